Context: an optimization exercise on an open-source flow, tuned for small area and a short achievable clock period. The choices shown serve that exercise and are no tape-out recipe.
Only simulation tests tie the RTL to the original design; equivalence was not proved.
The runs stand in the order in which they began. Some may have run side by side, so a run need not build on the results above it, and the first need not be the original design.
The series may have gaps, and a smaller design here may also do less where the tests do not look.
In runs 2 to 10 the design's own scripts or RTL, not TritonCTS, make the clock network.
The clock input has no modelled driver; a real chip could not lean on it and would need a root buffer or a full tree.
No activity file was given, so power comes from the tool's default toggle rates.

==> flow/design.v <==
module mem_responder #(
  parameter int WORDS = 64,
  parameter int WAIT  = 2
) (
  input  logic        clk,
  input  logic        reset,
  input  logic        req,
  input  logic        we,
  input  logic [31:0] adr,
  input  logic [31:0] wd,
  input  logic [3:0]  be,
  output logic [31:0] rd,
  output logic        ready,
  output logic        err
);
  logic [3:0] be_in;
  assign be_in = be;
  logic idle_q, b1_q, b2_q, resp_q, err_q;
  logic        we_q;
  logic [5:0]  idx_q;
  logic [31:0] wd_q;
  logic [3:0]  be_q;
  logic        wr_q;
  logic [31:0] rd_q;
  logic adr_ok, acc;
  assign adr_ok = (adr[1:0] == 2'b00) && (adr[31:8] == 24'd0);
  assign acc    = idle_q && req;
  always_ff @(posedge clk) begin
    if (reset) begin
      idle_q <= 1'b1;
      b1_q   <= 1'b0;
      b2_q   <= 1'b0;
      resp_q <= 1'b0;
      err_q  <= 1'b0;
      wr_q   <= 1'b0;
    end else begin
      idle_q <= resp_q || (idle_q && !req);
      b1_q   <= acc && adr_ok;
      b2_q   <= b1_q;
      resp_q <= b2_q || (acc && !adr_ok);
      err_q  <= acc && !adr_ok;
      wr_q   <= resp_q && we_q && !err_q;
    end
  end
  always_ff @(posedge clk) begin
    if (idle_q) begin
      we_q  <= we;
      idx_q <= adr[7:2];
      wd_q  <= wd;
      be_q  <= be_in;
    end
  end
  logic p_q;
  always_ff @(posedge clk) p_q <= !p_q;
  logic [7:0]  hi, lo;
  logic [63:0] row;     
  logic [63:0] wsel_n;  
  always_comb begin
    for (int i = 0; i < 8; i++) begin
      hi[i] = (idx_q[5:3] == 3'(i));
      lo[i] = (idx_q[2:0] == 3'(i));
    end
    for (int w = 0; w < 64; w++) begin
      row[w]    = hi[w / 8] && lo[w % 8];
      wsel_n[w] = !(hi[w / 8] && lo[w % 8] && wr_q);
    end
  end
  logic [31:0]   wdp;
  logic [2047:0] mem_q, mem_d;
  logic [255:0]  ld;
  logic [3:0]    be_n;
  always_comb begin
    for (int b = 0; b < 4; b++) be_n[b] = !be_q[b];
    for (int i = 0; i < 32; i++) wdp[i] = (wd_q[i] ^ p_q) || be_n[i / 8];
    for (int w = 0; w < 64; w++)
      for (int b = 0; b < 4; b++) ld[4*w+b] = !(wsel_n[w] || be_n[b]);
  end
  genvar gw, gi, gg;
  generate
    for (gw = 0; gw < 64; gw++) begin : g_w
      for (gi = 0; gi < 32; gi++) begin : g_b
        mr_o22ai u_cell (
          .a1(mem_q[32*gw+gi]), .a2(ld[4*gw+gi/8]),
          .b1(wdp[gi]),         .b2(wsel_n[gw]),
          .y(mem_d[32*gw+gi])
        );
      end
    end
  endgenerate
  always_ff @(posedge clk) mem_q <= mem_d;
  logic rd_en_n;
  assign rd_en_n = !(b2_q && !we_q && !reset);
  logic [31:0] rd_d;
  generate
    for (gi = 0; gi < 32; gi++) begin : g_rd
      logic [21:0] t;    
      logic [5:0]  g;    
      logic [1:0]  n;    
      logic        x, xp_n;
      for (gg = 0; gg < 21; gg++) begin : g_t
        mr_a222oi u_t (
          .a1(mem_q[32*(3*gg)+gi]),   .a2(row[3*gg]),
          .b1(mem_q[32*(3*gg+1)+gi]), .b2(row[3*gg+1]),
          .c1(mem_q[32*(3*gg+2)+gi]), .c2(row[3*gg+2]),
          .y(t[gg])
        );
      end
      mr_nand2 u_t21 (.a(mem_q[32*63+gi]), .b(row[63]), .y(t[21]));
      for (gg = 0; gg < 5; gg++) begin : g_g
        mr_nand4 u_g (.a(t[4*gg]), .b(t[4*gg+1]), .c(t[4*gg+2]), .d(t[4*gg+3]), .y(g[gg]));
      end
      mr_nand2 u_g5 (.a(t[20]), .b(t[21]), .y(g[5]));
      mr_nor3 u_n0 (.a(g[0]), .b(g[1]), .c(g[2]), .y(n[0]));
      mr_nor3 u_n1 (.a(g[3]), .b(g[4]), .c(g[5]), .y(n[1]));
      mr_nand2 u_x (.a(n[0]), .b(n[1]), .y(x));
      mr_xnor2 u_p (.a(x), .b(p_q), .y(xp_n));
      mr_nor2 u_o (.a(xp_n), .b(rd_en_n), .y(rd_d[gi]));
    end
  endgenerate
  always_ff @(posedge clk) rd_q <= rd_d;
  assign ready = resp_q;
  assign err   = err_q;
  assign rd    = rd_q;
endmodule
module mr_o22ai (input logic a1, a2, b1, b2, output logic y);
  assign y = !((a1 || a2) && (b1 || b2));
endmodule
module mr_a222oi (input logic a1, a2, b1, b2, c1, c2, output logic y);
  assign y = !((a1 && a2) || (b1 && b2) || (c1 && c2));
endmodule
module mr_nand2 (input logic a, b, output logic y);
  assign y = !(a && b);
endmodule
module mr_nand4 (input logic a, b, c, d, output logic y);
  assign y = !(a && b && c && d);
endmodule
module mr_nor3 (input logic a, b, c, output logic y);
  assign y = !(a || b || c);
endmodule
module mr_nor2 (input logic a, b, output logic y);
  assign y = !(a || b);
endmodule
module mr_xnor2 (input logic a, b, output logic y);
  assign y = !(a ^ b);
endmodule
==> flow/run.sh <==
#!/bin/bash
# synth_recipe.tcl (not shown) runs the flow's synth.tcl, then flattens the netlist and writes it again
# the make line also repeats each setting of config.mk as NAME=value (left out here)
make -C /OpenROAD-flow-scripts/flow DESIGN_CONFIG=/design/flow/config.mk WORK_HOME=/design/flow/orfs CLKGATE_MAP_FILE= SYNTH_SCRIPT=/design/flow/synth_recipe.tcl finish
==> flow/config.mk <==
export PLATFORM = sky130hd
export DESIGN_NAME = mem_responder
export DESIGN_NICKNAME = mem_responder
export VERILOG_FILES = /design/flow/design.v
export SDC_FILE = /design/flow/constraint.sdc
export NUM_CORES = 4
export LEC_CHECK = 0
export CAP_MARGIN = 20
export CORE_MARGIN = 2
export CORE_UTILIZATION = 40
export SLEW_MARGIN = 20
export SYNTH_HIERARCHICAL = 1
export SYNTH_MINIMUM_KEEP_SIZE = 0
==> flow/constraint.sdc <==
create_clock -name core_clock -period 5.5 [get_ports {clk}]
set_input_delay 1.1000 -clock core_clock [delete_from_list [all_inputs] [get_ports {clk}]]
set_output_delay 1.1000 -clock core_clock [all_outputs]
set_load 0.01 [all_outputs]
==> metrics.log, run 1 <==
[metrics] vias after detailed routing: 62067
[metrics] top cell family by delay on the critical path: simple AND/OR/NAND/NOR gates
[metrics] async set-reset flop share out of synthesis: 0%
[metrics] Ports: 106
[metrics] Die Height: 418 um
[metrics] number of cell instances on the worst register-to-register path: 10
[metrics] proportion of power drawn by the clock network: 43.7%
[metrics] detailed-placement wirelength estimate: 176000 um
[metrics] register area: 0.0431 mm^2
[metrics] number of nets in the synthesized netlist: 5942
[metrics] outcome: no timing/DRC/antenna violations
[metrics] clk slew on worst S/H paths: 0.06 ns
[metrics] htree depth: 4
[metrics] critical path class: reg2reg
[metrics] number of placement rows: 151
[metrics] end of the worst register-to-register path: rd_q[13]$_DFF_P_
[metrics] fraction of synthesized cell area taken by the top area cell type: 61.0%
[metrics] Logic pwr share: 6.8%
[metrics] simple-gate share of the synthesized area: 7.03%
[metrics] most prevalent standard cell on the critical path: sky130_fd_sc_hd__nand2_1
[metrics] unrepaired setup endpoints after global routing: no
[metrics] Post-Synthesis Cell Area: 0.0685 mm^2
[metrics] data arrival at the endpoint of the critical path: 5.01 ns
[metrics] number of violations of the max-capacitance limit: 0
[metrics] combinational family with the most area after synthesis: compound AO/OA/AOI/OAI gates
[metrics] Max rail drop VDD: 0.303 mV
[metrics] slowest cell delay on critical path: 0.77 ns
[metrics] library cell with the largest summed area after synthesis: sky130_fd_sc_hd__dfxtp_1
[metrics] synthesized-area fraction occupied by adder cells: 0%
[metrics] sort of element at the start of the critical path: register
[metrics] violation count after the first detailed-route iteration: 11487
[metrics] number of remaining DRC errors: 0
[metrics] Post-CTS Setup Inserts: 0
[metrics] Max-Slew Margin vs Limit: 19.1%
[metrics] post-synthesis share of cell area spent on xor and xnor gates: 0.818%
[metrics] source-to-sink clock delay at the later pin of the worst-skew pair: 0.84 ns
[metrics] Filler Cell Count: 15493
[metrics] launch instance of the worst register-to-register path: idx_q[1]$_DFFE_PP_
[metrics] endpoints failing hold: 0
[metrics] Area growth syn-to-layout: 17.4%
[metrics] final-stage net count: 6325
[metrics] count of instances resized after the clock tree is built: 0
[metrics] share of the synthesized area in compound gates (AO/OA/AOI/OAI): 28.6%
[metrics] CTS tree: built
[metrics] via/cell ratio: 7.19
[metrics] number of port buffers: 105
[metrics] min cycle time layout: 4.33 ns
[metrics] fraction of power spent switching nets: 24.0%
[metrics] die span in x: 418 um
[metrics] cell internal pwr: 24500 uW
[metrics] slowest cell on the critical path: sky130_fd_sc_hd__nor3_2
[metrics] clock tree sinks: 2130
[metrics] most common cell in the synthesized netlist: sky130_fd_sc_hd__dfxtp_1
[metrics] worst hold-check path type: reg2reg
[metrics] switching power: 7750 uW
[metrics] via count of the first global-routing pass: 58520
[metrics] Inserted Clock Buffers: 198
[metrics] Longest Clk Path Bufs: 3
[metrics] period utilization: 78.7%
[metrics] worst path setup slack after routing: 1.17 ns
[metrics] global route overflow: 0
[metrics] area of combinational cells with multiple inputs: 0.0255 mm^2
[metrics] multiplexer fraction of the synthesized cell area: 0%
[metrics] fmax: 231 MHz
[metrics] Place WS: 1.33 ns
[metrics] predominant post-synthesis flop cell: sky130_fd_sc_hd__dfxtp_1
[metrics] post-DR wirelength/cell: 32.7 um
[metrics] number of instances in the synthesized netlist: 5870
[metrics] max-slew violation count: 0
[metrics] Max Fanout on Critical Path: 32
[metrics] total power density per cell area: 401 mW/mm^2
[metrics] kind of capture point of the worst setup path: register
[metrics] list of most frequent post-synthesis cells: 2087 x sky130_fd_sc_hd__dfxtp_1, 2048 x sky130_fd_sc_hd__o22ai_1, 672 x sky130_fd_sc_hd__a222oi_1
[metrics] share of cells above drive strength 1: 10.5%
[metrics] Post-CTS Hold Buffers: 0
[metrics] total global routing track utilization: 31.0%
[metrics] Setup violations, final: 0
[metrics] sequential area share after synthesis: 62.9%
[metrics] Crit path required time: 6.18 ns
[metrics] hold worst-path end: b2_q$_SDFF_PP0_
[metrics] Total Neg Setup Slack: 0 ns
[metrics] number of synthesized flops with an enable pin: 43
[metrics] Min-Delay Path Depth: 1
[metrics] worst reg-to-reg setup slack: 1.17 ns
[metrics] area enclosed by the die boundary: 0.175 mm^2
[metrics] standard cell core area: 0.170 mm^2
[metrics] number of distinct library cells after synthesis: 41
[metrics] wire length of the first global-routing pass: 405000 um
[metrics] top area cells in the synthesized netlist: sky130_fd_sc_hd__dfxtp_1 61%, sky130_fd_sc_hd__o22ai_1 19%, sky130_fd_sc_hd__a222oi_1 9.8%
[metrics] detailed-router iteration count before antenna repair: 13
[metrics] count of nets left with antenna violations after detail routing: 0
[metrics] cell chosen for the clock root: sky130_fd_sc_hd__clkbuf_16
[metrics] number of warnings printed during yosys synthesis: 7
[metrics] number of buffer and inverter instances along the worst setup path: 1
[metrics] worst slew pin tran: 1.21 ns
[metrics] wire length after detailed routing: 283000 um
[metrics] starting density of the core: 40.4%
[metrics] routability congestion estimate from global placement: 0.914
[metrics] hold path startpoint: b1_q$_SDFF_PP0_
[metrics] cells traversed along the worst timing path: nand2_1, or2_2, nor2_2, buf_4, a222oi_1, nand4_1, nor3_2, nand2_1, xnor2_1, nor2_1
[metrics] mean instance size in the synthesized netlist: 11.7 um^2
[metrics] Lkg Pwr: 0.0306 uW
[metrics] Fin Clk Skew: 0.0211 ns
[metrics] number of synthesized register bits: 2130
[metrics] pin count of the biggest net entering global routing: 73
[metrics] antenna violations before repair: 10
[metrics] Sequential Power Share: 49.5%
## how the worst max path moves through the flow
stage	cells past startpoint	end	slack (ns)	startpoint
CTS	8	rd_q[15]$_DFF_P_	1.31	idx_q[1]$_DFFE_PP_
global placement	8	rd_q[12]$_DFF_P_	1.36	idx_q[1]$_DFFE_PP_
global route	10	rd_q[13]$_DFF_P_	1.25	idx_q[1]$_DFFE_PP_
floorplan	5	mem_q[1001]$_DFF_P_	2.25	p_q$_DFF_P_
detailed placement	8	rd_q[12]$_DFF_P_	1.33	idx_q[0]$_DFFE_PP_
finish	10	rd_q[13]$_DFF_P_	1.17	idx_q[1]$_DFFE_PP_
## Yosys stat by module (local to each module, per instance)
module / area [um^2] / cells / flip-flops and latches
mr_nor2: 3.75 / 1 / 0
mr_xnor2: 8.76 / 1 / 0
mr_a222oi: 10.0 / 1 / 0
mr_nand4: 6.26 / 1 / 0
mr_nor3: 10.0 / 1 / 0
mr_nand2: 3.75 / 1 / 0
mr_o22ai: 6.26 / 1 / 0
mem_responder: 46600 / 2766 / 2130
## power groups by stage
| stage | clock network, uW | logic [uW] | registers, uW |
|---|---|---|---|
| final | 14100 | 2200 | 16000 |
| after global routing | 14800 | 2220 | 16000 |
| after CTS | 14200 | 2100 | 16000 |
| after detailed placement | 0 | 2100 | 16300 |
| after global placement | 0 | 2090 | 16300 |
| after floorplan | 0 | 1110 | 16300 |
## sequential cells by signal, summed over array words and instances, names as in the netlist, 4 cells and up
signal,flops
be_q,4
idx_q,6
mem_q,2048
rd_q,32
wd_q,32
## through the flow
step	instance area, um^2	util, %	power [uW]	hold WS, ns	cells
finish	80500	47.4	32300	0.440	8637
floorplan	68500	-	17400	0.414	5870
detailed placement	73700	43.5	18400	0.428	8269
global placement	73700	43.4	18400	0.422	8267
global route	80400	47.4	33100	0.451	8627
CTS	80400	47.4	32200	0.441	8624
## final cells by class
class | instances | share of cell area [%]
inverter | 36 | 0.168
clock inverter | 63 | 0.866
clock buffer | 292 | 7.41
tap | 2218 | 3.45
antenna | 11 | 0.0342
sequential | 2130 | 53.5
timing repair buffer | 267 | 2.86
multi-input combinational | 3620 | 31.7
## cell usage in the layout (no fill, tap or decap), drive strengths merged, types with 64 or more instances in the layout
master,instances
a222oi,672
and2,136
and3,122
buf,162
clkbuf,292
clkdlybuf4s50,105
dfxtp,2087
nand2,164
nand4,161
nor2,141
nor3,69
o22ai,2048
xnor2,64
## cell families (layout without fill, tap and decap cells)
| group | after synthesis | after routing |
|---|---|---|
| compound gates | 2724 | 2724 |
| buf+inv | 120 | 658 |
| other cells | 0 | 11 |
| simple gates | 832 | 832 |
| xor+xnor | 64 | 64 |
| flops | 2130 | 2130 |
## metal layers
layer / up-vias / global-route usage (%) / wire, um
met3: 720 / 6.51 / 29800
met4: 6 / 19.9 / 19600
met2: 4014 / 46.3 / 123000
met5: - / 0 / 32
met1: 31128 / 40.7 / 110000
li1: 26199 / - / -
==> run 2: changes to the inputs <==
==> flow/design.v (replaced) <==
module mem_responder #(
  parameter int WORDS = 64,
  parameter int WAIT  = 2
) (
  input  logic        clk,
  input  logic        reset,
  input  logic        req,
  input  logic        we,
  input  logic [31:0] adr,
  input  logic [31:0] wd,
  input  logic [3:0]  be,
  output logic [31:0] rd,
  output logic        ready,
  output logic        err
);
  logic [3:0] be_in;
  assign be_in = be;
  logic idle_q, b1_q, b2_q, resp_q, err_q;
  logic        we_q;
  logic [63:0] row_q;            
  logic [31:0] wd_q;
  logic [3:0]  be_q;
  logic [7:0]  wrg_q;
  logic [31:0] rd_q;
  logic adr_ok, acc;
  assign adr_ok = (adr[1:0] == 2'b00) && (adr[31:8] == 24'd0);
  assign acc    = idle_q && req;
  always_ff @(posedge clk) begin
    if (reset) begin
      idle_q <= 1'b1;
      b1_q   <= 1'b0;
      b2_q   <= 1'b0;
      resp_q <= 1'b0;
      err_q  <= 1'b0;
      wrg_q  <= '0;
    end else begin
      idle_q <= resp_q || (idle_q && !req);
      b1_q   <= acc && adr_ok;
      b2_q   <= b1_q;
      resp_q <= b2_q || (acc && !adr_ok);
      err_q  <= acc && !adr_ok;
      for (int i = 0; i < 8; i++) wrg_q[i] <= resp_q && we_q && !err_q && (row_q[8*i +: 8] != '0);
    end
  end
  always_ff @(posedge clk) begin
    if (idle_q) begin
      we_q  <= we;
      for (int w = 0; w < 64; w++) row_q[w] <= (adr[7:2] == 6'(w));
      wd_q  <= wd;
      be_q  <= be_in;
    end
  end
  logic p_q;
  always_ff @(posedge clk) p_q <= !p_q;
  logic [63:0] wsel_n;       
  logic [31:0]   wdp;
  logic [2047:0] mem_q, mem_d;
  logic [255:0]  ld;
  logic [3:0]    be_n;
  always_comb begin
    for (int b = 0; b < 4; b++) be_n[b] = !be_q[b];
    for (int i = 0; i < 32; i++) wdp[i] = (wd_q[i] ^ p_q) || be_n[i / 8];
  end
  genvar gw, gi, gg;
  generate
    for (gw = 0; gw < 64; gw++) begin : g_dec
      mr_nand2 u_ws  (.a(row_q[gw]), .b(wrg_q[gw / 8]), .y(wsel_n[gw]));
      for (gi = 0; gi < 4; gi++) begin : g_ld
        mr_nor2 u_ld (.a(wsel_n[gw]), .b(be_n[gi]), .y(ld[4*gw+gi]));
      end
    end
  endgenerate
  generate
    for (gw = 0; gw < 64; gw++) begin : g_w
      for (gi = 0; gi < 32; gi++) begin : g_b
        mr_o22ai u_cell (
          .a1(mem_q[32*gw+gi]), .a2(ld[4*gw+gi/8]),
          .b1(wdp[gi]),         .b2(wsel_n[gw]),
          .y(mem_d[32*gw+gi])
        );
      end
    end
  endgenerate
  always_ff @(posedge clk) mem_q <= mem_d;
  logic [31:0] raw_d, raw_q;
  generate
    for (gi = 0; gi < 32; gi++) begin : g_rd
      logic [7:0] g;    
      logic [3:0] n;    
      for (gg = 0; gg < 8; gg++) begin : g_g
        logic [7:0] m;
        for (gw = 0; gw < 8; gw++) begin : g_m
          assign m[gw] = mem_q[32*(8*gg+gw)+gi];
        end
        mr_or8 u_g (.m(m), .s(row_q[8*gg +: 8]), .y(g[gg]));
      end
      for (gg = 0; gg < 4; gg++) begin : g_n
        mr_nor2 u_n (.a(g[2*gg]), .b(g[2*gg+1]), .y(n[gg]));
      end
      mr_nand4 u_x (.a(n[0]), .b(n[1]), .c(n[2]), .d(n[3]), .y(raw_d[gi]));
    end
  endgenerate
  always_ff @(posedge clk) raw_q <= raw_d;
  logic rd_en_n;
  assign rd_en_n = !(b2_q && !we_q && !reset);
  logic [31:0] rd_d;
  generate
    for (gi = 0; gi < 32; gi++) begin : g_out
      logic xp;
      mr_xor2 u_p (.a(raw_q[gi]), .b(p_q), .y(xp));
      mr_nor2 u_o (.a(xp), .b(rd_en_n), .y(rd_d[gi]));
    end
  endgenerate
  always_ff @(posedge clk) rd_q <= rd_d;
  assign ready = resp_q;
  assign err   = err_q;
  assign rd    = rd_q;
endmodule
module mr_o22ai (input logic a1, a2, b1, b2, output logic y);
  assign y = !((a1 || a2) && (b1 || b2));
endmodule
module mr_or8 (input logic [7:0] m, input logic [7:0] s, output logic y);
  logic [3:0] t;
  always_comb begin
    for (int i = 0; i < 4; i++) t[i] = !((m[2*i] && s[2*i]) || (m[2*i+1] && s[2*i+1]));
  end
  assign y = !(t[0] && t[1] && t[2] && t[3]);
endmodule
module mr_nand2 (input logic a, b, output logic y);
  assign y = !(a && b);
endmodule
module mr_nand4 (input logic a, b, c, d, output logic y);
  assign y = !(a && b && c && d);
endmodule
module mr_nor2 (input logic a, b, output logic y);
  assign y = !(a || b);
endmodule
module mr_xor2 (input logic a, b, output logic y);
  assign y = a ^ b;
endmodule
==> flow/flow/run.sh (new file) <==
#!/bin/bash
# The standard layout (standard.sh) with the CTS step replaced and two ORFS settings changed:
#  - port buffers are buf_4 cells (buffer_ports picks a slow delay cell by default);
#  - timing repair may resize a cell to any footprint (sky130hd sets MATCH_CELL_FOOTPRINT=1);
#  - the clock tree is built by flow/cts.tcl (two buffer levels, see flow/clock_tree.tcl)
#    between ORFS's place and route steps.
# Each tool's output goes to its own log here; each ORFS step also keeps its log under orfs/logs.
set -euo pipefail
VARS=(MATCH_CELL_FOOTPRINT=0 "BUFFER_PORTS_ARGS=-buffer_cell sky130_fd_sc_hd__buf_4")
bash standard.sh "${VARS[@]}" place > flow_place.log 2>&1
CTS_SETUP_MARGIN=3.3 openroad -no_init -threads "${NUM_CORES:-4}" -exit flow/cts.tcl > flow_cts.log 2>&1
bash standard.sh "${VARS[@]}" finish > flow_finish.log 2>&1
==> flow/flow/clock_tree.tcl (new file) <==
# Clock tree in two levels: the clock port drives four root buffers (buf_16), one per quadrant
# of the flip-flops; each root drives leaf buffers (buf_12), each of which drives a compact
# cluster of at most LEAF_SIZE flip-flop clock pins. Every flip-flop sees the same two buffer
# stages.
set leaf_size [expr {[info exists ::env(LEAF_SIZE)] ? $::env(LEAF_SIZE) : 24}]
set nroot 4
set block [ord::get_db_block]
set db [ord::get_db]
set mbuf [$db findMaster [expr {[info exists ::env(LEAF_CELL)] ? $::env(LEAF_CELL) : "sky130_fd_sc_hd__buf_12"}]]
set mroot [$db findMaster [expr {[info exists ::env(ROOT_CELL)] ? $::env(ROOT_CELL) : "sky130_fd_sc_hd__buf_16"}]]
set clkport [$block findBTerm clk]
set clknet [$clkport getNet]

# sinks: every instance pin on the clock net
set sinks {}
foreach it [$clknet getITerms] {
  set inst [$it getInst]
  set b [$inst getBBox]
  set x [expr {([$b xMin] + [$b xMax]) / 2}]
  set y [expr {([$b yMin] + [$b yMax]) / 2}]
  lappend sinks [list $x $y $it]
}
set n [llength $sinks]
puts "CTS: $n sinks"

# split into nroot groups by x then y (2 x 2)
proc median {vals} { set s [lsort -integer $vals]; return [lindex $s [expr {[llength $s] / 2}]] }
set xs {}; foreach s $sinks { lappend xs [lindex $s 0] }
set xm [median $xs]
set halves [list {} {}]
foreach s $sinks { if {[lindex $s 0] < $xm} { lset halves 0 [concat [lindex $halves 0] [list $s]] } else { lset halves 1 [concat [lindex $halves 1] [list $s]] } }
set groups {}
foreach h $halves {
  set ys {}; foreach s $h { lappend ys [lindex $s 1] }
  set ym [median $ys]
  set lo {}; set hi {}
  foreach s $h { if {[lindex $s 1] < $ym} { lappend lo $s } else { lappend hi $s } }
  lappend groups $lo $hi
}

# cluster each group: columns of sinks sorted by x, each column cut by y into chunks
proc cluster {g k} {
  set n [llength $g]
  set nc [expr {int(ceil(double($n) / $k))}]
  set ncol [expr {max(1, int(round(sqrt($nc))))}]
  set g [lsort -integer -index 0 $g]
  set per [expr {int(ceil(double($n) / $ncol))}]
  set out {}
  for {set c 0} {$c < $ncol} {incr c} {
    set col [lrange $g [expr {$c * $per}] [expr {($c + 1) * $per - 1}]]
    set col [lsort -integer -index 1 $col]
    set m [llength $col]
    set nch [expr {int(ceil(double($m) / $k))}]
    if {$nch == 0} continue
    set sz [expr {int(ceil(double($m) / $nch))}]
    for {set i 0} {$i < $m} {incr i $sz} { lappend out [lrange $col $i [expr {$i + $sz - 1}]] }
  }
  return $out
}

proc centroid {pts} {
  set sx 0; set sy 0
  foreach p $pts { incr sx [lindex $p 0]; incr sy [lindex $p 1] }
  set m [llength $pts]
  return [list [expr {$sx / $m}] [expr {$sy / $m}]]
}

set leafid 0
set rootid 0
foreach g $groups {
  if {[llength $g] == 0} continue
  set rnet [odb::dbNet_create $block "clknet_root_$rootid"]
  $rnet setSigType CLOCK
  set rinst [odb::dbInst_create $block $mroot "clkbuf_root_$rootid"]
  set leaves {}
  foreach cl [cluster $g $leaf_size] {
    set c [centroid $cl]
    set lnet [odb::dbNet_create $block "clknet_leaf_$leafid"]
    $lnet setSigType CLOCK
    set linst [odb::dbInst_create $block $mbuf "clkbuf_leaf_$leafid"]
    $linst setLocation [expr {[lindex $c 0] - 1380}] [expr {[lindex $c 1] - 1360}]
    $linst setPlacementStatus PLACED
    foreach s $cl {
      set it [lindex $s 2]
      $it disconnect
      $it connect $lnet
    }
    [$linst findITerm X] connect $lnet
    [$linst findITerm A] connect $rnet
    lappend leaves $c
    incr leafid
  }
  set c [centroid $leaves]
  $rinst setLocation [expr {[lindex $c 0] - 1380}] [expr {[lindex $c 1] - 1360}]
  $rinst setPlacementStatus PLACED
  [$rinst findITerm X] connect $rnet
  [$rinst findITerm A] connect $clknet
  incr rootid
}
puts "CTS: $rootid roots, $leafid leaves"
==> flow/flow/cts.tcl (new file) <==
# Replaces ORFS's CTS step: reads the placed design, builds the clock tree (clock_tree.tcl),
# legalizes, repairs setup and hold as ORFS's cts.tcl does, and writes the files ORFS's next
# step reads.
set res orfs/results/sky130hd/mem_responder/base
set plat $::env(FLOW_HOME)/platforms/sky130hd
read_liberty $plat/lib/sky130_fd_sc_hd__tt_025C_1v80.lib
read_db $res/3_place.odb
read_sdc $res/3_place.sdc
source $plat/setRC.tcl
set_dont_use {sky130_fd_sc_hd__probe_p_8 sky130_fd_sc_hd__probec_p_8 sky130_fd_sc_hd__lpflow_*}

source flow/clock_tree.tcl
set_propagated_clock [all_clocks]
detailed_placement
estimate_parasitics -placement
report_clock_latency
report_clock_skew

repair_timing -setup_margin $::env(CTS_SETUP_MARGIN) -hold_margin 0 -repair_tns 100 -verbose
detailed_placement
check_placement -verbose
estimate_parasitics -placement
report_clock_latency
report_checks -format end -group_path_count 5
report_design_area

write_db $res/4_1_cts.odb
write_sdc -no_timestamp $res/4_cts.sdc
==> flow/standard.sh (new file) <==
#!/bin/bash
# synth_recipe.tcl (not shown) runs the flow's synth.tcl, then flattens the netlist and writes it again
# the make line also repeats each setting of config.mk as NAME=value (left out here)
make -C /OpenROAD-flow-scripts/flow DESIGN_CONFIG=/design/flow/config.mk WORK_HOME=/design/flow/orfs CLKGATE_MAP_FILE= SYNTH_SCRIPT=/design/flow/synth_recipe.tcl "${@:-finish}"
--- a/flow/config.mk
+++ b/flow/config.mk
@@ -9,4 +9,5 @@
 export CORE_MARGIN = 2
 export CORE_UTILIZATION = 40
+export SETUP_SLACK_MARGIN = 3.3
 export SLEW_MARGIN = 20
 export SYNTH_HIERARCHICAL = 1
removed: flow/run.sh
==> run 2 against run 1 <==
Net effect: still clean on timing, DRC and antenna; register-to-register slack improved by 2.0 ns; design area fell by 0.14%; via count fell by 2.2%; first-iteration DRC count fell by 40%; final cell count rose by 5.1%; sequential share of layout area rose by 3.2 points; global-route usage fell by 5.2 points; largest power group unchanged.
==> metrics.log, run 2 <==
[metrics] async set-reset flop share out of synthesis: 0% (unchanged)
[metrics] number of synthesized register bits: 2227 (+4.6%)
[metrics] number of nets in the synthesized netlist: 6392 (+7.6%)
[metrics] Die Height: 426 um (+1.9%)
[metrics] Min-Delay Path Depth: 1 (unchanged)
[metrics] list of most frequent post-synthesis cells: 2126 x sky130_fd_sc_hd__dfxtp_1, 2048 x sky130_fd_sc_hd__o22ai_1, 1024 x sky130_fd_sc_hd__a22oi_1
[metrics] sort of element at the start of the critical path: register
[metrics] core occupancy in the finished layout: 45.6% (-1.9 points)
[metrics] Total Neg Setup Slack: 0 ns (unchanged)
[metrics] total power: 31900 uW (-1.1%)
[metrics] share of the synthesized area in compound gates (AO/OA/AOI/OAI): 28.9% (+0.37 points)
[metrics] most common cell after layout, fill and taps aside: sky130_fd_sc_hd__dfxtp_1
[metrics] non-filler instance count after layout: 9078 (+5.1%)
[metrics] most common cell in the synthesized netlist: sky130_fd_sc_hd__dfxtp_1
[metrics] number of violations of the max-capacitance limit: 0 (unchanged)
[metrics] number of cell instances on the worst register-to-register path: 6 (-4)
[metrics] number of distinct library cells after synthesis: 24 (-41%)
[metrics] antenna violations before repair: 12 (+2)
[metrics] number of warnings printed during yosys synthesis: 8 (+1)
[metrics] wire length of the first global-routing pass: 365000 um (-9.9%)
[metrics] largest registers: mem_q x2048, row_q x64
[metrics] share of cells above drive strength 1: 10.9% (+0.47 points)
[metrics] source-to-sink clock delay at the later pin of the worst-skew pair: 0.58 ns (-0.26 ns)
[metrics] Fin Clk Skew: 0.0337 ns (+0.0126 ns)
[metrics] number of flip-flops under the largest register name: 2048 (unchanged)
[metrics] outcome: no timing/DRC/antenna violations
[metrics] area enclosed by the die boundary: 0.181 mm^2 (+3.8%)
[metrics] kind of capture point of the worst setup path: register
[metrics] min cycle time layout: 2.29 ns (-2.04 ns)
[metrics] hold path startpoint: b1_q$_SDFF_PP0_
[metrics] wire length after detailed routing: 248000 um (-12%)
[metrics] post-DR wirelength/cell: 27.3 um (-17%)
[metrics] Crit path required time: 5.88 ns (-0.30 ns)
[metrics] Area growth syn-to-layout: 13.0%
[metrics] Lkg Pwr: 0.0291 uW (-4.9%)
[metrics] number of placement rows: 154 (+2.0%)
[metrics] DP Cell Count: 8842 (+6.9%)
[metrics] number of instances in the synthesized netlist: 6320 (+7.7%)
[metrics] worst setup path startpoint: row_q[8]$_DFFE_PP_
[metrics] final-stage net count: 6802 (+7.5%)
[metrics] multiplexer fraction of the synthesized cell area: 0% (unchanged)
[metrics] starting density of the core: 40.3% (-0.045 points)
[metrics] hold slack final: 0.442 ns (+0.00189 ns)
[metrics] Filler Cell Count: 16464 (+6.3%)
[metrics] data arrival at the endpoint of the critical path: 2.66 ns (-2.35 ns)
[metrics] register containing the most flip-flops in the final layout: mem_q
[metrics] fmax: 438 MHz (+89%)
[metrics] Ports: 106 (unchanged)
[metrics] critical path class: reg2reg
[metrics] sequential area share after synthesis: 64.1% (+1.2 points)
[metrics] count of nets left with antenna violations after detail routing: 0 (unchanged)
[metrics] vias after detailed routing: 60732 (-2.2%)
[metrics] die span in x: 426 um (+1.9%)
[metrics] unrepaired setup endpoints after global routing: yes
[metrics] fraction of synthesized cell area taken by the top area cell type: 59.9% (-1.1 points)
[metrics] simple-gate share of the synthesized area: 6.04% (-0.99 points)
[metrics] library cell with the largest summed area after synthesis: sky130_fd_sc_hd__dfxtp_1
[metrics] Post-Synthesis Cell Area: 0.0711 mm^2 (+3.8%)
[metrics] launch instance of the worst register-to-register path: row_q[8]$_DFFE_PP_
[metrics] period utilization: 41.6% (-37 points)
[metrics] clk slew on worst S/H paths: 0.10 ns (+0.04 ns)
[metrics] post-synthesis share of cell area spent on xor and xnor gates: 0.788% (-0.030 points)
[metrics] commonest non-fill, non-tap cells in the layout: 2120 x sky130_fd_sc_hd__dfxtp_1, 2048 x sky130_fd_sc_hd__o22ai_1, 1022 x sky130_fd_sc_hd__a22oi_1
[metrics] total power density per cell area: 397 mW/mm^2 (-0.97%)
[metrics] max-slew violation count: 0 (unchanged)
[metrics] global route overflow: 0 (unchanged)
[metrics] detailed-placement wirelength estimate: 157000 um (-11%)
[metrics] number of synthesized flops with an enable pin: 101 (+130%)
[metrics] standard cell core area: 0.176 mm^2 (+3.9%)
[metrics] pin count of the biggest net entering global routing: 65 (-11%)
[metrics] number of port buffers: 105 (unchanged)
[metrics] Max-Slew Margin vs Limit: 31.7% (+13 points)
[metrics] top area cells in the synthesized netlist: sky130_fd_sc_hd__dfxtp_1 60%, sky130_fd_sc_hd__o22ai_1 18%, sky130_fd_sc_hd__a22oi_1 11%
[metrics] synthesized-area fraction occupied by adder cells: 0% (unchanged)
[metrics] number of remaining DRC errors: 0 (unchanged)
[metrics] mean instance size in the synthesized netlist: 11.3 um^2 (-3.6%)
[metrics] total global routing track utilization: 25.9% (-5.2 points)
[metrics] violation count after the first detailed-route iteration: 6937 (-40%)
[metrics] via/cell ratio: 6.69 (-6.9%)
[metrics] worst hold-check path type: reg2reg
[metrics] endpoints failing hold: 0 (unchanged)
[metrics] routability congestion estimate from global placement: 0.868 (-5.0%)
[metrics] detailed-router iteration count before antenna repair: 6 (-7)
[metrics] Max rail drop VDD: 0.438 mV (+44%)
[metrics] via count of the first global-routing pass: 56246 (-3.9%)
[metrics] predominant post-synthesis flop cell: sky130_fd_sc_hd__dfxtp_1
[metrics] worst slew pin tran: 1.02 ns (-0.189 ns)
[metrics] Max Fanout on Critical Path: 13 (-59%)
[metrics] Setup violations, final: 0 (unchanged)
[metrics] combinational family with the most area after synthesis: compound AO/OA/AOI/OAI gates
run 2: changes by cell type in the layout (fill, tap and decap cells not counted), moves of 124 or more:
cell                        change
sky130_fd_sc_hd__buf_4        +124
sky130_fd_sc_hd__a22oi_1     +1022
sky130_fd_sc_hd__nor2_1       +225
sky130_fd_sc_hd__nand4_1      +129
sky130_fd_sc_hd__and2_1       -136
sky130_fd_sc_hd__a222oi_1     -672
sky130_fd_sc_hd__clkbuf_16    -207
run 2: metrics by stage:
stage / instance area [um^2] / setup slack [ns]
after floorplan: 71500 / 3.04
after global placement: 75900 / 2.32
after detailed placement: 75900 / 2.24
after global routing: 80300 / 3.10
final: 80300 / 3.21
run 2: per-module statistics from Yosys, one instance, submodules excluded:
module | cells inside | flip-flops and latches | copies in the design
mr_xor2 | 1 | 0 | 32
mem_responder | 2448 | 2227 | 1
mr_nand2 | 1 | 0 | 64
mr_nor2 | 1 | 0 | 416
mr_or8 | 5 | 0 | 256
mr_nand4 | 1 | 0 | 32
mr_o22ai | 1 | 0 | 2048
run 2: area by class of cell:
cell class | count | area [um^2] | area share [%]
sequential | 2227 | 45600 | 56.8
multi-input combinational | 4072 | 26900 | 33.5
tap | 2340 | 2930 | 3.64
timing repair buffer | 316 | 2690 | 3.35
buffer | 104 | 2110 | 2.63
inverter | 6 | 36.3 | 0.0452
antenna | 10 | 25.0 | 0.0311
timing repair inverter | 3 | 22.5 | 0.0280
run 2: critical path, stage by stage (launching register included):
cell	delay, ns
sky130_fd_sc_hd__edfxtp_1	0.42
sky130_fd_sc_hd__buf_12	0.18
sky130_fd_sc_hd__buf_6	0.17
sky130_fd_sc_hd__a22oi_1	0.24
sky130_fd_sc_hd__nand4_1	0.30
sky130_fd_sc_hd__nor2_1	0.47
sky130_fd_sc_hd__nand4_1	0.31
run 2: routing by layer:
metal  GRT usage (%)  vias to the layer above  part of all wire (%)
met5               0                        -                 0.012
met4            8.49                        4                   3.8
met2            39.1                     2875                    43
met1            37.7                    30458                    44
met3            3.91                      339                   8.9
li1                -                    27056                     -
run 2: report_power, final:
part	switching, uW	total, uW	internal [uW]
combinational	2600	4360	1760
sequential	1200	19700	18500
clock	4950	7900	2960
total	8740	31900	23200
run 2: worst paths after layout:
check                          end  slack [ns]
hold / removal     b2_q$_SDFF_PP0_        0.44
setup reg to reg  raw_q[4]$_DFF_P_        3.21
setup / recovery  raw_q[4]$_DFF_P_        3.21
hold reg to reg    b2_q$_SDFF_PP0_        0.44
run 2: cells by family after synthesis:
family                 after synthesis
AO/OA/AOI/OAI                     3084
flip-flops                        2227
AND/OR/NAND/NOR                    924
XOR/XNOR                            64
buffers and inverters               21
==> run 3: changes to the inputs <==
--- a/flow/flow/run.sh
+++ b/flow/flow/run.sh
@@ -9,4 +9,4 @@
 VARS=(MATCH_CELL_FOOTPRINT=0 "BUFFER_PORTS_ARGS=-buffer_cell sky130_fd_sc_hd__buf_4")
 bash standard.sh "${VARS[@]}" place > flow_place.log 2>&1
-CTS_SETUP_MARGIN=3.3 openroad -no_init -threads "${NUM_CORES:-4}" -exit flow/cts.tcl > flow_cts.log 2>&1
+CTS_SETUP_MARGIN=3.4 openroad -no_init -threads "${NUM_CORES:-4}" -exit flow/cts.tcl > flow_cts.log 2>&1
 bash standard.sh "${VARS[@]}" finish > flow_finish.log 2>&1
--- a/flow/flow/clock_tree.tcl
+++ b/flow/flow/clock_tree.tcl
@@ -3,5 +3,5 @@
 # cluster of at most LEAF_SIZE flip-flop clock pins. Every flip-flop sees the same two buffer
 # stages.
-set leaf_size [expr {[info exists ::env(LEAF_SIZE)] ? $::env(LEAF_SIZE) : 24}]
+set leaf_size [expr {[info exists ::env(LEAF_SIZE)] ? $::env(LEAF_SIZE) : 28}]
 set nroot 4
 set block [ord::get_db_block]
--- a/flow/config.mk
+++ b/flow/config.mk
@@ -9,5 +9,5 @@
 export CORE_MARGIN = 2
 export CORE_UTILIZATION = 40
-export SETUP_SLACK_MARGIN = 3.3
+export SETUP_SLACK_MARGIN = 3.4
 export SLEW_MARGIN = 20
 export SYNTH_HIERARCHICAL = 1
==> run 3 against run 2 <==
Net effect: sequential power is essentially flat; highest routed layer unchanged; sequential cell count is the same; clock power shrank 5.2%; critical endpoint is now mem_q[602]$_DFF_P_; critical path depth shrank 3; first-iteration DRC count shrank 0.82%; hold slack gained 0.0048 ns; area after synthesis is the same; register-to-register slack gained 0.13 ns.
==> metrics.log, run 3 <==
[metrics] outcome: no timing/DRC/antenna violations
[metrics] met2 WL: 108000 um (+0.63%)
[metrics] sort of element at the start of the critical path: register
[metrics] violation count after the first detailed-route iteration: 6880 (-0.82%)
[metrics] data arrival at the endpoint of the critical path: 2.56 ns (-0.10 ns)
[metrics] number of synthesized register bits: 2227 (unchanged)
[metrics] number of cell instances on the worst register-to-register path: 3 (-3)
[metrics] register containing the most flip-flops in the final layout: mem_q
[metrics] fmax: 463 MHz (+5.9%)
[metrics] starting density of the core: 40.3% (unchanged)
[metrics] largest registers: mem_q x2048, row_q x64
[metrics] Max rail drop VDD: 0.395 mV (-9.8%)
[metrics] min cycle time layout: 2.16 ns (-0.128 ns)
[metrics] async set-reset flop share out of synthesis: 0% (unchanged)
[metrics] Die Height: 426 um (unchanged)
[metrics] Ports: 106 (unchanged)
[metrics] number of port buffers: 105 (unchanged)
[metrics] list of most frequent post-synthesis cells: 2126 x sky130_fd_sc_hd__dfxtp_1, 2048 x sky130_fd_sc_hd__o22ai_1, 1024 x sky130_fd_sc_hd__a22oi_1
[metrics] number of flip-flops under the largest register name: 2048 (unchanged)
[metrics] Total Neg Setup Slack: 0 ns (unchanged)
[metrics] standard cell core area: 0.176 mm^2 (unchanged)
[metrics] area enclosed by the die boundary: 0.181 mm^2 (unchanged)
[metrics] max-slew violation count: 0 (unchanged)
[metrics] worst reg-to-reg setup slack: 3.34 ns (+0.13 ns)
[metrics] pin count of the biggest net entering global routing: 65 (unchanged)
[metrics] post-DR wirelength/cell: 27.1 um (-0.70%)
[metrics] via count of the first global-routing pass: 56720 (+0.84%)
[metrics] critical path class: reg2reg
[metrics] total global routing track utilization: 25.6% (-0.27 points)
[metrics] Area growth syn-to-layout: 12.9% (about the same)
[metrics] Place WS: 2.82 ns (+0.578 ns)
[metrics] top area cells in the synthesized netlist: sky130_fd_sc_hd__dfxtp_1 60%, sky130_fd_sc_hd__o22ai_1 18%, sky130_fd_sc_hd__a22oi_1 11%
[metrics] Max Fanout on Critical Path: 36 (+23)
[metrics] wire length after detailed routing: 246000 um (-0.87%)
[metrics] source-to-sink clock delay at the later pin of the worst-skew pair: 0.57 ns (about the same)
[metrics] predominant post-synthesis flop cell: sky130_fd_sc_hd__dfxtp_1
[metrics] Crit path required time: 5.90 ns (+0.02 ns)
[metrics] number of instances in the synthesized netlist: 6320 (unchanged)
[metrics] number of synthesized flops with an enable pin: 101 (unchanged)
[metrics] Fin Clk Skew: 0.0573 ns (+0.0236 ns)
[metrics] top metal layer carrying routed signals: met5
[metrics] die span in x: 426 um (unchanged)
[metrics] detailed-router iteration count before antenna repair: 6 (unchanged)
[metrics] number of warnings printed during yosys synthesis: 8 (unchanged)
[metrics] number of placement rows: 154 (unchanged)
[metrics] total power: 31600 uW (-1.1%)
[metrics] routability congestion estimate from global placement: 0.891 (+2.8%)
[metrics] CP Capture Point: mem_q[602]$_DFF_P_
[metrics] worst slew pin tran: 0.880 ns (-0.145 ns)
[metrics] vias after detailed routing: 60538 (-0.32%)
[metrics] total power density per cell area: 393 mW/mm^2 (-1.0%)
[metrics] launch instance of the worst register-to-register path: wrg_q[2]$_SDFF_PP0_
[metrics] Lkg Pwr: 0.0290 uW (-0.12%)
[metrics] mean instance size in the synthesized netlist: 11.3 um^2 (unchanged)
[metrics] global route overflow: 0 (unchanged)
[metrics] period utilization: 39.2% (-2.3 points)
[metrics] clk slew on worst S/H paths: 0.10 ns (about the same)
[metrics] via/cell ratio: 6.68 (-0.15%)
[metrics] most common cell after layout, fill and taps aside: sky130_fd_sc_hd__dfxtp_1
[metrics] detailed-placement wirelength estimate: 158000 um (+0.45%)
[metrics] sequential area share after synthesis: 64.1% (unchanged)
[metrics] commonest non-fill, non-tap cells in the layout: 2092 x sky130_fd_sc_hd__dfxtp_1, 2048 x sky130_fd_sc_hd__o22ai_1, 1022 x sky130_fd_sc_hd__a22oi_1
[metrics] met1 routed wirelength after detailed routing: 107000 um (-1.7%)
[metrics] endpoints failing hold: 0 (unchanged)
[metrics] Detail Route met3 WL: 19300 um (-12%)
[metrics] share of cells above drive strength 1: 11.8% (+0.92 points)
[metrics] kind of capture point of the worst setup path: register
[metrics] unrepaired setup endpoints after global routing: yes
[metrics] number of remaining DRC errors: 0 (unchanged)
[metrics] number of distinct library cells after synthesis: 24 (unchanged)
[metrics] hold slack final: 0.447 ns (+0.00480 ns)
[metrics] antenna violations before repair: 10 (-2)
[metrics] wire length of the first global-routing pass: 363000 um (-0.60%)
[metrics] count of nets left with antenna violations after detail routing: 0 (unchanged)
[metrics] most common cell in the synthesized netlist: sky130_fd_sc_hd__dfxtp_1
[metrics] worst path setup slack after routing: 3.34 ns (+0.128 ns)
[metrics] fraction of synthesized cell area taken by the top area cell type: 59.9% (unchanged)
[metrics] core occupancy in the finished layout: 45.5% (about the same)
[metrics] end of the worst register-to-register path: mem_q[602]$_DFF_P_
[metrics] worst setup path startpoint: wrg_q[2]$_SDFF_PP0_
[metrics] number of nets in the synthesized netlist: 6392 (unchanged)
[metrics] Post-Synthesis Cell Area: 0.0711 mm^2 (unchanged)
[metrics] Max-Slew Margin vs Limit: 41.3% (+9.7 points)
[metrics] number of violations of the max-capacitance limit: 0 (unchanged)
[metrics] final-stage net count: 6792 (-0.15%)
[metrics] library cell with the largest summed area after synthesis: sky130_fd_sc_hd__dfxtp_1
[metrics] worst hold-check path type: reg2reg
[metrics] Setup violations, final: 0 (unchanged)
run 3: cell families (layout without fill, tap and decap cells):
| group | Yosys count | after routing | share of synthesized area (%) |
|---|---|---|---|
| flip-flops | 2227 | 2227 | 64.1 |
| AO/OA/AOI/OAI | 3084 | 3084 | 28.9 |
| buffers and inverters | 21 | 418 | 0.123 |
| AND/OR/NAND/NOR | 924 | 925 | 6.04 |
| XOR/XNOR | 64 | 64 | 0.788 |
| other | 0 | 5 | 0 |
run 3: area by class of cell:
cell class / count / area (um^2)
Timing Repair Buffer: 320 / 2640
Antenna cell: 5 / 12.5
Fill cell: 16342 / 96000
Sequential cell: 2227 / 45600
Tap cell: 2340 / 2930
Multi-Input combinational cell: 4073 / 27100
Buffer: 92 / 1870
Inverter: 6 / 36.3
run 3: through the flow:
step / instance area, um^2 / instances
3_5_place_dp: 75900 / 8848
5_1_grt: 80300 / 9059
6_report: 80300 / 9063
2_1_floorplan: 71400 / 6320
3_3_place_gp: 75900 / 8848
run 3: worst min path at each step:
stage	from	to	slack (ns)	cells past startpoint
after floorplan	b1_q$_SDFF_PP0_	b2_q$_SDFF_PP0_	0.41	1
after global placement	b1_q$_SDFF_PP0_	b2_q$_SDFF_PP0_	0.43	1
after detailed placement	b1_q$_SDFF_PP0_	b2_q$_SDFF_PP0_	0.43	1
after global routing	mem_q[1158]$_DFF_P_	mem_q[1158]$_DFF_P_	0.46	1
final	mem_q[657]$_DFF_P_	mem_q[657]$_DFF_P_	0.45	1
run 3: worst max-delay path: stages, from the launching register on:
cell	delay (ns)
sky130_fd_sc_hd__dfxtp_1	0.74
sky130_fd_sc_hd__nand2_2	0.61
sky130_fd_sc_hd__nor2_2	0.49
sky130_fd_sc_hd__o22ai_1	0.16
run 3: power breakdown:
part,switching [uW],internal [uW],total (uW)
registers,1290,18500,19800
clock network,4860,2630,7490
logic,2590,1750,4330
total,8740,22800,31600
run 3: modules after synthesis (local to each module, per instance):
| module | copies in the design | flops+latches | cells inside |
|---|---|---|---|
| mr_or8 | 256 | 0 | 5 |
| mr_nand4 | 32 | 0 | 1 |
| mr_nor2 | 416 | 0 | 1 |
| mr_xor2 | 32 | 0 | 1 |
| mr_nand2 | 64 | 0 | 1 |
| mem_responder | 1 | 2227 | 2448 |
| mr_o22ai | 2048 | 0 | 1 |
run 3: per-layer routing:
| layer | global-route usage, % | up-vias |
|---|---|---|
| met5 | 0 | - |
| met4 | 10.3 | 6 |
| li1 | - | 27066 |
| met1 | 36.4 | 30507 |
| met3 | 3.47 | 356 |
| met2 | 39.2 | 2603 |
==> run 4: changes to the inputs <==
--- a/flow/flow/clock_tree.tcl
+++ b/flow/flow/clock_tree.tcl
@@ -3,5 +3,5 @@
 # cluster of at most LEAF_SIZE flip-flop clock pins. Every flip-flop sees the same two buffer
 # stages.
-set leaf_size [expr {[info exists ::env(LEAF_SIZE)] ? $::env(LEAF_SIZE) : 28}]
+set leaf_size [expr {[info exists ::env(LEAF_SIZE)] ? $::env(LEAF_SIZE) : 24}]
 set nroot 4
 set block [ord::get_db_block]
==> run 4 against run 3 <==
Net effect: still clean on timing, DRC and antenna; clock skew shrank 0.034 ns; worst setup slack lost 0.023 ns; sequential share of layout area fell by 0.14 points; highest routed layer unchanged.
==> metrics.log, run 4 <==
[metrics] number of nets in the synthesized netlist: 6392 (unchanged)
[metrics] Total Neg Setup Slack: 0 ns (unchanged)
[metrics] Max-Slew Margin vs Limit: 40.7% (-0.66 points)
[metrics] endpoints failing hold: 0 (unchanged)
[metrics] list of most frequent post-synthesis cells: 2126 x sky130_fd_sc_hd__dfxtp_1, 2048 x sky130_fd_sc_hd__o22ai_1, 1024 x sky130_fd_sc_hd__a22oi_1
[metrics] number of distinct library cells after synthesis: 24 (unchanged)
[metrics] min cycle time layout: 2.18 ns (+0.0227 ns)
[metrics] global route overflow: 0 (unchanged)
[metrics] Filler Cell Count: 16326 (-0.098%)
[metrics] Crit path required time: 5.93 ns (+0.03 ns)
[metrics] core occupancy in the finished layout: 45.7% (+0.12 points)
[metrics] area of combinational cells with multiple inputs: 0.0271 mm^2 (-0.31%)
[metrics] Post-Synthesis Cell Area: 0.0711 mm^2 (unchanged)
[metrics] detailed-router iteration count before antenna repair: 8 (+2)
[metrics] library cell with the largest summed area after synthesis: sky130_fd_sc_hd__dfxtp_1
[metrics] wire length of the first global-routing pass: 364000 um (+0.10%)
[metrics] kind of capture point of the worst setup path: register
[metrics] proportion of power drawn by the clock network: 24.8% (+1.1 points)
[metrics] hold path startpoint: mem_q[945]$_DFF_P_
[metrics] number of synthesized register bits: 2227 (unchanged)
[metrics] Min-Delay Path Depth: 1 (unchanged)
[metrics] fraction of power spent switching nets: 27.6% (-0.10 points)
[metrics] Max rail drop VDD: 0.456 mV (+16%)
[metrics] Lkg Pwr: 0.0292 uW (+0.43%)
[metrics] outcome: no timing/DRC/antenna violations
[metrics] count of nets left with antenna violations after detail routing: 0 (unchanged)
[metrics] number of cell instances on the worst register-to-register path: 5 (+2)
[metrics] number of synthesized flops with an enable pin: 101 (unchanged)
[metrics] mean instance size in the synthesized netlist: 11.3 um^2 (unchanged)
[metrics] worst hold-check path type: reg2reg
[metrics] slowest cell delay on critical path: 0.57 ns (-0.17 ns)
[metrics] detailed-placement wirelength estimate: 158000 um (unchanged)
[metrics] clk slew on worst S/H paths: 0.09 ns (about the same)
[metrics] worst slew pin tran: 0.890 ns (+0.00996 ns)
[metrics] hold slack final: 0.447 ns (-0.000332 ns)
[metrics] slowest cell on the critical path: sky130_fd_sc_hd__nor2_1
[metrics] post-detailed-placement cell area: 0.0759 mm^2 (unchanged)
[metrics] total power: 32000 uW (+1.3%)
[metrics] most common cell in the synthesized netlist: sky130_fd_sc_hd__dfxtp_1
[metrics] number of warnings printed during yosys synthesis: 8 (unchanged)
[metrics] share of cells above drive strength 1: 11.9% (+0.057 points)
[metrics] data arrival at the endpoint of the critical path: 2.61 ns (+0.05 ns)
[metrics] Area growth syn-to-layout: 13.2%
[metrics] routability congestion estimate from global placement: 0.891 (unchanged)
[metrics] post-DR wirelength/cell: 27.0 um (-0.54%)
[metrics] Final Instance Area: 0.0805 mm^2 (+0.27%)
[metrics] top area cells in the synthesized netlist: sky130_fd_sc_hd__dfxtp_1 60%, sky130_fd_sc_hd__o22ai_1 18%, sky130_fd_sc_hd__a22oi_1 11%
[metrics] largest registers: mem_q x2048, row_q x64
[metrics] most common cell after layout, fill and taps aside: sky130_fd_sc_hd__dfxtp_1
[metrics] wire length after detailed routing: 245000 um (-0.41%)
[metrics] critical path class: reg2reg
[metrics] async set-reset flop share out of synthesis: 0% (unchanged)
[metrics] standard cell core area: 0.176 mm^2 (unchanged)
[metrics] predominant post-synthesis flop cell: sky130_fd_sc_hd__dfxtp_1
[metrics] fmax: 459 MHz (-1.0%)
[metrics] commonest non-fill, non-tap cells in the layout: 2084 x sky130_fd_sc_hd__dfxtp_1, 2048 x sky130_fd_sc_hd__o22ai_1, 1022 x sky130_fd_sc_hd__a22oi_1
[metrics] hold worst-path end: mem_q[945]$_DFF_P_
[metrics] register containing the most flip-flops in the final layout: mem_q
[metrics] Sequential Power Share: 61.8% (-0.8 points)
[metrics] worst reg-to-reg setup slack: 3.32 ns (-0.02 ns)
[metrics] total global routing track utilization: 25.6% (about the same)
[metrics] unrepaired setup endpoints after global routing: yes
[metrics] number of flip-flops under the largest register name: 2048 (unchanged)
[metrics] Max Fanout on Critical Path: 34 (-5.6%)
[metrics] launch instance of the worst register-to-register path: row_q[2]$_DFFE_PP_
[metrics] end of the worst register-to-register path: raw_q[20]$_DFF_P_
[metrics] pin count of the biggest net entering global routing: 65 (unchanged)
[metrics] Die Height: 426 um (unchanged)
[metrics] most prevalent standard cell on the critical path: sky130_fd_sc_hd__nand4_1
[metrics] sort of element at the start of the critical path: register
[metrics] switching power: 8820 uW (+0.96%)
[metrics] period utilization: 39.6% (+0.41 points)
[metrics] register area: 0.0457 mm^2 (about the same)
[metrics] via count of the first global-routing pass: 56822 (+0.18%)
[metrics] via/cell ratio: 6.69 (about the same)
[metrics] number of remaining DRC errors: 0 (unchanged)
[metrics] antenna violations before repair: 12 (+2)
[metrics] number of instances in the synthesized netlist: 6320 (unchanged)
[metrics] sequential area share after synthesis: 64.1% (unchanged)
[metrics] violation count after the first detailed-route iteration: 7243 (+5.3%)
[metrics] number of port buffers: 105 (unchanged)
[metrics] final-stage net count: 6802 (+0.15%)
[metrics] Setup violations, final: 0 (unchanged)
[metrics] cells traversed along the worst timing path: buf_4, a22oi_1, nand4_1, nor2_1, nand4_1
[metrics] area enclosed by the die boundary: 0.181 mm^2 (unchanged)
[metrics] number of violations of the max-capacitance limit: 0 (unchanged)
[metrics] vias after detailed routing: 60670 (+0.22%)
[metrics] cell internal pwr: 23200 uW (+1.5%)
[metrics] max-slew violation count: 0 (unchanged)
[metrics] die span in x: 426 um (unchanged)
[metrics] total power density per cell area: 397 mW/mm^2 (+1.1%)
[metrics] fraction of synthesized cell area taken by the top area cell type: 59.9% (unchanged)
[metrics] number of placement rows: 154 (unchanged)
[metrics] Fin Clk Skew: 0.0231 ns (-0.0343 ns)
[metrics] starting density of the core: 40.3% (unchanged)
[metrics] source-to-sink clock delay at the later pin of the worst-skew pair: 0.58 ns (about the same)
[metrics] Logic pwr share: 13.5% (-0.2 points)
[metrics] Ports: 106 (unchanged)
==> run 4: changes by cell type in the layout (fill, tap and decap cells not counted), moves of 4 or more <==
cell / previous run / this run
sky130_fd_sc_hd__dfxtp_2: 32 / 40
sky130_fd_sc_hd__buf_6: 37 / 41
sky130_fd_sc_hd__nor2_4: 36 / 30
sky130_fd_sc_hd__dfxtp_1: 2092 / 2084
sky130_fd_sc_hd__buf_12: 94 / 109
sky130_fd_sc_hd__nor2_2: 206 / 200
sky130_fd_sc_hd__nor2_1: 245 / 257
sky130_fd_sc_hd__buf_4: 272 / 265
==> run 4: layout make-up <==
type	count	area share, %
antenna	6	0.0187
buffer	104	2.62
inverter	6	0.0451
multi-input combinational	4072	33.6
sequential	2227	56.7
tap	2340	3.64
timing repair buffer	319	3.34
==> run 4: worst max-delay path by stage <==
stage / cells past startpoint / startpoint / end
6_report: 5 / row_q[2]$_DFFE_PP_ / raw_q[20]$_DFF_P_
5_1_grt: 1 / resp_q$_SDFF_PP0_ / ready
3_5_place_dp: 4 / row_q[47]$_DFFE_PP_ / mem_q[1513]$_DFF_P_
3_3_place_gp: 5 / row_q[29]$_DFFE_PP_ / raw_q[14]$_DFF_P_
2_1_floorplan: 4 / p_q$_DFF_P_ / mem_q[1021]$_DFF_P_
==> run 4: Yosys stat by module, one instance, submodules excluded <==
module,times used,flip-flops and latches,cells inside
mr_or8,256,0,5
mem_responder,1,2227,2448
mr_nor2,416,0,1
mr_xor2,32,0,1
mr_o22ai,2048,0,1
mr_nand2,64,0,1
mr_nand4,32,0,1
==> run 4: logic make-up after synthesis <==
logic type,count (synthesis),share of synthesized area [%]
AOI/OAI and AO/OA,3084,28.9
buffers and inverters,21,0.123
DFF,2227,64.1
xor gates and xnor gates,64,0.788
and+or+nand+nor,924,6.04
==> run 4: metal layers <==
metal,GRT usage (%),wire (um),vias up
met5,0,64,-
met4,10.4,11300,10
met3,3.40,18900,388
met2,39.2,108000,2675
met1,36.4,107000,30527
li1,-,-,27070
==> run 4: critical path, delay by kind of cell (launching register included) <==
family | cells | cell delay [ns]
and+or+nand+nor | 3 | 0.94
AOI/OAI and AO/OA | 1 | 0.43
buffers and inverters | 1 | 0.28
DFF | 1 | 0.37
==> run 4: metrics by stage <==
| step | setup slack, ns | std cells |
|---|---|---|
| 2_1_floorplan | 3.28 | 6320 |
| 3_5_place_dp | 2.82 | 8848 |
| 3_3_place_gp | 2.82 | 8848 |
| 6_report | 3.32 | 9074 |
| 5_1_grt | 3.34 | 9069 |
==> run 4: power by group through the flow <==
| stage | combinational, uW | clock (uW) | sequential, uW |
|---|---|---|---|
| after floorplan | 2410 | 0 | 19900 |
| after global placement | 3760 | 0 | 20100 |
| after detailed placement | 3870 | 0 | 20200 |
| after global routing | 4580 | 8580 | 20000 |
| final | 4310 | 7920 | 19800 |
==> run 5: changes to the inputs <==
--- a/flow/design.v
+++ b/flow/design.v
@@ -17,9 +17,10 @@
   assign be_in = be;
   logic idle_q, b1_q, b2_q, resp_q, err_q;
+  logic p_q;
   logic        we_q;
   logic [63:0] row_q;            
   logic [31:0] wd_q;
   logic [3:0]  be_q;
-  logic [7:0]  wrg_q;
+  logic [3:0]  wbe_n_q;
   logic [31:0] rd_q;
   logic adr_ok, acc;
@@ -33,5 +34,5 @@
       resp_q <= 1'b0;
       err_q  <= 1'b0;
-      wrg_q  <= '0;
+      wbe_n_q <= 4'hF;
     end else begin
       idle_q <= resp_q || (idle_q && !req);
@@ -40,5 +41,5 @@
       resp_q <= b2_q || (acc && !adr_ok);
       err_q  <= acc && !adr_ok;
-      for (int i = 0; i < 8; i++) wrg_q[i] <= resp_q && we_q && !err_q && (row_q[8*i +: 8] != '0);
+      for (int b = 0; b < 4; b++) wbe_n_q[b] <= !(resp_q && we_q && !err_q && be_q[b]);
     end
   end
@@ -47,25 +48,22 @@
       we_q  <= we;
       for (int w = 0; w < 64; w++) row_q[w] <= (adr[7:2] == 6'(w));
-      wd_q  <= wd;
+      wd_q  <= wd ^ {32{p_q}};
       be_q  <= be_in;
     end
   end
-  logic p_q;
   always_ff @(posedge clk) p_q <= !p_q;
-  logic [63:0] wsel_n;       
+  logic [63:0]   row_n;
   logic [31:0]   wdp;
   logic [2047:0] mem_q, mem_d;
   logic [255:0]  ld;
-  logic [3:0]    be_n;
   always_comb begin
-    for (int b = 0; b < 4; b++) be_n[b] = !be_q[b];
-    for (int i = 0; i < 32; i++) wdp[i] = (wd_q[i] ^ p_q) || be_n[i / 8];
+    for (int i = 0; i < 32; i++) wdp[i] = wd_q[i] || wbe_n_q[i / 8];
   end
   genvar gw, gi, gg;
   generate
     for (gw = 0; gw < 64; gw++) begin : g_dec
-      mr_nand2 u_ws  (.a(row_q[gw]), .b(wrg_q[gw / 8]), .y(wsel_n[gw]));
+      mr_inv u_rn (.a(row_q[gw]), .y(row_n[gw]));
       for (gi = 0; gi < 4; gi++) begin : g_ld
-        mr_nor2 u_ld (.a(wsel_n[gw]), .b(be_n[gi]), .y(ld[4*gw+gi]));
+        mr_nor2 u_ld (.a(row_n[gw]), .b(wbe_n_q[gi]), .y(ld[4*gw+gi]));
       end
     end
@@ -76,5 +74,5 @@
         mr_o22ai u_cell (
           .a1(mem_q[32*gw+gi]), .a2(ld[4*gw+gi/8]),
-          .b1(wdp[gi]),         .b2(wsel_n[gw]),
+          .b1(wdp[gi]),         .b2(row_n[gw]),
           .y(mem_d[32*gw+gi])
         );
@@ -127,6 +125,6 @@
   assign y = !(t[0] && t[1] && t[2] && t[3]);
 endmodule
-module mr_nand2 (input logic a, b, output logic y);
-  assign y = !(a && b);
+module mr_inv (input logic a, output logic y);
+  assign y = !a;
 endmodule
 module mr_nand4 (input logic a, b, c, d, output logic y);
--- a/flow/flow/clock_tree.tcl
+++ b/flow/flow/clock_tree.tcl
@@ -3,5 +3,5 @@
 # cluster of at most LEAF_SIZE flip-flop clock pins. Every flip-flop sees the same two buffer
 # stages.
-set leaf_size [expr {[info exists ::env(LEAF_SIZE)] ? $::env(LEAF_SIZE) : 24}]
+set leaf_size [expr {[info exists ::env(LEAF_SIZE)] ? $::env(LEAF_SIZE) : 28}]
 set nroot 4
 set block [ord::get_db_block]
==> run 5 against run 4 <==
Net effect: register-to-register slack gained 0.02 ns; sequential power is essentially flat; critical path depth unchanged; core utilization down 0.30 points; maximum frequency is 0.91% higher.
==> metrics.log, run 5 <==
[metrics] pin count of the biggest net entering global routing: 65 (unchanged)
[metrics] period utilization: 39.3% (-0.36 points)
[metrics] via count of the first global-routing pass: 56762 (-0.11%)
[metrics] cell internal pwr: 23000 uW (-0.55%)
[metrics] wire length after detailed routing: 266000 um (+8.6%)
[metrics] endpoints failing hold: 0 (unchanged)
[metrics] Fin Clk Skew: 0.0535 ns (+0.0305 ns)
[metrics] die span in x: 425 um (-0.11%)
[metrics] number of remaining DRC errors: 0 (unchanged)
[metrics] sort of element at the start of the critical path: register
[metrics] antenna violations before repair: 25 (+13)
[metrics] unrepaired setup endpoints after global routing: yes
[metrics] commonest non-fill, non-tap cells in the layout: 2088 x sky130_fd_sc_hd__dfxtp_1, 2048 x sky130_fd_sc_hd__o22ai_1, 1024 x sky130_fd_sc_hd__a22oi_1
[metrics] number of flip-flops under the largest register name: 2048 (unchanged)
[metrics] via/cell ratio: 6.74 (+0.75%)
[metrics] Area growth syn-to-layout: 12.6%
[metrics] final-stage net count: 6874 (+1.1%)
[metrics] Max-Slew Margin vs Limit: 19.0% (-22 points)
[metrics] global route overflow: 0 (unchanged)
[metrics] number of synthesized register bits: 2223 (-0.18%)
[metrics] Ports: 106 (unchanged)
[metrics] data arrival at the endpoint of the critical path: 2.53 ns (-0.08 ns)
[metrics] most prevalent standard cell on the critical path: sky130_fd_sc_hd__nand4_1
[metrics] number of placement rows: 154 (unchanged)
[metrics] worst hold-check path type: reg2reg
[metrics] standard cell core area: 0.176 mm^2 (-0.11%)
[metrics] slowest cell on the critical path: sky130_fd_sc_hd__edfxtp_1
[metrics] number of distinct library cells after synthesis: 24 (unchanged)
[metrics] core occupancy in the finished layout: 45.3% (-0.30 points)
[metrics] async set-reset flop share out of synthesis: 0% (unchanged)
[metrics] vias after detailed routing: 61649 (+1.6%)
[metrics] Crit path required time: 5.87 ns (-0.06 ns)
[metrics] predominant post-synthesis flop cell: sky130_fd_sc_hd__dfxtp_1
[metrics] share of cells above drive strength 1: 10.9% (-0.98 points)
[metrics] source-to-sink clock delay at the later pin of the worst-skew pair: 0.57 ns (about the same)
[metrics] Die Height: 425 um (-0.11%)
[metrics] fmax: 463 MHz (+0.91%)
[metrics] detailed-placement wirelength estimate: 161000 um (+2.0%)
[metrics] number of instances in the synthesized netlist: 6287 (-0.52%)
[metrics] Max rail drop VDD: 0.408 mV (-11%)
[metrics] outcome: no timing/DRC/antenna violations
[metrics] slowest cell delay on critical path: 0.55 ns (-0.02 ns)
[metrics] count of nets left with antenna violations after detail routing: 0 (unchanged)
[metrics] total global routing track utilization: 27.6% (+2.0 points)
[metrics] Max Fanout on Critical Path: 19 (-44%)
[metrics] list of most frequent post-synthesis cells: 2122 x sky130_fd_sc_hd__dfxtp_1, 2048 x sky130_fd_sc_hd__o22ai_1, 1024 x sky130_fd_sc_hd__a22oi_1
[metrics] number of port buffers: 105 (unchanged)
[metrics] top area cells in the synthesized netlist: sky130_fd_sc_hd__dfxtp_1 60%, sky130_fd_sc_hd__o22ai_1 18%, sky130_fd_sc_hd__a22oi_1 11%
[metrics] number of synthesized flops with an enable pin: 101 (unchanged)
[metrics] most common cell in the synthesized netlist: sky130_fd_sc_hd__dfxtp_1
[metrics] violation count after the first detailed-route iteration: 7632 (+5.4%)
[metrics] Sequential Power Share: 63.2% (+1.4 points)
[metrics] largest registers: mem_q x2048, row_q x64
[metrics] routability congestion estimate from global placement: 0.891 (unchanged)
[metrics] proportion of power drawn by the clock network: 23.6% (-1.2 points)
[metrics] area enclosed by the die boundary: 0.181 mm^2 (-0.21%)
[metrics] critical path class: reg2reg
[metrics] detailed-router iteration count before antenna repair: 8 (unchanged)
[metrics] post-detailed-placement cell area: 0.0758 mm^2 (-0.19%)
[metrics] Final Instance Area: 0.0799 mm^2 (-0.77%)
[metrics] most common cell after layout, fill and taps aside: sky130_fd_sc_hd__dfxtp_1
[metrics] cells traversed along the worst timing path: buf_4, a22oi_1, nand4_1, nor2_2, nand4_1
[metrics] fraction of power spent switching nets: 27.6% (+0.084 points)
[metrics] number of violations of the max-capacitance limit: 0 (unchanged)
[metrics] total power density per cell area: 399 mW/mm^2 (+0.34%)
[metrics] starting density of the core: 40.3% (-0.042 points)
[metrics] number of warnings printed during yosys synthesis: 8 (unchanged)
[metrics] mean instance size in the synthesized netlist: 11.3 um^2 (+0.31%)
[metrics] clk slew on worst S/H paths: 0.10 ns (about the same)
[metrics] min cycle time layout: 2.16 ns (-0.0196 ns)
[metrics] post-DR wirelength/cell: 29.0 um (+7.7%)
[metrics] Total Neg Setup Slack: 0 ns (unchanged)
[metrics] register containing the most flip-flops in the final layout: mem_q
[metrics] sequential area share after synthesis: 64.1% (about the same)
[metrics] fraction of synthesized cell area taken by the top area cell type: 59.9% (about the same)
[metrics] max-slew violation count: 0 (unchanged)
[metrics] number of nets in the synthesized netlist: 6359 (-0.52%)
[metrics] worst slew pin tran: 1.22 ns (+0.326 ns)
[metrics] switching power: 8810 uW (-0.14%)
[metrics] kind of capture point of the worst setup path: register
[metrics] wire length of the first global-routing pass: 382000 um (+5.0%)
[metrics] library cell with the largest summed area after synthesis: sky130_fd_sc_hd__dfxtp_1
[metrics] Logic pwr share: 13.2% (-0.3 points)
[metrics] Post-Synthesis Cell Area: 0.0710 mm^2 (-0.21%)
[metrics] total power: 31900 uW (-0.44%)
[metrics] Setup violations, final: 0 (unchanged)
[metrics] Lkg Pwr: 0.0283 uW (-2.8%)
## run 5: changes by cell type after synthesis, sizes merged
cell,previous run,this run
dfxtp,2126,2122
nor2,487,486
nand2,108,16
and4bb,0,1
clkbuf,8,4
xor2,32,64
a21oi,9,1
nor4,21,5
inv,6,66
or2,1,33
nand3,7,6
xnor2,32,0
## run 5: per-module statistics from Yosys, one instance, submodules excluded
module | area, um^2 | flops+latches
mem_responder | 46600 | 2223
mr_or8 | 36.3 | 0
mr_xor2 | 8.76 | 0
mr_nand4 | 6.26 | 0
mr_o22ai | 6.26 | 0
mr_inv | 3.75 | 0
mr_nor2 | 3.75 | 0
## run 5: cells by family (layout without fill, tap and decap cells)
kind of cell | count (synthesis) | in the layout | synth area share, %
compound gates | 3076 | 3076 | 28.9
xor+xnor | 64 | 64 | 0.790
buf+inv | 77 | 560 | 0.420
flops | 2223 | 2223 | 64.1
other cells | 0 | 12 | 0
simple gates | 847 | 877 | 5.71
## run 5: routing by layer
layer	GRT usage, %	up-vias	part of all wire, %
met4	12.1	18	5.3
met1	39.1	30750	42
met3	4.91	491	10
li1	-	27127	-
met5	0	-	0.052
met2	41.1	3263	42
## run 5: per-stage QoR
stage                     std cells  worst slack, ns  hold WS (ns)
after floorplan                6287             3.40         0.380
after global placement         8862             2.84         0.383
after detailed placement       8862             2.80         0.389
after global routing           9141             3.27         0.431
final                          9152             3.34         0.406
## run 5: power groups by stage
stage          registers (uW)  logic, uW  clock network, uW
2_1_floorplan           20000       2440                  0
3_3_place_gp            20400       3660                  0
3_5_place_dp            20500       3790                  0
5_1_grt                 20300       4490               8090
6_report                20100       4220               7500
## run 5: critical path, delay by kind of cell (launching register included)
family / cells / cell delay (ns)
compound gates: 1 / 0.18
buf+inv: 1 / 0.29
flops: 1 / 0.55
simple gates: 3 / 0.94
## run 5: cell type report
class | instances | area [um^2]
timing repair inverter | 2 | 10.0
sequential | 2223 | 45600
antenna | 12 | 30.0
multi-input combinational | 4017 | 25900
buffer | 92 | 1870
timing repair buffer | 400 | 3240
inverter | 66 | 300
fill | 16476 | 96300
tap | 2340 | 2930
## run 5: path summary, 6_finish.rpt
check                           slack (ns)               endpoint           startpoint  cells after the start
worst max-delay path                  3.34      raw_q[21]$_DFF_P_  row_q[30]$_DFFE_PP_                      5
worst min-delay path                  0.41  wbe_n_q[0]$_SDFF_PP1_    be_q[0]$_DFFE_PP_                      1
worst max register to register        3.34      raw_q[21]$_DFF_P_  row_q[30]$_DFFE_PP_                      5
worst min register to register        0.41  wbe_n_q[0]$_SDFF_PP1_    be_q[0]$_DFFE_PP_                      1
==> run 6: changes to the inputs <==
==> flow/flow/run.sh (replaced) <==
#!/bin/bash
# The standard layout (standard.sh) with the CTS step replaced and two ORFS settings changed:
#  - port buffers are buf_2 cells (buffer_ports picks a slow delay cell by default);
#  - timing repair may resize a cell to any footprint (sky130hd sets MATCH_CELL_FOOTPRINT=1);
#  - the clock tree is built by flow/cts.tcl (two buffer levels, see flow/clock_tree.tcl)
#    between ORFS's place and route steps.
# Each tool's output goes to its own log here; each ORFS step also keeps its log under orfs/logs.
set -euo pipefail
VARS=(MATCH_CELL_FOOTPRINT=0 "BUFFER_PORTS_ARGS=-buffer_cell sky130_fd_sc_hd__buf_2")
bash standard.sh "${VARS[@]}" place > flow_place.log 2>&1
CTS_SETUP_MARGIN=3.35 openroad -no_init -threads "${NUM_CORES:-4}" -exit flow/cts.tcl > flow_cts.log 2>&1
bash standard.sh "${VARS[@]}" finish > flow_finish.log 2>&1
--- a/flow/config.mk
+++ b/flow/config.mk
@@ -9,5 +9,5 @@
 export CORE_MARGIN = 2
 export CORE_UTILIZATION = 40
-export SETUP_SLACK_MARGIN = 3.4
+export SETUP_SLACK_MARGIN = 3.35
 export SLEW_MARGIN = 20
 export SYNTH_HIERARCHICAL = 1
==> run 6 against run 5 <==
Net effect: still clean; global-route usage up 0.60 points; hold slack got worse by 0.0014 ns; register-to-register slack lost 0.07 ns; clock skew is 0.0098 ns higher; wire length increased by 2.9%; core utilization shrank 0.15 points; worst setup slack got worse by 0.068 ns; synthesized cell count unchanged; sequential cell count unchanged; area after synthesis did not move.
==> metrics.log, run 6 <==
[metrics] Max-Slew Margin vs Limit: 19.3% (+0.35 points)
[metrics] endpoints failing hold: 0 (unchanged)
[metrics] number of violations of the max-capacitance limit: 0 (unchanged)
[metrics] largest registers: mem_q x2048, row_q x64
[metrics] fmax: 449 MHz (-3.1%)
[metrics] worst reg-to-reg setup slack: 3.27 ns (-0.07 ns)
[metrics] async set-reset flop share out of synthesis: 0% (unchanged)
[metrics] worst hold-check path type: reg2reg
[metrics] register containing the most flip-flops in the final layout: mem_q
[metrics] Die Height: 425 um (unchanged)
[metrics] CP Capture Point: mem_q[284]$_DFF_P_
[metrics] Ports: 106 (unchanged)
[metrics] area enclosed by the die boundary: 0.181 mm^2 (unchanged)
[metrics] number of instances in the synthesized netlist: 6287 (unchanged)
[metrics] kind of capture point of the worst setup path: register
[metrics] critical path class: reg2reg
[metrics] period utilization: 40.5% (+1.2 points)
[metrics] list of most frequent post-synthesis cells: 2122 x sky130_fd_sc_hd__dfxtp_1, 2048 x sky130_fd_sc_hd__o22ai_1, 1024 x sky130_fd_sc_hd__a22oi_1
[metrics] Filler Cell Count: 16488 (+0.073%)
[metrics] number of warnings printed during yosys synthesis: 8 (unchanged)
[metrics] source-to-sink clock delay at the later pin of the worst-skew pair: 0.58 ns (about the same)
[metrics] worst slew pin tran: 1.21 ns (-0.00525 ns)
[metrics] top area cells in the synthesized netlist: sky130_fd_sc_hd__dfxtp_1 60%, sky130_fd_sc_hd__o22ai_1 18%, sky130_fd_sc_hd__a22oi_1 11%
[metrics] fraction of synthesized cell area taken by the top area cell type: 59.9% (unchanged)
[metrics] die span in x: 425 um (unchanged)
[metrics] Total Neg Setup Slack: 0 ns (unchanged)
[metrics] count of nets left with antenna violations after detail routing: 0 (unchanged)
[metrics] Area growth syn-to-layout: 12.2%
[metrics] total power density per cell area: 401 mW/mm^2 (+0.44%)
[metrics] predominant post-synthesis flop cell: sky130_fd_sc_hd__dfxtp_1
[metrics] Fin Clk Skew: 0.0633 ns (+0.00975 ns)
[metrics] pin count of the biggest net entering global routing: 58 (-11%)
[metrics] routability congestion estimate from global placement: 0.897 (+0.64%)
[metrics] sort of element at the start of the critical path: register
[metrics] share of cells above drive strength 1: 10.4% (-0.53 points)
[metrics] worst setup path startpoint: wbe_n_q[3]$_SDFF_PP1_
[metrics] top cell family by delay on the critical path: flip-flops
[metrics] number of port buffers: 105 (unchanged)
[metrics] violation count after the first detailed-route iteration: 8224 (+7.8%)
[metrics] number of remaining DRC errors: 0 (unchanged)
[metrics] detailed-router iteration count before antenna repair: 8 (unchanged)
[metrics] clk slew on worst S/H paths: 0.11 ns (about the same)
[metrics] final-stage net count: 6864 (-0.15%)
[metrics] launch instance of the worst register-to-register path: wbe_n_q[3]$_SDFF_PP1_
[metrics] Max Fanout on Critical Path: 62 (+43)
[metrics] library cell with the largest summed area after synthesis: sky130_fd_sc_hd__dfxtp_1
[metrics] most common cell in the synthesized netlist: sky130_fd_sc_hd__dfxtp_1
[metrics] number of synthesized register bits: 2223 (unchanged)
[metrics] commonest non-fill, non-tap cells in the layout: 2101 x sky130_fd_sc_hd__dfxtp_1, 2048 x sky130_fd_sc_hd__o22ai_1, 1022 x sky130_fd_sc_hd__a22oi_1
[metrics] via/cell ratio: 6.81 (+1.1%)
[metrics] detailed-placement wirelength estimate: 161000 um (+0.20%)
[metrics] standard cell core area: 0.176 mm^2 (unchanged)
[metrics] Post-Synthesis Cell Area: 0.0710 mm^2 (unchanged)
[metrics] number of stages on the worst setup path: 3 (-2)
[metrics] wire length after detailed routing: 274000 um (+2.9%)
[metrics] number of buffer and inverter instances along the worst setup path: 1 (unchanged)
[metrics] Lkg Pwr: 0.0283 uW (-0.32%)
[metrics] slowest cell on the critical path: sky130_fd_sc_hd__dfxtp_4
[metrics] min cycle time layout: 2.23 ns (+0.0684 ns)
[metrics] slowest cell delay on critical path: 0.75 ns (+0.20 ns)
[metrics] Crit path required time: 5.90 ns (+0.03 ns)
[metrics] outcome: no timing/DRC/antenna violations
[metrics] mean instance size in the synthesized netlist: 11.3 um^2 (unchanged)
[metrics] number of cell instances on the worst register-to-register path: 3 (-2)
[metrics] wire length of the first global-routing pass: 387000 um (+1.3%)
[metrics] number of flip-flops under the largest register name: 2048 (unchanged)
[metrics] number of nets in the synthesized netlist: 6359 (unchanged)
[metrics] end of the worst register-to-register path: mem_q[284]$_DFF_P_
[metrics] global route overflow: 0 (unchanged)
[metrics] starting density of the core: 40.3% (unchanged)
[metrics] core occupancy in the finished layout: 45.2% (-0.15 points)
[metrics] most common cell after layout, fill and taps aside: sky130_fd_sc_hd__dfxtp_1
[metrics] cells traversed along the worst timing path: buf_12, or2_4, o22ai_1
[metrics] vias after detailed routing: 62279 (+1.0%)
[metrics] post-DR wirelength/cell: 29.9 um (+3.0%)
[metrics] number of distinct library cells after synthesis: 24 (unchanged)
[metrics] total global routing track utilization: 28.2% (+0.60 points)
[metrics] number of synthesized flops with an enable pin: 101 (unchanged)
[metrics] data arrival at the endpoint of the critical path: 2.62 ns (+0.09 ns)
[metrics] via count of the first global-routing pass: 56441 (-0.57%)
[metrics] sequential area share after synthesis: 64.1% (unchanged)
[metrics] number of placement rows: 154 (unchanged)
[metrics] antenna violations before repair: 27 (+8.0%)
[metrics] Setup violations, final: 0 (unchanged)
[metrics] unrepaired setup endpoints after global routing: yes
[metrics] Max rail drop VDD: 0.392 mV (-3.8%)
[metrics] max-slew violation count: 0 (unchanged)
## run 6: kinds of logic (layout without fill, tap and decap cells)
kind of cell,count (synthesis),in the layout,share of synthesized area (%)
other,0,15,0
DFF,2223,2223,64.1
buffers and inverters,77,534,0.420
AOI/OAI and AO/OA,3076,3076,28.9
xor gates and xnor gates,64,64,0.790
and+or+nand+nor,847,893,5.71
## run 6: per-layer routing
layer / wire length [um] / track usage, % / up-vias
li1: - / - / 27114
met1: 114000 / 40.2 / 31034
met2: 113000 / 41.1 / 3583
met3: 29700 / 5.26 / 536
met4: 16600 / 13.4 / 12
met5: 81 / 0 / -
## run 6: Yosys stat by module, one instance, submodules excluded
module | times used | cell area [um^2]
mr_xor2 | 32 | 8.76
mr_nand4 | 32 | 6.26
mr_or8 | 256 | 36.3
mr_inv | 64 | 3.75
mr_nor2 | 416 | 3.75
mem_responder | 1 | 46600
mr_o22ai | 2048 | 6.26
## run 6: area by class of cell
| cell class | instances | area [um^2] | share of cell area [%] |
|---|---|---|---|
| Sequential cell | 2223 | 45600 | 57.2 |
| Multi-Input combinational cell | 4033 | 26000 | 32.7 |
| Tap cell | 2340 | 2930 | 3.68 |
| Timing Repair Buffer | 376 | 2900 | 3.64 |
| Buffer | 92 | 1870 | 2.35 |
| Inverter | 66 | 274 | 0.344 |
| Antenna cell | 15 | 37.5 | 0.0472 |
## run 6: how the worst min path moves through the flow
stage,end,depth (start not counted),start,slack (ns)
3_5_place_dp,wbe_n_q[1]$_SDFF_PP1_,1,be_q[1]$_DFFE_PP_,0.39
5_1_grt,wbe_n_q[1]$_SDFF_PP1_,1,be_q[1]$_DFFE_PP_,0.41
3_3_place_gp,wbe_n_q[1]$_SDFF_PP1_,1,be_q[1]$_DFFE_PP_,0.38
6_report,wbe_n_q[1]$_SDFF_PP1_,1,be_q[1]$_DFFE_PP_,0.40
2_1_floorplan,wbe_n_q[0]$_SDFF_PP1_,1,be_q[0]$_DFFE_PP_,0.38
## run 6: worst reg2reg max path, cell delays in order, from the launching register on
cell	delay, ns
sky130_fd_sc_hd__dfxtp_4	0.75
sky130_fd_sc_hd__buf_12	0.40
sky130_fd_sc_hd__or2_4	0.76
sky130_fd_sc_hd__o22ai_1	0.17
## run 6: power breakdown
| part | internal (uW) | switching (uW) | leakage, uW |
|---|---|---|---|
| sequential | 18600 | 1560 | 0.0188 |
| clock | 2630 | 4910 | 0.000878 |
| combinational | 1800 | 2400 | 0.00854 |
| total | 23000 | 8860 | 0.0283 |
## run 6: per-stage QoR
stage	hold slack (ns)	instances	worst slack [ns]	power (uW)	instance area, um^2
after floorplan	0.380	6287	3.40	22500	71000
after global placement	0.382	8862	2.92	24100	75500
after detailed placement	0.387	8862	2.84	24200	75500
after global routing	0.408	9131	3.30	32900	79600
final	0.404	9145	3.27	31900	79600
==> run 7: changes to the inputs <==
==> flow/flow/run.sh (replaced) <==
#!/bin/bash
# The standard layout (standard.sh) with the CTS step replaced and two ORFS settings changed:
#  - port buffers are buf_4 cells (buffer_ports picks a slow delay cell by default);
#  - timing repair may resize a cell to any footprint (sky130hd sets MATCH_CELL_FOOTPRINT=1);
#  - the clock tree is built by flow/cts.tcl (two buffer levels, see flow/clock_tree.tcl)
#    between ORFS's place and route steps.
# Each tool's output goes to its own log here; each ORFS step also keeps its log under orfs/logs.
set -euo pipefail
VARS=(MATCH_CELL_FOOTPRINT=0 "BUFFER_PORTS_ARGS=-buffer_cell sky130_fd_sc_hd__buf_4")
bash standard.sh "${VARS[@]}" place > flow_place.log 2>&1
CTS_SETUP_MARGIN=3.45 openroad -no_init -threads "${NUM_CORES:-4}" -exit flow/cts.tcl > flow_cts.log 2>&1
bash standard.sh "${VARS[@]}" finish > flow_finish.log 2>&1
--- a/flow/config.mk
+++ b/flow/config.mk
@@ -9,5 +9,5 @@
 export CORE_MARGIN = 2
 export CORE_UTILIZATION = 40
-export SETUP_SLACK_MARGIN = 3.35
+export SETUP_SLACK_MARGIN = 3.45
 export SLEW_MARGIN = 20
 export SYNTH_HIERARCHICAL = 1
==> run 7 against run 6 <==
Net effect: still clean; core utilization up 0.56 points; combinational power up 1%; critical path depth unchanged; via count down 0.94%; hold slack worse by 0.0013 ns; sequential share of layout area down 0.67 points; design area up 1.2%; maximum frequency up 5.1%; critical path type unchanged; largest power group unchanged.
==> metrics.log, run 7 <==
[metrics] detailed-router iteration count before antenna repair: 6 (-2)
[metrics] Min-Delay Path Depth: 1 (unchanged)
[metrics] Area growth syn-to-layout: 13.6%
[metrics] share of cells above drive strength 1: 12.6% (+2.2 points)
[metrics] number of synthesized flops with an enable pin: 101 (unchanged)
[metrics] data arrival at the endpoint of the critical path: 2.51 ns (-0.11 ns)
[metrics] core occupancy in the finished layout: 45.8% (+0.56 points)
[metrics] count of nets left with antenna violations after detail routing: 0 (unchanged)
[metrics] pin count of the biggest net entering global routing: 69 (+19%)
[metrics] critical path class: reg2reg
[metrics] async set-reset flop share out of synthesis: 0% (unchanged)
[metrics] number of flip-flops under the largest register name: 2048 (unchanged)
[metrics] Max rail drop VDD: 0.416 mV (+6.1%)
[metrics] clk slew on worst S/H paths: 0.10 ns (about the same)
[metrics] area enclosed by the die boundary: 0.181 mm^2 (unchanged)
[metrics] predominant post-synthesis flop cell: sky130_fd_sc_hd__dfxtp_1
[metrics] most common cell after layout, fill and taps aside: sky130_fd_sc_hd__dfxtp_1
[metrics] Setup violations, final: 0 (unchanged)
[metrics] number of port buffers: 105 (unchanged)
[metrics] worst slew pin tran: 1.06 ns (-0.153 ns)
[metrics] Die Height: 425 um (unchanged)
[metrics] antenna violations before repair: 15 (-44%)
[metrics] min cycle time layout: 2.12 ns (-0.109 ns)
[metrics] final-stage net count: 6865 (+0.015%)
[metrics] fmax: 472 MHz (+5.1%)
[metrics] via/cell ratio: 6.75 (-0.92%)
[metrics] standard cell core area: 0.176 mm^2 (unchanged)
[metrics] worst hold-check path type: reg2reg
[metrics] wire length after detailed routing: 269000 um (-1.8%)
[metrics] wire length of the first global-routing pass: 379000 um (-2.1%)
[metrics] number of cell instances on the worst register-to-register path: 3 (unchanged)
[metrics] sequential area share after synthesis: 64.1% (unchanged)
[metrics] mean instance size in the synthesized netlist: 11.3 um^2 (unchanged)
[metrics] Post-Synthesis Cell Area: 0.0710 mm^2 (unchanged)
[metrics] period utilization: 38.6% (-2.0 points)
[metrics] register containing the most flip-flops in the final layout: mem_q
[metrics] Crit path required time: 5.89 ns (about the same)
[metrics] starting density of the core: 40.3% (unchanged)
[metrics] Max Fanout on Critical Path: 60 (-3.2%)
[metrics] Ports: 106 (unchanged)
[metrics] library cell with the largest summed area after synthesis: sky130_fd_sc_hd__dfxtp_1
[metrics] number of instances in the synthesized netlist: 6287 (unchanged)
[metrics] total global routing track utilization: 27.4% (-0.84 points)
[metrics] largest registers: mem_q x2048, row_q x64
[metrics] sort of element at the start of the critical path: register
[metrics] Lkg Pwr: 0.0282 uW (-0.26%)
[metrics] number of placement rows: 154 (unchanged)
[metrics] launch instance of the worst register-to-register path: wbe_n_q[1]$_SDFF_PP1_
[metrics] number of synthesized register bits: 2223 (unchanged)
[metrics] endpoints failing hold: 0 (unchanged)
[metrics] routability congestion estimate from global placement: 0.875 (-2.4%)
[metrics] number of warnings printed during yosys synthesis: 8 (unchanged)
[metrics] Max-Slew Margin vs Limit: 29.5% (+10 points)
[metrics] worst setup path startpoint: wbe_n_q[1]$_SDFF_PP1_
[metrics] source-to-sink clock delay at the later pin of the worst-skew pair: 0.58 ns (about the same)
[metrics] Total Neg Setup Slack: 0 ns (unchanged)
[metrics] max-slew violation count: 0 (unchanged)
[metrics] number of remaining DRC errors: 0 (unchanged)
[metrics] hold path startpoint: be_q[0]$_DFFE_PP_
[metrics] fraction of synthesized cell area taken by the top area cell type: 59.9% (unchanged)
[metrics] slowest cell on the critical path: sky130_fd_sc_hd__dfxtp_4
[metrics] detailed-placement wirelength estimate: 154000 um (-4.5%)
[metrics] number of nets in the synthesized netlist: 6359 (unchanged)
[metrics] number of distinct library cells after synthesis: 24 (unchanged)
[metrics] cells traversed along the worst timing path: buf_12, or2_4, o22ai_1
[metrics] die span in x: 425 um (unchanged)
[metrics] Fin Clk Skew: 0.0603 ns (-0.00299 ns)
[metrics] violation count after the first detailed-route iteration: 8302 (+0.95%)
[metrics] vias after detailed routing: 61693 (-0.94%)
[metrics] slowest cell delay on critical path: 0.70 ns (-0.05 ns)
[metrics] total power density per cell area: 393 mW/mm^2 (-1.8%)
[metrics] commonest non-fill, non-tap cells in the layout: 2082 x sky130_fd_sc_hd__dfxtp_1, 2048 x sky130_fd_sc_hd__o22ai_1, 1012 x sky130_fd_sc_hd__a22oi_1
[metrics] unrepaired setup endpoints after global routing: yes
[metrics] top area cells in the synthesized netlist: sky130_fd_sc_hd__dfxtp_1 60%, sky130_fd_sc_hd__o22ai_1 18%, sky130_fd_sc_hd__a22oi_1 11%
[metrics] outcome: no timing/DRC/antenna violations
[metrics] post-DR wirelength/cell: 29.4 um (-1.7%)
[metrics] number of violations of the max-capacitance limit: 0 (unchanged)
[metrics] global route overflow: 0 (unchanged)
[metrics] most common cell in the synthesized netlist: sky130_fd_sc_hd__dfxtp_1
[metrics] list of most frequent post-synthesis cells: 2122 x sky130_fd_sc_hd__dfxtp_1, 2048 x sky130_fd_sc_hd__o22ai_1, 1024 x sky130_fd_sc_hd__a22oi_1
[metrics] kind of capture point of the worst setup path: register
[metrics] via count of the first global-routing pass: 56068 (-0.66%)
[run 7: cells by family after synthesis]
family / count (synthesis) / synth area share, %
AOI/OAI and AO/OA: 3076 / 28.9
xor gates and xnor gates: 64 / 0.790
buffers and inverters: 77 / 0.420
DFF: 2223 / 64.1
and+or+nand+nor: 847 / 5.71
[run 7: worst paths after layout]
check	endpoint	slack, ns
setup reg to reg	mem_q[1609]$_DFF_P_	3.38
setup / recovery	mem_q[1609]$_DFF_P_	3.38
hold / removal	wbe_n_q[0]$_SDFF_PP1_	0.40
hold reg to reg	wbe_n_q[0]$_SDFF_PP1_	0.40
[run 7: worst max-delay path, delay by kind of cell (launching register included)]
| kind | cells | cell delay [ns] |
|---|---|---|
| DFF | 1 | 0.70 |
| and+or+nand+nor | 1 | 0.57 |
| buffers and inverters | 1 | 0.39 |
| AOI/OAI and AO/OA | 1 | 0.16 |
[run 7: cell type report]
| class | count | area [um^2] |
|---|---|---|
| Inverter | 66 | 402 |
| Timing Repair inverter | 18 | 105 |
| Sequential cell | 2223 | 45600 |
| Timing Repair Buffer | 361 | 3130 |
| Multi-Input combinational cell | 4035 | 26600 |
| Fill cell | 16416 | 95500 |
| Buffer | 88 | 1790 |
| Antenna cell | 12 | 30.0 |
| Tap cell | 2340 | 2930 |
[run 7: metal layers]
layer	track usage (%)	vias to the layer above	share of wire [%]
met1	39.8	30792	42
met3	4.61	464	11
met2	40.3	3346	42
met5	0	-	0.021
li1	-	27083	-
met4	10.9	8	5.1
[run 7: Yosys stat by module (local to each module, per instance)]
module / cells / flip-flops and latches / cell area, um^2
mem_responder: 2415 / 2223 / 46600
mr_or8: 5 / 0 / 36.3
mr_xor2: 1 / 0 / 8.76
mr_nand4: 1 / 0 / 6.26
mr_o22ai: 1 / 0 / 6.26
mr_inv: 1 / 0 / 3.75
mr_nor2: 1 / 0 / 3.75
[run 7: power by group]
part / internal, uW / leakage [uW] / switching, uW
clock network: 2520 / 0.000840 / 4860
logic: 1830 / 0.00850 / 2420
registers: 18600 / 0.0188 / 1480
total: 22900 / 0.0282 / 8760
[run 7: per-stage QoR]
stage / total power [uW] / hold slack, ns / cells / cell area, um^2 / setup slack [ns]
after floorplan: 22500 / 0.377 / 6287 / 71400 / 3.26
after global placement: 24000 / 0.381 / 8838 / 76000 / 2.89
after detailed placement: 24200 / 0.387 / 8838 / 76000 / 2.79
after global routing: 32800 / 0.425 / 9132 / 80600 / 3.31
final: 31700 / 0.403 / 9143 / 80600 / 3.38
==> run 8: changes to the inputs <==
--- a/flow/flow/run.sh
+++ b/flow/flow/run.sh
@@ -9,4 +9,4 @@
 VARS=(MATCH_CELL_FOOTPRINT=0 "BUFFER_PORTS_ARGS=-buffer_cell sky130_fd_sc_hd__buf_4")
 bash standard.sh "${VARS[@]}" place > flow_place.log 2>&1
-CTS_SETUP_MARGIN=3.45 openroad -no_init -threads "${NUM_CORES:-4}" -exit flow/cts.tcl > flow_cts.log 2>&1
+CTS_SETUP_MARGIN=3.4 openroad -no_init -threads "${NUM_CORES:-4}" -exit flow/cts.tcl > flow_cts.log 2>&1
 bash standard.sh "${VARS[@]}" finish > flow_finish.log 2>&1
--- a/flow/config.mk
+++ b/flow/config.mk
@@ -8,6 +8,6 @@
 export CAP_MARGIN = 20
 export CORE_MARGIN = 2
-export CORE_UTILIZATION = 40
-export SETUP_SLACK_MARGIN = 3.45
+export CORE_UTILIZATION = 36
+export SETUP_SLACK_MARGIN = 3.4
 export SLEW_MARGIN = 20
 export SYNTH_HIERARCHICAL = 1
==> run 8 against run 7 <==
Net effect: largest power group unchanged; global-route usage decreased by 0.80 points; via count increased by 2.7%; register-to-register slack lost 0.08 ns; area after synthesis did not move; still clean on timing, DRC and antenna.
==> metrics.log, run 8 <==
[metrics] list of most frequent post-synthesis cells: 2122 x sky130_fd_sc_hd__dfxtp_1, 2048 x sky130_fd_sc_hd__o22ai_1, 1024 x sky130_fd_sc_hd__a22oi_1
[metrics] critical path class: reg2reg
[metrics] unrepaired setup endpoints after global routing: yes
[metrics] kind of capture point of the worst setup path: register
[metrics] number of nets in the synthesized netlist: 6359 (unchanged)
[metrics] number of violations of the max-capacitance limit: 0 (unchanged)
[metrics] fmax: 455 MHz (-3.6%)
[metrics] Max rail drop VDD: 0.463 mV (+11%)
[metrics] antenna violations before repair: 23 (+8)
[metrics] slowest cell delay on critical path: 0.70 ns (about the same)
[metrics] worst slew pin tran: 1.01 ns (-0.0466 ns)
[metrics] max-slew violation count: 0 (unchanged)
[metrics] Logic pwr share: 13.5% (about the same)
[metrics] number of distinct library cells after synthesis: 24 (unchanged)
[metrics] predominant post-synthesis flop cell: sky130_fd_sc_hd__dfxtp_1
[metrics] post-DR wirelength/cell: 30.1 um (+2.5%)
[metrics] Area growth syn-to-layout: 14.2%
[metrics] standard cell core area: 0.195 mm^2 (+11%)
[metrics] data arrival at the endpoint of the critical path: 2.60 ns (+0.09 ns)
[metrics] top cell family by delay on the critical path: flip-flops
[metrics] endpoints failing hold: 0 (unchanged)
[metrics] proportion of power drawn by the clock network: 23.3% (about the same)
[metrics] most common cell in the synthesized netlist: sky130_fd_sc_hd__dfxtp_1
[metrics] starting density of the core: 36.3% (-4.0 points)
[metrics] Lkg Pwr: 0.0285 uW (+1.3%)
[metrics] number of remaining DRC errors: 0 (unchanged)
[metrics] cell internal pwr: 23000 uW (+0.16%)
[metrics] cells traversed along the worst timing path: buf_12, or2_2, o22ai_1
[metrics] async set-reset flop share out of synthesis: 0% (unchanged)
[metrics] pin count of the biggest net entering global routing: 64 (-7.2%)
[metrics] final-stage net count: 6906 (+0.60%)
[metrics] number of warnings printed during yosys synthesis: 8 (unchanged)
[metrics] worst hold-check path type: reg2reg
[metrics] number of instances in the synthesized netlist: 6287 (unchanged)
[metrics] hold slack final: 0.402 ns (-0.00126 ns)
[metrics] number of synthesized register bits: 2223 (unchanged)
[metrics] core occupancy in the finished layout: 41.5% (-4.3 points)
[metrics] Die Height: 448 um (+5.4%)
[metrics] Filler Cell Count: 18665 (+14%)
[metrics] source-to-sink clock delay at the later pin of the worst-skew pair: 0.58 ns (about the same)
[metrics] Sequential Power Share: 63.1% (-0.2 points)
[metrics] number of placement rows: 162 (+5.2%)
[metrics] largest registers: mem_q x2048, row_q x64
[metrics] area enclosed by the die boundary: 0.201 mm^2 (+11%)
[metrics] outcome: no timing/DRC/antenna violations
[metrics] Ports: 106 (unchanged)
[metrics] wire length after detailed routing: 285000 um (+6.1%)
[metrics] post-detailed-placement cell area: 0.0761 mm^2 (+0.20%)
[metrics] detailed-router iteration count before antenna repair: 8 (+2)
[metrics] number of synthesized flops with an enable pin: 101 (unchanged)
[metrics] detailed-placement wirelength estimate: 162000 um (+5.3%)
[metrics] sequential area share after synthesis: 64.1% (unchanged)
[metrics] wire length of the first global-routing pass: 400000 um (+5.6%)
[metrics] Total Neg Setup Slack: 0 ns (unchanged)
[metrics] total power: 31900 uW (+0.50%)
[metrics] fraction of synthesized cell area taken by the top area cell type: 59.9% (unchanged)
[metrics] number of buffer and inverter instances along the worst setup path: 1 (unchanged)
[metrics] Max-Slew Margin vs Limit: 32.6% (+3.1 points)
[metrics] top area cells in the synthesized netlist: sky130_fd_sc_hd__dfxtp_1 60%, sky130_fd_sc_hd__o22ai_1 18%, sky130_fd_sc_hd__a22oi_1 11%
[metrics] fraction of power spent switching nets: 27.9% (+0.25 points)
[metrics] mean instance size in the synthesized netlist: 11.3 um^2 (unchanged)
[metrics] min cycle time layout: 2.20 ns (+0.0797 ns)
[metrics] switching power: 8880 uW (+1.4%)
[metrics] number of flip-flops under the largest register name: 2048 (unchanged)
[metrics] vias after detailed routing: 63365 (+2.7%)
[metrics] global route overflow: 0 (unchanged)
[metrics] clk slew on worst S/H paths: 0.11 ns (about the same)
[metrics] slowest cell on the critical path: sky130_fd_sc_hd__dfxtp_4
[metrics] register containing the most flip-flops in the final layout: mem_q
[metrics] die span in x: 448 um (+5.4%)
[metrics] period utilization: 40.0% (+1.4 points)
[metrics] violation count after the first detailed-route iteration: 9291 (+12%)
[metrics] share of cells above drive strength 1: 12.1% (-0.56 points)
[metrics] sort of element at the start of the critical path: register
[metrics] total global routing track utilization: 26.6% (-0.80 points)
[metrics] number of port buffers: 105 (unchanged)
[metrics] Final Instance Area: 0.0810 mm^2 (+0.54%)
[metrics] total power density per cell area: 393 mW/mm^2 (about the same)
[metrics] Crit path required time: 5.90 ns (about the same)
[metrics] count of nets left with antenna violations after detail routing: 0 (unchanged)
[metrics] library cell with the largest summed area after synthesis: sky130_fd_sc_hd__dfxtp_1
[metrics] via count of the first global-routing pass: 57307 (+2.2%)
[metrics] Post-Synthesis Cell Area: 0.0710 mm^2 (unchanged)
[metrics] Max Fanout on Critical Path: 64 (+6.7%)
[metrics] most common cell after layout, fill and taps aside: sky130_fd_sc_hd__dfxtp_1
[metrics] via/cell ratio: 6.69 (-0.82%)
[metrics] Setup violations, final: 0 (unchanged)
[metrics] Fin Clk Skew: 0.0659 ns (+0.00561 ns)
[metrics] commonest non-fill, non-tap cells in the layout: 2093 x sky130_fd_sc_hd__dfxtp_1, 2048 x sky130_fd_sc_hd__o22ai_1, 1021 x sky130_fd_sc_hd__a22oi_1
[metrics] routability congestion estimate from global placement: 0.888 (+1.4%)
## run 8: cell counts after synthesis
Identical to the previous run, type by type.
## run 8: per-stage QoR
stage | setup WS [ns] | std cells
2_1_floorplan | 3.40 | 6287
3_3_place_gp | 2.83 | 9146
3_5_place_dp | 2.55 | 9146
5_1_grt | 3.29 | 9461
6_report | 3.30 | 9468
## run 8: cell type report
cell class / instances / area, um^2 / area share [%]
Timing Repair Buffer: 419 / 3770 / 4.65
Sequential cell: 2223 / 45600 / 56.2
Buffer: 89 / 1810 / 2.24
Inverter: 66 / 349 / 0.431
Antenna cell: 12 / 30.0 / 0.0371
Tap cell: 2624 / 3280 / 4.05
Timing Repair inverter: 1 / 7.51 / 0.00927
Multi-Input combinational cell: 4034 / 26200 / 32.3
## run 8: layer usage
layer	up-vias	share of wire, %	wire length (um)	track usage, %
met5	-	0.034	97	0
met4	16	6.8	19300	14.7
met3	714	12	35500	6.10
met2	3966	40	115000	37.2
met1	31459	41	116000	37.6
li1	27210	-	-	-
## run 8: power by group through the flow
| stage | registers [uW] | clock network, uW | logic [uW] |
|---|---|---|---|
| 2_1_floorplan | 20000 | 0 | 2440 |
| 3_3_place_gp | 20300 | 0 | 3740 |
| 3_5_place_dp | 20400 | 0 | 3860 |
| 5_1_grt | 20300 | 7960 | 4570 |
| 6_report | 20100 | 7430 | 4320 |
## run 8: final timing paths
path	start	endpoint	slack [ns]	cells after the start
worst max-delay path	wbe_n_q[1]$_SDFF_PP1_	mem_q[1609]$_DFF_P_	3.30	3
worst min-delay path	be_q[3]$_DFFE_PP_	wbe_n_q[3]$_SDFF_PP1_	0.40	1
worst max register to register	wbe_n_q[1]$_SDFF_PP1_	mem_q[1609]$_DFF_P_	3.30	3
worst min register to register	be_q[3]$_DFFE_PP_	wbe_n_q[3]$_SDFF_PP1_	0.40	1
## run 8: kinds of logic (layout without fill, tap and decap cells)
family / after synthesis / after routing / share of synthesized area, %
compound gates: 3076 / 3076 / 28.9
xor+xnor: 64 / 64 / 0.790
buf+inv: 77 / 575 / 0.420
flops: 2223 / 2223 / 64.1
other cells: 0 / 12 / 0
simple gates: 847 / 894 / 5.71
## run 8: worst reg2reg max path, cell delays in order (launching register included)
cell,delay [ns]
sky130_fd_sc_hd__dfxtp_4,0.70
sky130_fd_sc_hd__buf_12,0.39
sky130_fd_sc_hd__or2_2,0.83
sky130_fd_sc_hd__o22ai_1,0.15
## run 8: per-module statistics from Yosys (local to each module, per instance)
module,cells,copies in the design,cell area [um^2]
mr_or8,5,256,36.3
mem_responder,2415,1,46600
mr_inv,1,64,3.75
mr_xor2,1,32,8.76
mr_nor2,1,416,3.75
mr_o22ai,1,2048,6.26
mr_nand4,1,32,6.26
==> run 9: changes to the inputs <==
--- a/flow/flow/run.sh
+++ b/flow/flow/run.sh
@@ -9,4 +9,4 @@
 VARS=(MATCH_CELL_FOOTPRINT=0 "BUFFER_PORTS_ARGS=-buffer_cell sky130_fd_sc_hd__buf_4")
 bash standard.sh "${VARS[@]}" place > flow_place.log 2>&1
-CTS_SETUP_MARGIN=3.4 openroad -no_init -threads "${NUM_CORES:-4}" -exit flow/cts.tcl > flow_cts.log 2>&1
+CTS_SETUP_MARGIN=3.5 openroad -no_init -threads "${NUM_CORES:-4}" -exit flow/cts.tcl > flow_cts.log 2>&1
 bash standard.sh "${VARS[@]}" finish > flow_finish.log 2>&1
--- a/flow/config.mk
+++ b/flow/config.mk
@@ -8,6 +8,6 @@
 export CAP_MARGIN = 20
 export CORE_MARGIN = 2
-export CORE_UTILIZATION = 36
-export SETUP_SLACK_MARGIN = 3.4
+export CORE_UTILIZATION = 40
+export SETUP_SLACK_MARGIN = 3.5
 export SLEW_MARGIN = 20
 export SYNTH_HIERARCHICAL = 1
==> run 9 against run 8 <==
Net effect: still clean on timing, DRC and antenna; die area is 9.9% lower; combinational power hardly changed; critical path depth is 2 higher; sequential share of layout area is 0.20 points higher; area after synthesis stayed put; clock power is 3% lower; sequential power hardly changed; wire length is 2.3% lower; first-iteration DRC count is 2.3% lower; core utilization is 4.4 points higher; design area is 0.34% lower; synthesized cell count stayed put; critical path type unchanged; highest routed layer unchanged.
==> metrics.log, run 9 <==
[metrics] share of cells above drive strength 1: 12.1% (+0.084 points)
[metrics] pin count of the biggest net entering global routing: 65 (+1.6%)
[metrics] Post-Synthesis Cell Area: 0.0710 mm^2 (unchanged)
[metrics] switching power: 8860 uW (-0.20%)
[metrics] Setup violations, final: 0 (unchanged)
[metrics] simple-gate share of the synthesized area: 5.71% (unchanged)
[metrics] clk slew on worst S/H paths: 0.11 ns (about the same)
[metrics] most common cell after layout, fill and taps aside: sky130_fd_sc_hd__dfxtp_1
[metrics] total global routing track utilization: 28.9% (+2.3 points)
[metrics] Max Fanout on Critical Path: 33 (-48%)
[metrics] Ports: 106 (unchanged)
[metrics] number of nets in the synthesized netlist: 6359 (unchanged)
[metrics] count of nets left with antenna violations after detail routing: 0 (unchanged)
[metrics] Total Neg Setup Slack: 0 ns (unchanged)
[metrics] Detail Route met3 WL: 33900 um (-4.4%)
[metrics] area enclosed by the die boundary: 0.181 mm^2 (-9.9%)
[metrics] core occupancy in the finished layout: 45.9% (+4.4 points)
[metrics] top cell family by delay on the critical path: simple AND/OR/NAND/NOR gates
[metrics] routability congestion estimate from global placement: 0.915 (+3.0%)
[metrics] Logic pwr share: 13.5% (about the same)
[metrics] number of violations of the max-capacitance limit: 0 (unchanged)
[metrics] source-to-sink clock delay at the later pin of the worst-skew pair: 0.54 ns (-0.04 ns)
[metrics] Max rail drop VDD: 0.401 mV (-13%)
[metrics] Area growth syn-to-layout: 13.8%
[metrics] detailed-placement wirelength estimate: 158000 um (-2.1%)
[metrics] endpoints failing hold: 0 (unchanged)
[metrics] cell internal pwr: 22800 uW (-0.56%)
[metrics] fraction of power spent switching nets: 28.0% (+0.072 points)
[metrics] antenna violations before repair: 21 (-8.7%)
[metrics] combinational family with the most area after synthesis: compound AO/OA/AOI/OAI gates
[metrics] final-stage net count: 6875 (-0.45%)
[metrics] number of port buffers: 105 (unchanged)
[metrics] slowest cell on the critical path: sky130_fd_sc_hd__nor2_2
[metrics] outcome: no timing/DRC/antenna violations
[metrics] fmax: 471 MHz (+3.7%)
[metrics] max-slew violation count: 0 (unchanged)
[metrics] data arrival at the endpoint of the critical path: 2.51 ns (-0.09 ns)
[metrics] Filler Cell Count: 16415 (-12%)
[metrics] detailed-router iteration count before antenna repair: 8 (unchanged)
[metrics] die span in x: 425 um (-5.1%)
[metrics] unrepaired setup endpoints after global routing: yes
[metrics] top area cells in the synthesized netlist: sky130_fd_sc_hd__dfxtp_1 60%, sky130_fd_sc_hd__o22ai_1 18%, sky130_fd_sc_hd__a22oi_1 11%
[metrics] mean instance size in the synthesized netlist: 11.3 um^2 (unchanged)
[metrics] cells traversed along the worst timing path: buf_4, a22oi_1, nand4_1, nor2_2, nand4_1
[metrics] standard cell core area: 0.176 mm^2 (-9.9%)
[metrics] worst hold-check path type: reg2reg
[metrics] top metal layer carrying routed signals: met5
[metrics] Die Height: 425 um (-5.1%)
[metrics] number of buffer and inverter instances along the worst setup path: 1 (unchanged)
[metrics] post-synthesis share of cell area spent on xor and xnor gates: 0.790% (unchanged)
[metrics] number of placement rows: 154 (-4.9%)
[metrics] starting density of the core: 40.3% (+4.0 points)
[metrics] synthesized-area fraction occupied by adder cells: 0% (unchanged)
[metrics] Fin Clk Skew: 0.0225 ns (-0.0434 ns)
[metrics] predominant post-synthesis flop cell: sky130_fd_sc_hd__dfxtp_1
[metrics] async set-reset flop share out of synthesis: 0% (unchanged)
[metrics] worst slew pin tran: 0.974 ns (-0.0377 ns)
[metrics] fraction of synthesized cell area taken by the top area cell type: 59.9% (unchanged)
[metrics] sequential area share after synthesis: 64.1% (unchanged)
[metrics] min cycle time layout: 2.12 ns (-0.0778 ns)
[metrics] Max-Slew Margin vs Limit: 35.1% (+2.5 points)
[metrics] post-DR wirelength/cell: 30.5 um (+1.1%)
[metrics] wire length of the first global-routing pass: 393000 um (-1.6%)
[metrics] Lkg Pwr: 0.0285 uW (-0.29%)
[metrics] list of most frequent post-synthesis cells: 2122 x sky130_fd_sc_hd__dfxtp_1, 2048 x sky130_fd_sc_hd__o22ai_1, 1024 x sky130_fd_sc_hd__a22oi_1
[metrics] met1 routed wirelength after detailed routing: 117000 um (+0.90%)
[metrics] period utilization: 38.6% (-1.4 points)
[metrics] violation count after the first detailed-route iteration: 9079 (-2.3%)
[metrics] number of distinct library cells after synthesis: 24 (unchanged)
[metrics] register containing the most flip-flops in the final layout: mem_q
[metrics] wire length after detailed routing: 279000 um (-2.3%)
[metrics] vias after detailed routing: 62580 (-1.2%)
[metrics] Crit path required time: 5.89 ns (about the same)
[metrics] critical path class: reg2reg
[metrics] register area: 0.0456 mm^2 (about the same)
[metrics] slowest cell delay on critical path: 0.57 ns (-0.13 ns)
[metrics] number of synthesized flops with an enable pin: 101 (unchanged)
[metrics] share of the synthesized area in compound gates (AO/OA/AOI/OAI): 28.9% (unchanged)
[metrics] most prevalent standard cell on the critical path: sky130_fd_sc_hd__nand4_1
[metrics] number of remaining DRC errors: 0 (unchanged)
[metrics] via count of the first global-routing pass: 56212 (-1.9%)
[metrics] multiplexer fraction of the synthesized cell area: 0% (unchanged)
[metrics] number of flip-flops under the largest register name: 2048 (unchanged)
[metrics] global route overflow: 0 (unchanged)
[metrics] largest registers: mem_q x2048, row_q x64
[metrics] met2 WL: 110000 um (-3.9%)
[metrics] most common cell in the synthesized netlist: sky130_fd_sc_hd__dfxtp_1
[metrics] Sequential Power Share: 63.6% (+0.5 points)
[metrics] proportion of power drawn by the clock network: 22.8% (-0.5 points)
[metrics] sort of element at the start of the critical path: register
[metrics] commonest non-fill, non-tap cells in the layout: 2082 x sky130_fd_sc_hd__dfxtp_1, 2048 x sky130_fd_sc_hd__o22ai_1, 999 x sky130_fd_sc_hd__a22oi_1
[metrics] number of synthesized register bits: 2223 (unchanged)
[metrics] total power density per cell area: 393 mW/mm^2 (-0.12%)
[metrics] kind of capture point of the worst setup path: register
[metrics] number of warnings printed during yosys synthesis: 8 (unchanged)
[metrics] number of instances in the synthesized netlist: 6287 (unchanged)
[metrics] library cell with the largest summed area after synthesis: sky130_fd_sc_hd__dfxtp_1
[metrics] area of combinational cells with multiple inputs: 0.0267 mm^2 (+1.8%)
[metrics] via/cell ratio: 6.84 (+2.2%)
==> run 9: per-stage QoR <==
step	std cells	total power [uW]	hold slack [ns]	setup slack [ns]	cell area, um^2
finish	9152	31700	0.406	3.38	80700
global route	9143	32700	0.416	3.38	80700
detailed placement	8854	24300	0.390	2.78	75700
global placement	8854	24100	0.387	2.70	75700
floorplan	6287	22500	0.380	3.40	71000
==> run 9: power groups by stage <==
stage / Clock, uW / Combinational [uW] / Sequential, uW
after global routing: 7780 / 4570 / 20400
after global placement: 0 / 3660 / 20400
final: 7240 / 4300 / 20200
after floorplan: 0 / 2440 / 20000
after detailed placement: 0 / 3780 / 20500
==> run 9: worst paths after layout <==
kind / from / slack [ns] / depth (start not counted) / to
setup / recovery: row_q[36]$_DFFE_PP_ / 3.38 / 5 / raw_q[27]$_DFF_P_
hold / removal: be_q[2]$_DFFE_PP_ / 0.41 / 1 / wbe_n_q[2]$_SDFF_PP1_
setup reg to reg: row_q[36]$_DFFE_PP_ / 3.38 / 5 / raw_q[27]$_DFF_P_
hold reg to reg: be_q[2]$_DFFE_PP_ / 0.41 / 1 / wbe_n_q[2]$_SDFF_PP1_
==> run 9: cells by family after synthesis <==
group	count (synthesis)
AOI/OAI and AO/OA	3076
xor gates and xnor gates	64
and+or+nand+nor	847
buffers and inverters	77
DFF	2223
==> run 9: cell type report <==
| type | instances | share of cell area [%] |
|---|---|---|
| Buffer | 84 | 2.12 |
| Antenna cell | 11 | 0.0341 |
| Timing Repair Buffer | 390 | 4.40 |
| Inverter | 66 | 0.349 |
| Multi-Input combinational cell | 4037 | 33.0 |
| Timing Repair inverter | 1 | 0.00620 |
| Tap cell | 2340 | 3.63 |
| Sequential cell | 2223 | 56.4 |
==> run 9: per-module statistics from Yosys (local to each module, per instance) <==
module         cells  cell area, um^2  copies in the design
mr_nor2            1             3.75                   416
mr_nand4           1             6.26                    32
mem_responder   2415            46600                     1
mr_inv             1             3.75                    64
mr_xor2            1             8.76                    32
mr_o22ai           1             6.26                  2048
mr_or8             5             36.3                   256
==> run 9: metal layers <==
metal  track usage, %  vias to the layer above
li1                 -                    27137
met1             42.0                    31101
met2             39.9                     3825
met3             6.22                      505
met4             14.5                       12
met5            0.106                        -
==> run 9: worst reg2reg max path, cell delays in order, from the launching register on <==
cell and delay, ns:
sky130_fd_sc_hd__edfxtp_1 0.38, sky130_fd_sc_hd__buf_4 0.26, sky130_fd_sc_hd__a22oi_1 0.29, sky130_fd_sc_hd__nand4_1 0.31
sky130_fd_sc_hd__nor2_2 0.57, sky130_fd_sc_hd__nand4_1 0.17
==> run 10: changes to the inputs <==
--- a/flow/flow/run.sh
+++ b/flow/flow/run.sh
@@ -9,4 +9,4 @@
 VARS=(MATCH_CELL_FOOTPRINT=0 "BUFFER_PORTS_ARGS=-buffer_cell sky130_fd_sc_hd__buf_4")
 bash standard.sh "${VARS[@]}" place > flow_place.log 2>&1
-CTS_SETUP_MARGIN=3.5 openroad -no_init -threads "${NUM_CORES:-4}" -exit flow/cts.tcl > flow_cts.log 2>&1
+CTS_SETUP_MARGIN=3.6 openroad -no_init -threads "${NUM_CORES:-4}" -exit flow/cts.tcl > flow_cts.log 2>&1
 bash standard.sh "${VARS[@]}" finish > flow_finish.log 2>&1
--- a/flow/config.mk
+++ b/flow/config.mk
@@ -9,5 +9,5 @@
 export CORE_MARGIN = 2
 export CORE_UTILIZATION = 40
-export SETUP_SLACK_MARGIN = 3.5
+export SETUP_SLACK_MARGIN = 3.6
 export SLEW_MARGIN = 20
 export SYNTH_HIERARCHICAL = 1
==> run 10 against run 9 <==
Net effect: largest cell class unchanged; register-to-register slack gained 0.14 ns; worst setup slack lost 0.017 ns; sequential cell count is the same; global-route usage shrank 1.9 points; critical path depth shrank 4; sequential share of layout area shrank 1.2 points; core utilization grew 0.99 points; highest routed layer unchanged; first-iteration DRC count shrank 20%; final cell count grew 0.68%; clock skew grew 0.0012 ns.
==> metrics.log, run 10 <==
[metrics] outcome: no timing/DRC/antenna violations
[metrics] Max Fanout on Critical Path: 1 (-97%)
[metrics] data arrival at the endpoint of the critical path: 1.04 ns (-1.47 ns)
[metrics] top area cells in the synthesized netlist: sky130_fd_sc_hd__dfxtp_1 60%, sky130_fd_sc_hd__o22ai_1 18%, sky130_fd_sc_hd__a22oi_1 11%
[metrics] launch instance of the worst register-to-register path: row_q[35]$_DFFE_PP_
[metrics] Setup violations, final: 0 (unchanged)
[metrics] most common cell in the synthesized netlist: sky130_fd_sc_hd__dfxtp_1
[metrics] top cell family by delay on the critical path: flip-flops
[metrics] global route overflow: 0 (unchanged)
[metrics] hold path startpoint: be_q[1]$_DFFE_PP_
[metrics] worst setup path startpoint: rd_q[15]$_DFF_P_
[metrics] total global routing track utilization: 27.0% (-1.9 points)
[metrics] list of most frequent post-synthesis cells: 2122 x sky130_fd_sc_hd__dfxtp_1, 2048 x sky130_fd_sc_hd__o22ai_1, 1024 x sky130_fd_sc_hd__a22oi_1
[metrics] starting density of the core: 40.3% (unchanged)
[metrics] final-stage net count: 6943 (+0.99%)
[metrics] total power: 31500 uW (-0.66%)
[metrics] worst slew pin tran: 0.818 ns (-0.155 ns)
[metrics] post-DR wirelength/cell: 28.2 um (-7.3%)
[metrics] Total Neg Setup Slack: 0 ns (unchanged)
[metrics] source-to-sink clock delay at the later pin of the worst-skew pair: 0.54 ns (about the same)
[metrics] kind of capture point of the worst setup path: output pin
[metrics] detailed-placement wirelength estimate: 156000 um (-1.7%)
[metrics] pin count of the biggest net entering global routing: 65 (unchanged)
[metrics] antenna violations before repair: 16 (-24%)
[metrics] register containing the most flip-flops in the final layout: mem_q
[metrics] critical path class: reg2out
[metrics] sort of element at the start of the critical path: register
[metrics] hold slack final: 0.403 ns (-0.00303 ns)
[metrics] number of distinct library cells after synthesis: 24 (unchanged)
[metrics] routability congestion estimate from global placement: 0.893 (-2.4%)
[metrics] worst reg-to-reg setup slack: 3.52 ns (+0.14 ns)
[metrics] area enclosed by the die boundary: 0.181 mm^2 (unchanged)
[metrics] sequential area share after synthesis: 64.1% (unchanged)
[metrics] area of combinational cells with multiple inputs: 0.0269 mm^2 (+0.79%)
[metrics] fraction of synthesized cell area taken by the top area cell type: 59.9% (unchanged)
[metrics] fmax: 467 MHz (-0.79%)
[metrics] period utilization: 38.9% (+0.31 points)
[metrics] die span in x: 425 um (unchanged)
[metrics] number of port buffers: 105 (unchanged)
[metrics] Crit path required time: 4.40 ns (-1.49 ns)
[metrics] worst hold-check path type: reg2reg
[metrics] Filler Cell Count: 16222 (-1.2%)
[metrics] Lkg Pwr: 0.0291 uW (+2.3%)
[metrics] wire length after detailed routing: 260000 um (-6.6%)
[metrics] vias after detailed routing: 61281 (-2.1%)
[metrics] predominant post-synthesis flop cell: sky130_fd_sc_hd__dfxtp_1
[metrics] register area: 0.0456 mm^2 (about the same)
[metrics] share of cells above drive strength 1: 14.3% (+2.1 points)
[metrics] most common cell after layout, fill and taps aside: sky130_fd_sc_hd__dfxtp_1
[metrics] number of synthesized register bits: 2223 (unchanged)
[metrics] Max rail drop VDD: 0.419 mV (+4.5%)
[metrics] Post-Synthesis Cell Area: 0.0710 mm^2 (unchanged)
[metrics] Area growth syn-to-layout: 16.3%
[metrics] via count of the first global-routing pass: 55382 (-1.5%)
[metrics] number of flip-flops under the largest register name: 2048 (unchanged)
[metrics] count of nets left with antenna violations after detail routing: 0 (unchanged)
[metrics] library cell with the largest summed area after synthesis: sky130_fd_sc_hd__dfxtp_1
[metrics] Min-Delay Path Depth: 1 (unchanged)
[metrics] via/cell ratio: 6.65 (-2.7%)
[metrics] end of the worst register-to-register path: raw_q[31]$_DFF_P_
[metrics] async set-reset flop share out of synthesis: 0% (unchanged)
[metrics] commonest non-fill, non-tap cells in the layout: 2084 x sky130_fd_sc_hd__dfxtp_1, 2048 x sky130_fd_sc_hd__o22ai_1, 969 x sky130_fd_sc_hd__a22oi_1
[metrics] cells traversed along the worst timing path: buf_6
[metrics] number of cell instances on the worst register-to-register path: 5 (unchanged)
[metrics] slowest cell delay on critical path: 0.39 ns (-0.18 ns)
[metrics] number of synthesized flops with an enable pin: 101 (unchanged)
[metrics] min cycle time layout: 2.14 ns (+0.0169 ns)
[metrics] clk slew on worst S/H paths: 0.12 ns (about the same)
[metrics] violation count after the first detailed-route iteration: 7270 (-20%)
[metrics] Fin Clk Skew: 0.0237 ns (+0.00123 ns)
[metrics] Die Height: 425 um (unchanged)
[metrics] hold worst-path end: wbe_n_q[1]$_SDFF_PP1_
[metrics] slowest cell on the critical path: sky130_fd_sc_hd__dfxtp_4
[metrics] number of nets in the synthesized netlist: 6359 (unchanged)
[metrics] number of instances in the synthesized netlist: 6287 (unchanged)
[metrics] unrepaired setup endpoints after global routing: yes
[metrics] standard cell core area: 0.176 mm^2 (unchanged)
[metrics] wire length of the first global-routing pass: 374000 um (-4.9%)
[metrics] number of placement rows: 154 (unchanged)
[metrics] total power density per cell area: 382 mW/mm^2 (-2.8%)
[metrics] max-slew violation count: 0 (unchanged)
[metrics] detailed-router iteration count before antenna repair: 8 (unchanged)
[metrics] largest registers: mem_q x2048, row_q x64
[metrics] Max-Slew Margin vs Limit: 45.5% (+10 points)
[metrics] mean instance size in the synthesized netlist: 11.3 um^2 (unchanged)
[metrics] number of buffer and inverter instances along the worst setup path: 1 (unchanged)
[metrics] number of warnings printed during yosys synthesis: 8 (unchanged)
[metrics] endpoints failing hold: 0 (unchanged)
[metrics] number of remaining DRC errors: 0 (unchanged)
[metrics] number of violations of the max-capacitance limit: 0 (unchanged)
[metrics] Ports: 106 (unchanged)
==> run 10: cell type report <==
type,count,area share (%)
tap,2340,3.55
antenna,5,0.0152
inverter,66,0.410
multi-input combinational,4026,32.6
buffer,84,2.08
sequential,2223,55.3
timing repair buffer,467,6.09
timing repair inverter,3,0.0182
==> run 10: power breakdown <==
part	leakage [uW]	internal [uW]	switching (uW)	total (uW)
Combinational	0.00945	1890	2450	4350
Clock	0.000802	2410	4800	7210
Sequential	0.0188	18600	1360	19900
==> run 10: logic make-up (layout without fill, tap and decap cells) <==
group / after synthesis / in the layout / synth area share (%)
XOR/XNOR: 64 / 64 / 0.790
AO/OA/AOI/OAI: 3076 / 3076 / 28.9
flip-flops: 2223 / 2223 / 64.1
other: 0 / 5 / 0
AND/OR/NAND/NOR: 847 / 886 / 5.71
buffers and inverters: 77 / 620 / 0.420
==> run 10: per-layer routing <==
layer / part of all wire (%) / track usage [%] / vias up
met5: 0.023 / 0 / -
met3: 10 / 4.65 / 437
met1: 43 / 39.2 / 30498
met4: 5.6 / 12.2 / 8
li1: - / - / 27241
met2: 41 / 38.9 / 3097
==> run 10: worst max-delay path by stage <==
| stage | to | slack, ns | cells after the start |
|---|---|---|---|
| final | rd[15] | 3.36 | 1 |
| after global routing | rd[12] | 3.34 | 1 |
| after detailed placement | mem_q[1025]$_DFF_P_ | 2.65 | 4 |
| after global placement | mem_q[897]$_DFF_P_ | 2.72 | 4 |
| after floorplan | mem_q[1000]$_DFF_P_ | 3.40 | 3 |
==> run 10: stage by stage <==
stage	std cells	utilization (%)	instance area [um^2]	setup slack [ns]
global route	9211	46.8	82500	3.34
finish	9214	46.8	82500	3.36
global placement	8858	43.0	75700	2.72
floorplan	6287	-	71000	3.40
detailed placement	8858	43.0	75700	2.65
==> run 10: Yosys stat by module, one instance, submodules excluded <==
module / cell area, um^2 / cells inside / flops+latches
mem_responder: 46600 / 2415 / 2223
mr_nor2: 3.75 / 1 / 0
mr_inv: 3.75 / 1 / 0
mr_xor2: 8.76 / 1 / 0
mr_o22ai: 6.26 / 1 / 0
mr_or8: 36.3 / 5 / 0
mr_nand4: 6.26 / 1 / 0

## static timing again, ports no longer ideal
No port has a modelled driver above. Below, the same layouts with a new extraction and two added sets of constraints. Step 1 (the two cells are an assumption about what drives the block):
set clk [get_ports {clk}]
set_driving_cell -lib_cell sky130_fd_sc_hd__clkbuf_16 $clk
set_driving_cell -lib_cell sky130_fd_sc_hd__buf_2 [delete_from_list [all_inputs] $clk]
Step 2 times the ports against the registers' clock, not the clock port: input delays grow and output delays shrink by t, the midpoint of the rising clock arrivals with the driver on. Slacks: ideal ports / drivers / drivers and shift; pairs: ideal ports / drivers.
| run | t (ns) | setup WS [ns] | cell pins on the clock port's net |
|---|---|---|---|
| run 1 | 0.935 | 1.170 / 1.170 / 1.170 | 1 |
| run 2 | 0.748 | 3.214 / 3.163 / 2.908 | 4 |
| run 3 | 0.735 | 3.342 / 3.191 / 2.937 | 4 |
| run 4 | 0.746 | 3.320 / 3.186 / 2.961 | 4 |
| run 5 | 0.736 | 3.339 / 3.185 / 2.705 | 4 |
| run 6 | 0.732 | 3.271 / 3.188 / 2.780 | 4 |
| run 7 | 0.734 | 3.380 / 3.193 / 2.875 | 4 |
| run 8 | 0.740 | 3.300 / 3.108 / 2.893 | 4 |
| run 9 | 0.717 | 3.378 / 3.217 / 2.850 | 4 |
| run 10 | 0.718 | 3.361 / 3.170 / 3.027 | 4 |
After both steps every run listed still meets setup and hold. The setup slack of run 5, which loses most, moves by -0.154 ns with the drivers and by -0.634 ns with both steps.
